From an optimization exercise on the open Yosys and OpenROAD flow, aimed at small area and a short achievable clock period; shortcuts taken in it are not production practice.
In this exercise RTL edits were held to simulation tests only and were not proved equivalent to the original.
Order is by start time. A run may have started before the one above it ended, and the first run may already hold edits.
Not every run is shown, and edits may drop behaviour that the tests do not exercise.
The clock port is modelled as an ideal driver; clocking choices that lean on that would not hold on a real chip.

[design/flow/run.sh]
#!/bin/bash
# synth_recipe.tcl (not shown) runs the flow's synth.tcl, then flattens the netlist and writes it again
# the make line also repeats each setting of config.mk as NAME=value (left out here)
make -C /OpenROAD-flow-scripts/flow DESIGN_CONFIG=/design/flow/config.mk WORK_HOME=/design/flow/orfs CLKGATE_MAP_FILE= SYNTH_SCRIPT=/design/flow/synth_recipe.tcl finish
[design/flow/config.mk]
export PLATFORM = sky130hd
export DESIGN_NAME = l1_merge_write_buffer
export DESIGN_NICKNAME = l1_merge_write_buffer
export VERILOG_FILES = /design/flow/design.v
export SDC_FILE = /design/flow/constraint.sdc
export NUM_CORES = 4
export LEC_CHECK = 0
export CAP_MARGIN = 20
export CORE_MARGIN = 2
export CORE_UTILIZATION = 40
export SLEW_MARGIN = 20
[design/flow/constraint.sdc]
create_clock -name core_clock -period 10.0 [get_ports {clk_l1}]
set_input_delay 2.0000 -clock core_clock [delete_from_list [all_inputs] [get_ports {clk_l1}]]
set_output_delay 2.0000 -clock core_clock [all_outputs]
set_load 0.01 [all_outputs]
[design/flow/design.v]
package l1wb_pkg;
    typedef enum logic {IDLE, PRESENT} drain_state_t;
    function automatic int clog2_min1(input int n);
        clog2_min1 = (n > 1) ? $clog2(n) : 1;
    endfunction
endpackage
module l1wb_fwd_sel
#(
    parameter int DATA_W = 32,
    parameter int WORDS  = 4,
    parameter int DEPTH  = 8
) (
    input  logic [DEPTH-1:0]                         head_i,    
    input  logic [DEPTH-1:0]                         match_i,   
    input  logic [WORDS-1:0]                         word_i,    
    input  logic [DEPTH-1:0][WORDS*DATA_W-1:0]       data_i,
    input  logic [DEPTH-1:0][WORDS*(DATA_W/8)-1:0]   be_i,
    output logic [DATA_W-1:0]                        data_o,
    output logic [DATA_W/8-1:0]                      be_o
);
    localparam int BE_W = DATA_W / 8;
    for (genvar b = 0; b < BE_W; b++) begin : g_byte
        logic [DEPTH*WORDS-1:0] e, e_head, sel;
        logic                   nh;
        for (genvar i = 0; i < DEPTH; i++) begin : g_ent
            for (genvar w = 0; w < WORDS; w++) begin : g_word
                assign e[i*WORDS + w]      = match_i[i] & word_i[w] & be_i[i][w*BE_W + b];
                assign e_head[i*WORDS + w] = head_i[i];
            end
        end
        assign nh       = |(e & ~e_head);
        assign be_o[b]  = |e;
        assign sel      = e & ~(e_head & {DEPTH*WORDS{nh}});
        always_comb begin
            data_o[b*8 +: 8] = '0;
            for (int i = 0; i < DEPTH; i++)
                for (int w = 0; w < WORDS; w++)
                    data_o[b*8 +: 8] = data_o[b*8 +: 8] |
                        ({8{sel[i*WORDS + w]}} & data_i[i][w*DATA_W + b*8 +: 8]);
        end
    end
endmodule
module l1_merge_write_buffer
#(
    parameter  int DATA_W    = 32,
    parameter  int ADDR_W    = 32,
    parameter  int DEPTH     = 8,
    parameter  int WORDS     = 4,
    parameter  int DRAIN_THR = DEPTH / 2,
    parameter  int AGE_MAX   = 64,
    localparam int BE_W      = DATA_W / 8,
    localparam int OFF_W     = $clog2(WORDS * BE_W),
    localparam int TAG_W     = ADDR_W - OFF_W,
    localparam int CNT_W     = $clog2(DEPTH) + 1
) (
    input  logic                    clk_l1,
    input  logic                    rst_n,
    input  logic                    st_valid_i,
    output logic                    st_ready_o,
    input  logic [ADDR_W-1:0]       st_addr_i,
    input  logic [DATA_W-1:0]       st_data_i,
    input  logic [BE_W-1:0]         st_be_i,
    input  logic [ADDR_W-1:0]       ld_addr_i,
    output logic [DATA_W-1:0]       ld_fwd_data_o,
    output logic [BE_W-1:0]         ld_fwd_be_o,
    output logic                    ld_fwd_full_o,
    output logic                    dr_valid_o,
    input  logic                    dr_ready_i,
    output logic [TAG_W-1:0]        dr_tag_o,
    output logic [WORDS*DATA_W-1:0] dr_data_o,
    output logic [WORDS*BE_W-1:0]   dr_be_o,
    input  logic                    flush_i,
    output logic                    flush_done_o,
    output logic                    full_o,
    output logic                    empty_o,
    output logic [CNT_W-1:0]        count_o
);
    localparam int WSEL_W = l1wb_pkg::clog2_min1(WORDS);
    localparam int BSEL_W = $clog2(BE_W);
    localparam int AGE_W  = l1wb_pkg::clog2_min1(AGE_MAX + 1);
    logic [DEPTH-1:0]                   vld_q;
    logic [DEPTH-1:0][TAG_W-1:0]        tag_q;
    logic [DEPTH-1:0][WORDS*DATA_W-1:0] data_q;
    logic [DEPTH-1:0][WORDS*BE_W-1:0]   be_q;
    logic [DEPTH-1:0]  w_oh_q, r_oh_q;
    logic [CNT_W-1:0]  count_q;
    logic [AGE_W-1:0]  age_q;
    logic              flush_pend_q;
    l1wb_pkg::drain_state_t state_q;
    logic [DATA_W-1:0] ld_fwd_data_q, fwd_data;
    logic [BE_W-1:0]   ld_fwd_be_q, fwd_be;
    logic [TAG_W-1:0]  st_tag, ld_tag;
    logic [WORDS-1:0]  st_wd, ld_wd;
    logic [DEPTH-1:0]  lock, st_match, ld_match, wr_free, wr_merge;
    logic              presenting, full, empty, merge_hit, st_acc, alloc, pop, drain_go;
    assign st_tag = st_addr_i[ADDR_W-1:OFF_W];
    assign ld_tag = ld_addr_i[ADDR_W-1:OFF_W];
    assign st_wd  = WORDS'(1) << st_addr_i[OFF_W-1:BSEL_W];
    assign ld_wd  = WORDS'(1) << ld_addr_i[OFF_W-1:BSEL_W];
    assign presenting = (state_q == l1wb_pkg::PRESENT);
    assign full       = (count_q == CNT_W'(DEPTH));
    assign empty      = (count_q == '0);
    assign lock = presenting ? r_oh_q : '0;
    always_comb
        for (int i = 0; i < DEPTH; i++)
            st_match[i] = vld_q[i] && !lock[i] && (tag_q[i] == st_tag);
    assign merge_hit = |st_match;
    always_comb
        for (int i = 0; i < DEPTH; i++)
            ld_match[i] = vld_q[i] && (tag_q[i] == ld_tag);
    l1wb_fwd_sel #(.DATA_W(DATA_W), .WORDS(WORDS), .DEPTH(DEPTH)) u_fwd (
        .head_i  (r_oh_q),
        .match_i (ld_match),
        .word_i  (ld_wd),
        .data_i  (data_q),
        .be_i    (be_q),
        .data_o  (fwd_data),
        .be_o    (fwd_be)
    );
    assign full_o       = full;
    assign empty_o      = empty;
    assign count_o      = count_q;
    assign st_ready_o   = !flush_pend_q && (!full || merge_hit);
    assign st_acc       = st_valid_i && st_ready_o;
    assign alloc        = st_acc && !merge_hit;
    assign pop          = presenting && dr_ready_i;
    assign flush_done_o = flush_pend_q && empty;
    assign drain_go     = !empty && (count_q >= CNT_W'(DRAIN_THR) || flush_pend_q ||
                          (AGE_MAX != 0 && age_q == AGE_W'(AGE_MAX)));
    assign wr_free  = full ? '0 : w_oh_q;
    assign wr_merge = (st_valid_i && !flush_pend_q) ? st_match : '0;
    assign ld_fwd_data_o = ld_fwd_data_q;
    assign ld_fwd_be_o   = ld_fwd_be_q;
    always_ff @(posedge clk_l1 or negedge rst_n) begin
        if (!rst_n) begin
            vld_q         <= '0;
            w_oh_q        <= DEPTH'(1);
            r_oh_q        <= DEPTH'(1);
            count_q       <= '0;
            age_q         <= '0;
            flush_pend_q  <= 1'b0;
            state_q       <= l1wb_pkg::IDLE;
            ld_fwd_data_q <= '0;
            ld_fwd_be_q   <= '0;
            ld_fwd_full_o <= 1'b0;
        end else begin
            vld_q <= (vld_q & ~(pop ? r_oh_q : '0)) | (alloc ? w_oh_q : '0);
            if (alloc) w_oh_q <= {w_oh_q[DEPTH-2:0], w_oh_q[DEPTH-1]};
            if (pop)   r_oh_q <= {r_oh_q[DEPTH-2:0], r_oh_q[DEPTH-1]};
            case ({alloc, pop})
                2'b10:   count_q <= count_q + 1'b1;
                2'b01:   count_q <= count_q - 1'b1;
                default: count_q <= count_q;
            endcase
            if (pop)
                age_q <= '0;
            else if (!presenting && !empty && age_q != AGE_W'(AGE_MAX))
                age_q <= age_q + 1'b1;
            if (flush_i)
                flush_pend_q <= 1'b1;
            else if (flush_pend_q && empty)
                flush_pend_q <= 1'b0;
            case (state_q)
                l1wb_pkg::IDLE:    if (drain_go)   state_q <= l1wb_pkg::PRESENT;
                l1wb_pkg::PRESENT: if (dr_ready_i) state_q <= l1wb_pkg::IDLE;
                default: state_q <= l1wb_pkg::IDLE;
            endcase
            ld_fwd_data_q <= fwd_data;
            ld_fwd_be_q   <= fwd_be;
            ld_fwd_full_o <= &fwd_be;
        end
    end
    always_ff @(posedge clk_l1) begin
        for (int i = 0; i < DEPTH; i++) begin
            if (wr_free[i]) tag_q[i] <= st_tag;
            for (int w = 0; w < WORDS; w++)
                for (int b = 0; b < BE_W; b++) begin
                    if (wr_free[i]) begin
                        data_q[i][w*DATA_W + b*8 +: 8] <= st_data_i[b*8 +: 8];
                        be_q[i][w*BE_W + b]            <= st_wd[w] && st_be_i[b];
                    end else if (wr_merge[i] && st_wd[w] && st_be_i[b]) begin
                        data_q[i][w*DATA_W + b*8 +: 8] <= st_data_i[b*8 +: 8];
                        be_q[i][w*BE_W + b]            <= 1'b1;
                    end
                end
        end
    end
    always_comb begin
        dr_valid_o = presenting;
        dr_tag_o   = '0;
        dr_data_o  = '0;
        dr_be_o    = '0;
        for (int i = 0; i < DEPTH; i++) begin
            dr_tag_o  = dr_tag_o  | (r_oh_q[i] ? tag_q[i]  : '0);
            dr_data_o = dr_data_o | (r_oh_q[i] ? data_q[i] : '0);
            dr_be_o   = dr_be_o   | (r_oh_q[i] ? be_q[i]   : '0);
        end
    end
endmodule
==> results.py, run 1 <==
metrics = {
    "status": {
        "status": "no timing/DRC/antenna violations",
    },
    "floorplanning": {
        "pin_count": 323,
        "rows": 154,
        "die_w_um": 424,
        "start_util_pct": 40.1,
        "core-area_sq_um": 176000,
        "die_area_sq_um": 180000,
        "fp.dieH_um": 424,
    },
    "cts": {
        "cts_resized": 0,
        "clock-sinks": 1450,
        "cts_made_buffers": 161,
        "cts-root-buf": "clkbuf_16",
        "clockBufferDepth": 3,
        "post_cts_buffers": 0,
        "clkLatencyLatePin_ns": 0.84,
        "htree_levels": 4,
        "cts_tree": "built",
        "path_clk_slew_ns": 0.06,
        "cts_hold_buf": 0,
    },
    "logic_synthesis": {
        "synth_edf_count": 1376,
        "syn-instance-count": 5734,
        "ys_async_sr_fraction_pct": 5.10,
        "synth_seq_cells": 1450,
        "synth_top_flop_cell": "edfxtp_1",
        "yosys.area_share.simple_pct": 12.2,
        "synth_compound_area_share_pct": 16.3,
        "synth_comb_area_leader": "compound AO/OA/AOI/OAI gates",
        "ys_seq_area_share_pct": 61.3,
        "synthAdderAreaFrac_pct": 0.117,
        "synthMuxAreaShare_pct": 1.16,
        "yosysWarnings": 2,
        "netlist_area_sq_um": 70500,
        "synth_fp_nets": 5845,
        "avgSynthCellArea_sq_um": 12.3,
        "ys_types": 92,
        "synth_xor_area_share_pct": 5.47,
    },
    "timing": {
        "tns_ns": 0,
        "clock.fmax_mhz": 124,
        "hold_viol": 0,
        "min_period_ns": 8.08,
        "maxSlewViolCount": 0,
        "fin_ws_ns": 1.92,
        "fin_skew_ns": 0.0488,
        "finalCritPeriodShare_pct": 80.8,
        "setup_viol": 0,
        "maxSlewHeadroom_pct": 13.5,
        "grt_setup_unrepaired": "false",
        "tightest_slew_ns": 1.29,
    },
    "finish": {
        "final_nets": 5921,
        "layout_common_cells": "1,376 x edfxtp_1, 857 x a22oi_1, 576 x nand2_1",
        "layout_commonest_cell": "edfxtp_1",
        "drive_above_1_share_pct": 8.04,
        "fin_area_sq_um": 80800,
        "areaGrowthSynthToFinish_pct": 14.7,
    },
    "drt": {
        "vias": 60400,
        "remaining_drc_errors": 0,
        "wl_mm": 347,
        "via_per_inst": 7.28,
        "drt_iter0_markers": 14000,
        "ant_nets": 0,
        "wire_per_inst_um": 41.9,
        "drt_first_pass_iters": 13,
    },
    "worst_setup_path": {
        "start_kind": "primary input",
        "crit_fanout": 16,
        "ff2ff_setup_slack_ns": 3.89,
        "cp.arrival_ns": 6.08,
        "endpoint_kind": "output port",
        "timing_worst_setup_path_type": "in -> out",
        "critPathRequiredTime_ns": 8.00,
    },
    "global_route": {
        "grt_use_met3_pct": 13.0,
        "track_usage_pct": 37.4,
        "antenna_found_initial": 14,
        "overflow": 0,
        "met2_usage_pct": 52.5,
        "grt.busiest_layer": "met2",
        "grt_max_degree": 140,
        "grt_first_pass_wirelength_mm": 466,
        "grt_pass1_vias": 56400,
        "met1_usage_pct": 49.6,
    },
    "placed_design": {
        "gp_congestion": 1.08,
        "place_ws_ns": 1.98,
        "place_area_sq_um": 75300,
        "port_buffers": 318,
        "dpl.hpwl_mm": 233,
    },
    "flow_run": {
        "drv_cap": 0,
    },
    "worst_hold_path": {
        "hp-class": "reg -> reg",
    },
}
[sequential cells by signal, indices dropped and copies added, names as in the netlist]
name and count:
data_q 1024, tag_q 224, be_q 128, ld_fwd_data_q 32
r_oh_q 8, vld_q 8, w_oh_q 8, age_q 7
count_q 4, ld_fwd_be_q 4, flush_pend_q 1, ld_fwd_full_o 1
state_q 1
[cells by family (layout without fill, tap and decap cells)]
kind of cell               Yosys count  after routing
and+or+nand+nor                   1718           1718
buffers and inverters              574            786
AOI/OAI and AO/OA                 1500           1500
adders and majority gates            6              6
DFF                               1450           1450
xor gates and xnor gates           440            440
other                                0             12
muxes                               46             46
[critical path, stage by stage]
cell and delay [ns]:
clkdlybuf4s50_1 0.83, xnor2_1 0.71, nand4_1 0.22, nor4_1 0.76
nand4_1 0.36, nand4_1 0.21, nor2_1 0.21, a21oi_1 0.20
clkdlybuf4s50_1 0.56
[final timing paths]
check                                       from                     endpoint  cells past startpoint
setup / recovery                   st_addr_i[15]                   st_ready_o                      9
setup reg to reg            tag_q[111]$_DFFE_PP_  ld_fwd_data_q[31]$_DFF_PN0_                     10
hold reg to reg            data_q[446]$_DFFE_PP_  ld_fwd_data_q[30]$_DFF_PN0_                      2
hold / removal             data_q[446]$_DFFE_PP_  ld_fwd_data_q[30]$_DFF_PN0_                      2
min in group asynchronous                  rst_n  ld_fwd_data_q[27]$_DFF_PN0_                      1
max in group asynchronous                  rst_n        r_oh_q[4]$_DFFE_PN0P_                      2
[cell type report]
cell class | instances | area, sq um
Antenna cell | 12 | 30.0
Clock inverter | 73 | 861
Sequential cell | 1450 | 43200
Clock buffer | 226 | 4580
Inverter | 58 | 218
Fill cell | 15800 | 94700
Timing Repair Buffer | 429 | 4020
Tap cell | 2340 | 2930
Multi-Input combinational cell | 3710 | 25000
[synthesized netlist by cell type, drive strengths merged, types with 17 or more instances]
cell type | number | share of area [%]
nand2 | 580 | 3.1
o221ai | 19 | 0.24
a22o | 61 | 0.76
o22ai | 80 | 0.71
mux4 | 28 | 0.90
and2 | 63 | 0.56
nor2 | 185 | 1.0
nand4 | 319 | 2.8
clkbuf | 360 | 1.9
edfxtp | 1376 | 59
dfrtp | 72 | 2.6
and4 | 17 | 0.21
a31oi | 20 | 0.18
inv | 49 | 0.26
a41oi | 22 | 0.27
a32o | 23 | 0.33
a222oi | 49 | 0.70
nor4 | 63 | 0.59
and3 | 68 | 0.60
a22oi | 857 | 9.1
nand3 | 304 | 2.2
buf | 156 | 1.2
a21oi | 76 | 0.59
xnor2 | 268 | 3.3
xor2 | 172 | 2.1
a32oi | 47 | 0.58
nor3 | 54 | 0.38
o21ai | 44 | 0.32
a221oi | 46 | 0.57
[routing by layer]
metal	share of wire (%)	routed length, um
met2	41	142000
met3	16	54200
met4	7.5	26100
met5	0.026	92
met1	36	125000
[metrics by stage]
step / hold slack, ns / utilization (%) / std cells
floorplan: 0.455 / - / 5734
global placement: 0.497 / 42.9 / 7985
detailed placement: 0.484 / 42.9 / 7985
CTS: 0.466 / 46.0 / 8284
global route: 0.503 / 46.0 / 8293
finish: 0.470 / 46.0 / 8298
Power of run 1 is not shown: the default activity estimate is doubtful for this run.
==> run 2, diff against run 1 <==
--- a/design/flow/config.mk
+++ b/design/flow/config.mk
@@ -8,4 +8,5 @@
 export CAP_MARGIN = 20
 export CORE_MARGIN = 2
 export CORE_UTILIZATION = 40
+export SETUP_SLACK_MARGIN = 4.6
 export SLEW_MARGIN = 20
==> results.py, run 2 <==
metrics = {
    "logic_synthesis": {
        "yosysWarnings": 2,
        "synth.top_cell.area_share_pct": 58.6,
        "synth_top_flop_cell": "edfxtp_1",
        "ys_types": 92,
        "synth_edf_count": 1376,
        "netlist_area_sq_um": 70500,
        "synth_seq_cells": 1450,
        "synth_fp_nets": 5845,
        "syn-instance-count": 5734,
        "avgSynthCellArea_sq_um": 12.3,
        "netlist_top_cells_count": "1,376 x edfxtp_1, 857 x a22oi_1, 577 x nand2_1, 356 x clkbuf_1, 319 x nand4_1",
        "ys_async_sr_fraction_pct": 5.10,
        "ys_seq_area_share_pct": 61.3,
        "synthTopCellsByArea": "edfxtp_1 59%, a22oi_1 9.1%, xnor2_1 3.3%",
        "yosys.area.top_type": "edfxtp_1",
        "yosys.cell_count.top_type": "edfxtp_1",
    },
    "worst_setup_path": {
        "cp.arrival_ns": 4.11,
        "crit_slowest_cell": "nor4_4",
        "ff2ff_setup_slack_ns": 5.34,
        "reg2regPathDepth": 22,
        "crit_start": "st_addr_i[8]",
        "crit_top_cell": "nand4_1",
        "path_depth": 11,
        "crit-reg2reg-capture": "data_q[997]$_DFFE_PP_",
        "endpoint_kind": "output port",
        "setup.worst_path.end": "st_ready_o",
        "timing_worst_setup_path_type": "in -> out",
        "r2r-start": "tag_q[201]$_DFFE_PP_",
        "critPathRequiredTime_ns": 8.00,
        "crit_fanout": 3,
        "critical-path-max-stage-delay_ns": 0.49,
        "start_kind": "primary input",
        "crit_chain": "buf_6, buf_12, xor2_4, nor2_2, nand4_1, nor4_4, nand4_1, nand4_1, nor2_4, a21oi_2, buf_2",
        "crit_buf_inv": 3,
        "path_delay_family": "simple AND/OR/NAND/NOR gates",
    },
    "global_route": {
        "grt_first_pass_wirelength_mm": 502,
        "antenna_found_initial": 26,
        "grt_max_degree": 72,
        "overflow": 0,
        "track_usage_pct": 41.0,
        "grt_pass1_vias": 57800,
    },
    "cts": {
        "clockBufferDepth": 3,
        "cts_made_buffers": 161,
        "htree_levels": 4,
        "path_clk_slew_ns": 0.06,
        "cts_tree": "built",
        "cts_hold_buf": 0,
        "cts-root-buf": "clkbuf_16",
        "clkLatencyLatePin_ns": 0.86,
        "clock-sinks": 1450,
    },
    "timing": {
        "clock.fmax_mhz": 164,
        "min_period_ns": 6.11,
        "grt_setup_unrepaired": "true",
        "tightest_slew_ns": 1.40,
        "fin_skew_ns": 0.0641,
        "setup_viol": 0,
        "maxSlewViolCount": 0,
        "maxSlewHeadroom_pct": 6.22,
        "hold_viol": 0,
        "tns_ns": 0,
        "hold_ws_ns": 0.534,
        "finalCritPeriodShare_pct": 61.1,
    },
    "finish": {
        "areaGrowthSynthToFinish_pct": 20.0,
        "fin_area_sq_um": 84600,
        "largest_registers": "data_q x1024, tag_q x224, be_q x128",
        "layout_common_cells": "1,376 x edfxtp_1, 857 x a22oi_1, 536 x nand2_1",
        "largest_reg_flops": 1024,
        "final_nets": 6092,
        "largest-register": "data_q",
        "postLayoutCoreUtil_pct": 48.2,
        "layout_commonest_cell": "edfxtp_1",
        "drive_above_1_share_pct": 14.3,
    },
    "drt": {
        "routed.top_layer": "met5",
        "wire_per_inst_um": 45.0,
        "met1_length_mm": 136,
        "wl_mm": 381,
        "drt_iter0_markers": 14100,
        "ant_nets": 0,
        "vias": 62500,
        "via_per_inst": 7.37,
        "drt_first_pass_iters": 11,
        "routed-wl-met3_mm": 60.2,
        "dr_wl_met2_mm": 153,
        "remaining_drc_errors": 0,
    },
    "floorplanning": {
        "rows": 154,
        "start_util_pct": 40.1,
        "die_area_sq_um": 180000,
        "pin_count": 323,
        "core-area_sq_um": 176000,
        "die_w_um": 424,
        "fp.dieH_um": 424,
    },
    "worst_hold_path": {
        "hp-class": "reg -> reg",
    },
    "placed_design": {
        "gp_congestion": 1.01,
        "dpl.hpwl_mm": 241,
        "port_buffers": 318,
        "place_area_sq_um": 75400,
    },
    "status": {
        "status": "no timing/DRC/antenna violations",
    },
    "flow_run": {
        "drv_cap": 0,
    },
}
## run 2: cell counts after synthesis
Identical to the previous run, type by type.
## run 2: final cells by class
type                    instances  area (sq um)
clock inverters                88          1030
clock buffers                 208          4440
flip-flops and latches       1450         43200
fillers                     15500         91000
multi-input cells            3713         26400
well taps                    2340          2930
inverters                      58           218
repair buffers                597          6330
diodes                         19          47.5
## run 2: cell families after synthesis
group / Yosys count / share of synthesized area, %
XOR/XNOR: 440 / 5.47
flip-flops: 1450 / 61.3
adder cells (fa/ha/maj): 6 / 0.117
multiplexers: 46 / 1.16
buffers and inverters: 574 / 3.44
AO/OA/AOI/OAI: 1500 / 16.3
AND/OR/NAND/NOR: 1718 / 12.2
## run 2: repair_timing
action | in CTS | in global routing
pin swaps | 50 | 42
setup endpoints to repair | 1270 | 240
gates cloned | 14 | 2
gates resized for setup | 433 | 119
setup buffers | 117 | 34
## run 2: per-layer routing
metal	global-route usage, %	vias to the layer above
li1	-	23400
met1	53.5	30900
met2	57.1	6649
met3	14.8	1560
met4	26.5	16
met5	0.215	-
## run 2: worst min path at each step
stage | start | end | slack (ns) | depth (start not counted)
after floorplan | data_q[446]$_DFFE_PP_ | ld_fwd_data_q[30]$_DFF_PN0_ | 0.45 | 2
after global placement | data_q[446]$_DFFE_PP_ | ld_fwd_data_q[30]$_DFF_PN0_ | 0.49 | 2
after detailed placement | data_q[446]$_DFFE_PP_ | ld_fwd_data_q[30]$_DFF_PN0_ | 0.50 | 2
after CTS | data_q[446]$_DFFE_PP_ | ld_fwd_data_q[30]$_DFF_PN0_ | 0.52 | 2
after global routing | data_q[62]$_DFFE_PP_ | ld_fwd_data_q[30]$_DFF_PN0_ | 0.56 | 2
final | data_q[445]$_DFFE_PP_ | ld_fwd_data_q[29]$_DFF_PN0_ | 0.53 | 2
## run 2: tightest hold or removal path, cell delays in order (launching register included)
cell	delay [ns]
edfxtp_1	0.35
nand2_1	0.05
nand4_1	0.09
## run 2: per-stage QoR
stage / cells / worst slack, ns
floorplan: 5734 / 4.62
global route: 8462 / 3.91
detailed placement: 7990 / 2.12
finish: 8473 / 3.89
global placement: 7990 / 1.96
CTS: 8417 / 3.97
Power of run 2 is not shown: the default activity estimate is doubtful for this run.
==> run 3, diff against run 2 <==
--- a/design/flow/design.v
+++ b/design/flow/design.v
@@ -91,8 +91,13 @@
     logic [BE_W-1:0]   ld_fwd_be_q, fwd_be;
     logic [TAG_W-1:0]  st_tag, ld_tag;
     logic [WORDS-1:0]  st_wd, ld_wd;
-    logic [DEPTH-1:0]  lock, st_match, ld_match, wr_free, wr_merge;
+    logic [DEPTH-1:0]  dsel, lock, st_match, ld_match, wr_free, wr_merge;
     logic              presenting, full, empty, merge_hit, st_acc, alloc, pop, drain_go;
+    logic              rdy_free_q;
+    logic [DEPTH-1:0]  rdy_cand_q, rdy_hit;
+    logic [DEPTH-1:0]  vld_d, r_oh_d;
+    logic [CNT_W-1:0]  count_d;
+    logic              flush_pend_d, presenting_d;
     assign st_tag = st_addr_i[ADDR_W-1:OFF_W];
     assign ld_tag = ld_addr_i[ADDR_W-1:OFF_W];
     assign st_wd  = WORDS'(1) << st_addr_i[OFF_W-1:BSEL_W];
@@ -100,7 +105,8 @@
     assign presenting = (state_q == l1wb_pkg::PRESENT);
     assign full       = (count_q == CNT_W'(DEPTH));
     assign empty      = (count_q == '0);
-    assign lock = presenting ? r_oh_q : '0;
+    assign dsel = presenting ? r_oh_q : '0;
+    assign lock = dsel;
     always_comb
         for (int i = 0; i < DEPTH; i++)
             st_match[i] = vld_q[i] && !lock[i] && (tag_q[i] == st_tag);
@@ -120,8 +126,11 @@
     assign full_o       = full;
     assign empty_o      = empty;
     assign count_o      = count_q;
-    assign st_ready_o   = !flush_pend_q && (!full || merge_hit);
-    assign st_acc       = st_valid_i && st_ready_o;
+    always_comb
+        for (int i = 0; i < DEPTH; i++)
+            rdy_hit[i] = rdy_cand_q[i] && (tag_q[i] == st_tag);
+    assign st_ready_o   = rdy_free_q || (|rdy_hit);
+    assign st_acc       = st_valid_i && !flush_pend_q && (!full || merge_hit);
     assign alloc        = st_acc && !merge_hit;
     assign pop          = presenting && dr_ready_i;
     assign flush_done_o = flush_pend_q && empty;
@@ -131,6 +140,16 @@
     assign wr_merge = (st_valid_i && !flush_pend_q) ? st_match : '0;
     assign ld_fwd_data_o = ld_fwd_data_q;
     assign ld_fwd_be_o   = ld_fwd_be_q;
+    assign vld_d = (vld_q & ~(pop ? r_oh_q : '0)) | (alloc ? w_oh_q : '0);
+    assign r_oh_d = pop ? {r_oh_q[DEPTH-2:0], r_oh_q[DEPTH-1]} : r_oh_q;
+    always_comb
+        case ({alloc, pop})
+            2'b10:   count_d = count_q + 1'b1;
+            2'b01:   count_d = count_q - 1'b1;
+            default: count_d = count_q;
+        endcase
+    assign flush_pend_d = flush_i || (flush_pend_q && !empty);
+    assign presenting_d = presenting ? !dr_ready_i : drain_go;
     always_ff @(posedge clk_l1 or negedge rst_n) begin
         if (!rst_n) begin
             vld_q         <= '0;
@@ -140,31 +159,25 @@
             age_q         <= '0;
             flush_pend_q  <= 1'b0;
             state_q       <= l1wb_pkg::IDLE;
+            rdy_free_q    <= 1'b1;
+            rdy_cand_q    <= '0;
             ld_fwd_data_q <= '0;
             ld_fwd_be_q   <= '0;
             ld_fwd_full_o <= 1'b0;
         end else begin
-            vld_q <= (vld_q & ~(pop ? r_oh_q : '0)) | (alloc ? w_oh_q : '0);
+            vld_q <= vld_d;
             if (alloc) w_oh_q <= {w_oh_q[DEPTH-2:0], w_oh_q[DEPTH-1]};
-            if (pop)   r_oh_q <= {r_oh_q[DEPTH-2:0], r_oh_q[DEPTH-1]};
-            case ({alloc, pop})
-                2'b10:   count_q <= count_q + 1'b1;
-                2'b01:   count_q <= count_q - 1'b1;
-                default: count_q <= count_q;
-            endcase
+            r_oh_q  <= r_oh_d;
+            count_q <= count_d;
             if (pop)
                 age_q <= '0;
             else if (!presenting && !empty && age_q != AGE_W'(AGE_MAX))
                 age_q <= age_q + 1'b1;
-            if (flush_i)
-                flush_pend_q <= 1'b1;
-            else if (flush_pend_q && empty)
-                flush_pend_q <= 1'b0;
-            case (state_q)
-                l1wb_pkg::IDLE:    if (drain_go)   state_q <= l1wb_pkg::PRESENT;
-                l1wb_pkg::PRESENT: if (dr_ready_i) state_q <= l1wb_pkg::IDLE;
-                default: state_q <= l1wb_pkg::IDLE;
-            endcase
+            flush_pend_q <= flush_pend_d;
+            state_q      <= presenting_d ? l1wb_pkg::PRESENT : l1wb_pkg::IDLE;
+            rdy_free_q   <= !flush_pend_d && (count_d != CNT_W'(DEPTH));
+            rdy_cand_q   <= (!flush_pend_d && (count_d == CNT_W'(DEPTH))) ?
+                            (vld_d & ~(presenting_d ? r_oh_d : '0)) : '0;
             ld_fwd_data_q <= fwd_data;
             ld_fwd_be_q   <= fwd_be;
             ld_fwd_full_o <= &fwd_be;
@@ -191,9 +204,9 @@
         dr_data_o  = '0;
         dr_be_o    = '0;
         for (int i = 0; i < DEPTH; i++) begin
-            dr_tag_o  = dr_tag_o  | (r_oh_q[i] ? tag_q[i]  : '0);
-            dr_data_o = dr_data_o | (r_oh_q[i] ? data_q[i] : '0);
-            dr_be_o   = dr_be_o   | (r_oh_q[i] ? be_q[i]   : '0);
+            dr_tag_o  = dr_tag_o  | (dsel[i] ? tag_q[i]  : '0);
+            dr_data_o = dr_data_o | (dsel[i] ? data_q[i] : '0);
+            dr_be_o   = dr_be_o   | (dsel[i] ? be_q[i]   : '0);
         end
     end
 endmodule
--- a/design/flow/config.mk
+++ b/design/flow/config.mk
@@ -7,6 +7,10 @@
 export LEC_CHECK = 0
 export CAP_MARGIN = 20
 export CORE_MARGIN = 2
-export CORE_UTILIZATION = 40
-export SETUP_SLACK_MARGIN = 4.6
+export CORE_UTILIZATION = 45
+export CTS_BUF_LIST = sky130_fd_sc_hd__clkbuf_16
+export CTS_CLUSTER_DIAMETER = 100
+export CTS_CLUSTER_SIZE = 25
+export SETUP_SLACK_MARGIN = 4.3
 export SLEW_MARGIN = 20
+export SYNTH_HIERARCHICAL = 1
==> results.py, run 3 <==
metrics = {
    "drt": {
        "drt_first_pass_iters": 8,
        "wire_per_inst_um": 42.2,
        "drt_iter0_markers": 11000,
        "wl_mm": 300,
        "vias": 52800,
        "via_per_inst": 7.43,
        "ant_nets": 0,
        "remaining_drc_errors": 0,
    },
    "worst_setup_path": {
        "path_delay_family": "simple AND/OR/NAND/NOR gates",
        "endpoint_kind": "output port",
        "crit_fanout": 5,
        "crit_buf_inv": 4,
        "timing_worst_setup_path_type": "in -> out",
        "start_kind": "primary input",
        "ff2ff_setup_slack_ns": 4.83,
        "crit_chain": "buf_2, buf_12, buf_4, xnor2_1, nand4_1, nor4_4, a21oi_1, nand4_1, buf_2",
        "critPathRequiredTime_ns": 8.00,
        "critical-path-max-stage-delay_ns": 0.42,
        "crit_slowest_cell": "nand4_1",
        "cp.arrival_ns": 4.13,
    },
    "worst_hold_path": {
        "hp-class": "reg -> reg",
    },
    "timing": {
        "clock.fmax_mhz": 163,
        "maxSlewHeadroom_pct": 10.6,
        "tns_ns": 0,
        "maxSlewViolCount": 0,
        "fin_skew_ns": 0.0424,
        "grt_setup_unrepaired": "true",
        "setup_viol": 0,
        "min_period_ns": 6.13,
        "finalCritPeriodShare_pct": 61.3,
        "tightest_slew_ns": 1.34,
        "hold_viol": 0,
    },
    "floorplanning": {
        "start_util_pct": 45.4,
        "die_w_um": 391,
        "pin_count": 323,
        "rows": 141,
        "die_area_sq_um": 153000,
        "fp.dieH_um": 391,
        "core-area_sq_um": 148000,
    },
    "global_route": {
        "track_usage_pct": 38.2,
        "grt_first_pass_wirelength_mm": 404,
        "antenna_found_initial": 17,
        "grt_pass1_vias": 49400,
        "grt_max_degree": 80,
        "overflow": 0,
    },
    "finish": {
        "largest_reg_flops": 1024,
        "largest_registers": "data_q x1024, tag_q x224, be_q x128",
        "layout_commonest_cell": "edfxtp_1",
        "final_nets": 5221,
        "drive_above_1_share_pct": 9.95,
        "largest-register": "data_q",
        "layout_common_cells": "1,376 x edfxtp_1, 991 x a22oi_1, 314 x xor2_1",
        "areaGrowthSynthToFinish_pct": 13.0,
    },
    "logic_synthesis": {
        "ys_types": 72,
        "yosys.area.top_type": "edfxtp_1",
        "synth.top_cell.area_share_pct": 61.4,
        "ys_async_sr_fraction_pct": 5.69,
        "syn-instance-count": 4978,
        "netlist_top_cells_count": "1,376 x edfxtp_1, 991 x a22oi_1, 331 x xor2_1, 292 x clkbuf_1",
        "netlist_area_sq_um": 67300,
        "synth_top_flop_cell": "edfxtp_1",
        "synth_edf_count": 1376,
        "synth_fp_nets": 5089,
        "synth_seq_cells": 1459,
        "yosys.cell_count.top_type": "edfxtp_1",
        "synthTopCellsByArea": "edfxtp_1 61%, a22oi_1 11%, xor2_1 4.3%",
        "avgSynthCellArea_sq_um": 13.5,
        "ys_seq_area_share_pct": 64.5,
        "yosysWarnings": 8,
    },
    "placed_design": {
        "dpl.hpwl_mm": 194,
        "gp_congestion": 1.01,
        "port_buffers": 318,
    },
    "flow_run": {
        "drv_cap": 0,
    },
    "cts": {
        "cts-root-buf": "clkbuf_16",
        "path_clk_slew_ns": 0.11,
        "clkLatencyLatePin_ns": 0.76,
        "clockBufferDepth": 3,
        "htree_levels": 3,
        "clock-sinks": 1459,
        "cts_made_buffers": 70,
        "cts_tree": "built",
    },
    "status": {
        "status": "no timing/DRC/antenna violations",
    },
}
run 3: repair_timing:
item | in CTS | in global routing
setup buffers | 66 | 23
setup endpoints to repair | 1245 | 46
hold buffers | 0 | 0
pin swaps | 44 | 20
resized for setup | 413 | 72
gates cloned | 15 | 2
run 3: per-layer routing:
metal / track usage (%) / wire length (um) / up-vias
met1: 52.2 / 111000 / 26600
met4: 21.7 / 20500 / 14
li1: - / - / 20400
met3: 10.6 / 41900 / 926
met5: 0 / 98 / -
met2: 54.6 / 126000 / 4891
run 3: path summary, 6_finish.rpt:
| path | to | start | cells past startpoint |
|---|---|---|---|
| worst min-delay path | age_q[0]$_DFFE_PN0P_ | age_q[0]$_DFFE_PN0P_ | 1 |
| worst max register to register | rdy_cand_q[7]$_DFF_PN0_ | state_q$_DFF_PN0_ | 18 |
| worst min register to register | age_q[0]$_DFFE_PN0P_ | age_q[0]$_DFFE_PN0P_ | 1 |
| min in group asynchronous | ld_fwd_data_q[20]$_DFF_PN0_ | rst_n | 1 |
| worst max-delay path | st_ready_o | st_addr_i[19] | 9 |
| max in group asynchronous | state_q$_DFF_PN0_ | rst_n | 2 |
run 3: kinds of logic after synthesis:
group / synth area share [%]
AO/OA/AOI/OAI: 18.7
XOR/XNOR: 5.87
adder cells (fa/ha/maj): 0.123
buffers and inverters: 3.02
flip-flops: 64.5
multiplexers: 0.0781
AND/OR/NAND/NOR: 7.71
run 3: worst register-to-register path, stage by stage (launching register included):
cell	delay, ns
dfrtp_4	0.67
buf_12	0.26
and2_2	0.81
nand2b_1	0.29
nor4_4	0.06
buf_4	0.17
a2111oi_4	0.42
and3_4	0.29
inv_4	0.05
ha_4	0.17
buf_4	0.13
ha_1	0.26
a21o_1	0.19
a21oi_1	0.16
xnor2_1	0.09
nand2b_1	0.28
mux2i_4	0.43
a21boi_2	0.21
a32o_1	0.17
run 3: cell type report:
class / instances / area (sq um)
sequential: 1459 / 43400
timing repair buffer: 483 / 4880
clock inverter: 55 / 322
clock buffer: 71 / 1780
antenna: 9 / 22.5
tap: 1930 / 2410
inverter: 26 / 100
fill: 12800 / 72100
multi-input combinational: 3070 / 23100
run 3: metrics by stage:
step	utilization, %	instance area, sq um	hold slack (ns)	setup WS (ns)	instances
floorplan	-	67300	0.469	4.42	4978
global placement	48.4	71700	0.521	1.80	6860
detailed placement	48.4	71700	0.517	1.72	6860
CTS	51.0	75600	0.536	4.02	7067
global route	51.3	76000	0.569	3.94	7095
finish	51.3	76100	0.544	3.87	7103
Power of run 3 is not shown: the default activity estimate is doubtful for this run.
==> run 4, diff against run 3 <==
--- a/design/flow/design.v
+++ b/design/flow/design.v
@@ -91,13 +91,13 @@
     logic [BE_W-1:0]   ld_fwd_be_q, fwd_be;
     logic [TAG_W-1:0]  st_tag, ld_tag;
     logic [WORDS-1:0]  st_wd, ld_wd;
-    logic [DEPTH-1:0]  dsel, lock, st_match, ld_match, wr_free, wr_merge;
+    logic [DEPTH-1:0]  dsel_q, lock, st_match, ld_match, wr_free, wr_merge;
     logic              presenting, full, empty, merge_hit, st_acc, alloc, pop, drain_go;
     logic              rdy_free_q;
     logic [DEPTH-1:0]  rdy_cand_q, rdy_hit;
     logic [DEPTH-1:0]  vld_d, r_oh_d;
     logic [CNT_W-1:0]  count_d;
-    logic              flush_pend_d, presenting_d;
+    logic              flush_pend_d, presenting_d, full_d;
     assign st_tag = st_addr_i[ADDR_W-1:OFF_W];
     assign ld_tag = ld_addr_i[ADDR_W-1:OFF_W];
     assign st_wd  = WORDS'(1) << st_addr_i[OFF_W-1:BSEL_W];
@@ -105,8 +105,7 @@
     assign presenting = (state_q == l1wb_pkg::PRESENT);
     assign full       = (count_q == CNT_W'(DEPTH));
     assign empty      = (count_q == '0);
-    assign dsel = presenting ? r_oh_q : '0;
-    assign lock = dsel;
+    assign lock = dsel_q;
     always_comb
         for (int i = 0; i < DEPTH; i++)
             st_match[i] = vld_q[i] && !lock[i] && (tag_q[i] == st_tag);
@@ -148,6 +147,7 @@
             2'b01:   count_d = count_q - 1'b1;
             default: count_d = count_q;
         endcase
+    assign full_d = full ? !pop : (count_q == CNT_W'(DEPTH - 1) && alloc && !pop);
     assign flush_pend_d = flush_i || (flush_pend_q && !empty);
     assign presenting_d = presenting ? !dr_ready_i : drain_go;
     always_ff @(posedge clk_l1 or negedge rst_n) begin
@@ -161,6 +161,7 @@
             state_q       <= l1wb_pkg::IDLE;
             rdy_free_q    <= 1'b1;
             rdy_cand_q    <= '0;
+            dsel_q        <= '0;
             ld_fwd_data_q <= '0;
             ld_fwd_be_q   <= '0;
             ld_fwd_full_o <= 1'b0;
@@ -175,9 +176,9 @@
                 age_q <= age_q + 1'b1;
             flush_pend_q <= flush_pend_d;
             state_q      <= presenting_d ? l1wb_pkg::PRESENT : l1wb_pkg::IDLE;
-            rdy_free_q   <= !flush_pend_d && (count_d != CNT_W'(DEPTH));
-            rdy_cand_q   <= (!flush_pend_d && (count_d == CNT_W'(DEPTH))) ?
-                            (vld_d & ~(presenting_d ? r_oh_d : '0)) : '0;
+            dsel_q       <= presenting_d ? r_oh_d : '0;
+            rdy_free_q   <= !flush_pend_d && !full_d;
+            rdy_cand_q   <= (!flush_pend_d && full_d) ? ~(presenting_d ? r_oh_d : '0) : '0;
             ld_fwd_data_q <= fwd_data;
             ld_fwd_be_q   <= fwd_be;
             ld_fwd_full_o <= &fwd_be;
@@ -204,9 +205,9 @@
         dr_data_o  = '0;
         dr_be_o    = '0;
         for (int i = 0; i < DEPTH; i++) begin
-            dr_tag_o  = dr_tag_o  | (dsel[i] ? tag_q[i]  : '0);
-            dr_data_o = dr_data_o | (dsel[i] ? data_q[i] : '0);
-            dr_be_o   = dr_be_o   | (dsel[i] ? be_q[i]   : '0);
+            dr_tag_o  = dr_tag_o  | (dsel_q[i] ? tag_q[i]  : '0);
+            dr_data_o = dr_data_o | (dsel_q[i] ? data_q[i] : '0);
+            dr_be_o   = dr_be_o   | (dsel_q[i] ? be_q[i]   : '0);
         end
     end
 endmodule
==> design/flow/flow/run.sh (new file) <==
#!/bin/bash
# The standard layout with two changes: the port buffers are buf_2 cells instead of the
# default pick, and clock tree synthesis inserts no dummy loads.
set -euo pipefail
cd "$(dirname "$0")/.."
export BUFFER_PORTS_ARGS="-buffer_cell sky130_fd_sc_hd__buf_2"
export CTS_ARGS="-sink_clustering_enable -repair_clock_nets -sink_clustering_size 20 -sink_clustering_max_diameter 80 -buf_list sky130_fd_sc_hd__clkbuf_16 -dont_use_dummy_load"
bash standard.sh finish > orfs_flow.log 2>&1
==> design/flow/standard.sh (new file) <==
#!/bin/bash
# synth_recipe.tcl (not shown) runs the flow's synth.tcl, then flattens the netlist and writes it again
# the make line also repeats each setting of config.mk as NAME=value (left out here)
make -C /OpenROAD-flow-scripts/flow DESIGN_CONFIG=/design/flow/config.mk WORK_HOME=/design/flow/orfs CLKGATE_MAP_FILE= SYNTH_SCRIPT=/design/flow/synth_recipe.tcl "${@:-finish}"
--- a/design/flow/config.mk
+++ b/design/flow/config.mk
@@ -7,10 +7,8 @@
 export LEC_CHECK = 0
 export CAP_MARGIN = 20
 export CORE_MARGIN = 2
-export CORE_UTILIZATION = 45
-export CTS_BUF_LIST = sky130_fd_sc_hd__clkbuf_16
-export CTS_CLUSTER_DIAMETER = 100
-export CTS_CLUSTER_SIZE = 25
+export CORE_UTILIZATION = 50
+export PLACE_DENSITY = 0.75
 export SETUP_SLACK_MARGIN = 4.3
 export SLEW_MARGIN = 20
 export SYNTH_HIERARCHICAL = 1
removed: design/flow/run.sh
==> results.py, run 4 <==
metrics = {
    "global_route": {
        "grt_pass1_vias": 49000,
        "track_usage_pct": 38.8,
        "grt_first_pass_wirelength_mm": 374,
        "grt_max_degree": 129,
        "overflow": 0,
        "antenna_found_initial": 32,
    },
    "floorplanning": {
        "die_area_sq_um": 138000,
        "die_w_um": 371,
        "fp.dieH_um": 371,
        "start_util_pct": 50.4,
        "pin_count": 323,
        "rows": 134,
        "core-area_sq_um": 134000,
    },
    "timing": {
        "fin_skew_ns": 0.0907,
        "setup_viol": 0,
        "finalCritPeriodShare_pct": 60.1,
        "min_period_ns": 6.01,
        "maxSlewViolCount": 0,
        "fin_ws_ns": 3.99,
        "hold_viol": 0,
        "grt_setup_unrepaired": "true",
        "tightest_slew_ns": 1.32,
        "maxSlewHeadroom_pct": 11.3,
        "hold_ws_ns": 0.535,
        "tns_ns": 0,
        "clock.fmax_mhz": 166,
    },
    "finish": {
        "largest_reg_flops": 1024,
        "layout_common_cells": "1,376 x edfxtp_1, 990 x a22oi_1, 346 x xor2_1",
        "areaGrowthSynthToFinish_pct": 8.51,
        "final_cells": 6774,
        "largest_registers": "data_q x1024, tag_q x224, be_q x128",
        "drive_above_1_share_pct": 13.1,
        "layout_commonest_cell": "edfxtp_1",
        "largest-register": "data_q",
        "final_nets": 5109,
    },
    "worst_setup_path": {
        "endpoint_kind": "output port",
        "start_kind": "primary input",
        "cp.arrival_ns": 4.01,
        "critical-path-max-stage-delay_ns": 0.36,
        "timing_worst_setup_path_type": "in -> out",
        "critPathRequiredTime_ns": 8.00,
        "crit_fanout": 7,
        "crit_chain": "buf_16, xor2_2, nor4_2, nand4_1, nor3_2, a222oi_1, nand4_1, buf_2",
        "crit_slowest_cell": "nor4_2",
        "crit_top_cell": "nand4_1",
    },
    "logic_synthesis": {
        "ys_seq_area_share_pct": 64.7,
        "synth_edf_count": 1376,
        "yosysWarnings": 8,
        "ys_types": 66,
        "netlist_top_cells_count": "1,376 x edfxtp_1, 990 x a22oi_1, 365 x xor2_1, 294 x clkbuf_1, 262 x nand2_1",
        "synthTopCellsByArea": "edfxtp_1 61%, a22oi_1 11%, xor2_1 4.7%",
        "yosys.area.top_type": "edfxtp_1",
        "synth_fp_nets": 5072,
        "avgSynthCellArea_sq_um": 13.6,
        "synth_seq_cells": 1467,
        "synth.top_cell.area_share_pct": 61.3,
        "ys_async_sr_fraction_pct": 6.20,
        "syn-instance-count": 4961,
        "yosys.cell_count.top_type": "edfxtp_1",
        "synth_top_flop_cell": "edfxtp_1",
        "netlist_area_sq_um": 67400,
    },
    "drt": {
        "remaining_drc_errors": 0,
        "vias": 52500,
        "ant_nets": 0,
        "wire_per_inst_um": 40.8,
        "drt_iter0_markers": 11900,
        "wl_mm": 276,
        "via_per_inst": 7.75,
        "drt_first_pass_iters": 7,
    },
    "worst_hold_path": {
        "hp-class": "reg -> reg",
    },
    "cts": {
        "cts_made_buffers": 88,
        "cts-root-buf": "clkbuf_16",
        "clkLatencyLatePin_ns": 0.78,
        "cts_hold_buf": 0,
        "path_clk_slew_ns": 0.07,
        "clockBufferDepth": 3,
        "clock-sinks": 1467,
        "htree_levels": 3,
        "cts_tree": "built",
    },
    "status": {
        "status": "no timing/DRC/antenna violations",
    },
    "placed_design": {
        "gp_congestion": 1.07,
        "dpl.hpwl_mm": 181,
        "port_buffers": 318,
        "dp_cells": 6651,
        "place_ws_ns": 2.69,
    },
    "flow_run": {
        "drv_cap": 0,
    },
}
run 4: changes by cell type in the layout (fill, tap and decap cells not counted), sizes merged, moves of 11 or more:
cell	change
clkdlybuf4s15	-24
inv	-64
nand4	-15
o21ai	-13
clkdlybuf4s50	-253
and2	-13
xnor2	-28
clkbuf	+11
buf	+198
xor2	+34
run 4: repair_timing:
action | 4_1_cts | 5_1_grt
gates cloned | 0 | 3
gates resized for setup | 131 | 62
endpoints found under the setup margin | 33 | 29
pin swaps | 17 | 17
setup buffers | 6 | 16
endpoints found under the hold margin | 0 | 0
run 4: worst paths after layout:
check	start	end	slack, ns	depth (start not counted)
hold / removal	data_q[867]$_DFFE_PP_	ld_fwd_data_q[3]$_DFF_PN0_	0.53	2
max in group asynchronous	rst_n	dsel_q[4]$_DFF_PN0_	7.13	2
min in group asynchronous	rst_n	count_q[2]$_DFFE_PN0P_	1.36	1
hold reg to reg	data_q[867]$_DFFE_PP_	ld_fwd_data_q[3]$_DFF_PN0_	0.53	2
setup / recovery	st_addr_i[16]	st_ready_o	3.99	8
setup reg to reg	dsel_q[6]$_DFF_PN0_	count_q[3]$_DFFE_PN0P_	4.86	12
run 4: metal layers:
layer  track usage [%]  vias to the layer above  wire length [um]
met1              51.3                    25600             94800
met3              15.8                     1183             49200
li1                  -                    20100                 -
met2              54.1                     5631            112000
met5              1.15                        -               432
met4              21.2                       38             20000
run 4: kinds of logic (layout without fill, tap and decap cells):
| group | count (synthesis) | count (layout) | share of synthesized area [%] |
|---|---|---|---|
| flip-flops | 1467 | 1467 | 64.7 |
| other | 0 | 10 | 0 |
| AND/OR/NAND/NOR | 932 | 932 | 7.64 |
| multiplexers | 10 | 10 | 0.163 |
| XOR/XNOR | 457 | 457 | 5.94 |
| adder cells (fa/ha/maj) | 6 | 6 | 0.123 |
| buffers and inverters | 451 | 486 | 3.01 |
| AO/OA/AOI/OAI | 1638 | 1638 | 18.5 |
run 4: layout make-up:
cell class / count / area, sq um
fillers: 10900 / 60500
flip-flops and latches: 1467 / 43600
multi-input cells: 3043 / 22700
repair buffers: 389 / 2360
well taps: 1768 / 2210
clock buffers: 88 / 2200
inverters: 9 / 33.8
diodes: 10 / 25.0
run 4: through the flow:
step	utilization (%)	instance area, sq um
CTS	54.4	72700
finish	54.7	73100
detailed placement	52.2	69800
global placement	52.2	69700
global route	54.7	73100
floorplan	-	67400
run 4: critical path, delay by kind of cell:
family                    cells  cell delay (ns)
buffers and inverters         2             0.34
and+or+nand+nor               4             1.34
xor gates and xnor gates      1             0.18
AOI/OAI and AO/OA             1             0.15
Power of run 4 is not shown: the default activity estimate is doubtful for this run.
==> run 5, diff against run 4 <==
==> design/flow/run.sh (new file) <==
#!/bin/bash
# synth_recipe.tcl (not shown) runs the flow's synth.tcl, then flattens the netlist and writes it again
# the make line also repeats each setting of config.mk as NAME=value (left out here)
make -C /OpenROAD-flow-scripts/flow DESIGN_CONFIG=/design/flow/config.mk WORK_HOME=/design/flow/orfs CLKGATE_MAP_FILE= SYNTH_SCRIPT=/design/flow/synth_recipe.tcl finish
--- a/design/flow/config.mk
+++ b/design/flow/config.mk
@@ -8,6 +8,9 @@
 export CAP_MARGIN = 20
 export CORE_MARGIN = 2
 export CORE_UTILIZATION = 50
+export CTS_BUF_LIST = sky130_fd_sc_hd__clkbuf_16
+export CTS_CLUSTER_DIAMETER = 80
+export CTS_CLUSTER_SIZE = 20
 export PLACE_DENSITY = 0.75
 export SETUP_SLACK_MARGIN = 4.3
 export SLEW_MARGIN = 20
removed: design/flow/flow/run.sh
removed: design/flow/standard.sh
==> results.py, run 5 <==
metrics = {
    "finish": {
        "largest_reg_flops": 1024,
        "fillCellCount": 10500,
        "drive_above_1_share_pct": 9.35,
        "areaGrowthSynthToFinish_pct": 12.4,
        "layout_commonest_cell": "edfxtp_1",
        "largest-register": "data_q",
        "final_nets": 5158,
        "largest_registers": "data_q x1024, tag_q x224, be_q x128",
        "layout_common_cells": "1,376 x edfxtp_1, 989 x a22oi_1, 345 x xor2_1",
    },
    "worst_setup_path": {
        "r2r-start": "tag_q[103]$_DFFE_PP_",
        "crit_chain": "buf_4, xor2_1, nor4_4, nand4_1, buf_6, nor2_2, a22oi_1, nand4_1, buf_2",
        "ff2ff_setup_slack_ns": 5.16,
        "crit_fanout": 16,
        "critPathRequiredTime_ns": 8.00,
        "endpoint_kind": "output port",
        "reg2regPathDepth": 12,
        "path_delay_family": "buffers and inverters",
        "timing_worst_setup_path_type": "in -> out",
        "cp.arrival_ns": 3.95,
        "crit-reg2reg-capture": "ld_fwd_data_q[20]$_DFF_PN0_",
        "crit_slowest_cell": "xor2_1",
        "crit_top_cell": "nand4_1",
        "start_kind": "primary input",
        "critical-path-max-stage-delay_ns": 0.49,
        "crit_buf_inv": 3,
    },
    "worst_hold_path": {
        "min_to": "ld_fwd_data_q[13]$_DFF_PN0_",
        "hp-class": "reg -> reg",
        "min_from": "data_q[877]$_DFFE_PP_",
        "holdPathStages": 2,
    },
    "global_route": {
        "grt_max_degree": 83,
        "overflow": 0,
        "grt_first_pass_wirelength_mm": 377,
        "antenna_found_initial": 15,
        "track_usage_pct": 39.0,
        "grt_pass1_vias": 49600,
    },
    "timing": {
        "min_period_ns": 5.95,
        "tns_ns": 0,
        "fin_ws_ns": 4.05,
        "maxSlewHeadroom_pct": 19.3,
        "clock.fmax_mhz": 168,
        "tightest_slew_ns": 1.21,
        "fin_skew_ns": 0.0538,
        "finalCritPeriodShare_pct": 59.5,
        "hold_viol": 0,
        "grt_setup_unrepaired": "true",
        "setup_viol": 0,
        "maxSlewViolCount": 0,
    },
    "drt": {
        "wl_mm": 277,
        "wire_per_inst_um": 40.2,
        "ant_nets": 0,
        "vias": 53600,
        "remaining_drc_errors": 0,
        "drt_iter0_markers": 13000,
        "drt_first_pass_iters": 9,
        "via_per_inst": 7.77,
    },
    "logic_synthesis": {
        "ys_types": 66,
        "ys_seq_area_share_pct": 64.7,
        "synthTopCellsByArea": "edfxtp_1 61%, a22oi_1 11%, xor2_1 4.7%",
        "synth.top_cell.area_share_pct": 61.3,
        "yosysWarnings": 8,
        "syn-instance-count": 4961,
        "ys_async_sr_fraction_pct": 6.20,
        "synth_edf_count": 1376,
        "synth_seq_cells": 1467,
        "yosys.cell_count.top_type": "edfxtp_1",
        "avgSynthCellArea_sq_um": 13.6,
        "netlist_area_sq_um": 67400,
        "synth_top_flop_cell": "edfxtp_1",
        "synth_fp_nets": 5072,
        "yosys.area.top_type": "edfxtp_1",
        "netlist_top_cells_count": "1,376 x edfxtp_1, 990 x a22oi_1, 365 x xor2_1, 294 x clkbuf_1, 262 x nand2_1",
    },
    "cts": {
        "cts_made_buffers": 87,
        "clock-sinks": 1467,
        "path_clk_slew_ns": 0.08,
        "cts_hold_buf": 0,
        "clockBufferDepth": 3,
        "cts_tree": "built",
        "htree_levels": 3,
        "clkLatencyLatePin_ns": 0.78,
        "cts-root-buf": "clkbuf_16",
    },
    "floorplanning": {
        "pin_count": 323,
        "fp.dieH_um": 371,
        "die_area_sq_um": 138000,
        "start_util_pct": 50.4,
        "rows": 134,
        "die_w_um": 371,
        "core-area_sq_um": 134000,
    },
    "placed_design": {
        "dpl.hpwl_mm": 180,
        "place_ws_ns": 2.31,
        "gp_congestion": 1.07,
        "port_buffers": 318,
    },
    "flow_run": {
        "drv_cap": 0,
    },
    "status": {
        "status": "no timing/DRC/antenna violations",
    },
}
-- run 5: cell counts after synthesis --
Identical to the previous run, type by type.
-- run 5: cells by family after synthesis --
| logic type | count (synthesis) | share of synthesized area, % |
|---|---|---|
| AO/OA/AOI/OAI | 1638 | 18.5 |
| flip-flops | 1467 | 64.7 |
| adder cells (fa/ha/maj) | 6 | 0.123 |
| XOR/XNOR | 457 | 5.94 |
| multiplexers | 10 | 0.163 |
| AND/OR/NAND/NOR | 932 | 7.64 |
| buffers and inverters | 451 | 3.01 |
-- run 5: metrics by stage --
stage | util, % | hold WS [ns] | area, sq um | cells
finish | 56.7 | 0.537 | 75800 | 6897
global route | 56.7 | 0.566 | 75800 | 6891
CTS | 56.5 | 0.536 | 75500 | 6883
detailed placement | 53.5 | 0.508 | 71500 | 6669
global placement | 53.5 | 0.515 | 71500 | 6669
floorplan | - | 0.470 | 67400 | 4961
-- run 5: tightest hold or removal path: stages (launching register included) --
cell and delay, ns:
edfxtp_1 0.36, a221oi_1 0.09, nand4_1 0.08
-- run 5: layout make-up --
cell class / count / area, sq um / share of cell area [%]
diodes: 8 / 20.0 / 0.0264
clock buffers: 88 / 2200 / 2.91
clock inverters: 75 / 400 / 0.528
inverters: 9 / 33.8 / 0.0446
multi-input cells: 3043 / 22800 / 30.1
flip-flops and latches: 1467 / 43600 / 57.6
well taps: 1768 / 2210 / 2.92
repair buffers: 439 / 4440 / 5.86
-- run 5: how the worst max path moves through the flow --
stage / depth (start not counted) / to / startpoint
finish: 9 / st_ready_o / st_addr_i[22]
floorplan: 14 / ld_fwd_data_q[16]$_DFF_PN0_ / ld_addr_i[21]
detailed placement: 14 / ld_fwd_data_q[17]$_DFF_PN0_ / ld_addr_i[9]
CTS: 10 / st_ready_o / st_addr_i[14]
global placement: 14 / ld_fwd_data_q[17]$_DFF_PN0_ / ld_addr_i[9]
global route: 9 / st_ready_o / st_addr_i[22]
-- run 5: timing repair --
item / 4_1_cts / 5_1_grt
endpoints found under the setup margin: 787 / 41
gates cloned: 6 / 0
setup buffers: 45 / 5
pin swaps: 57 / 19
resized for setup: 390 / 62
-- run 5: per-layer routing --
| metal | global-route usage (%) | part of all wire [%] | vias to the layer above |
|---|---|---|---|
| met4 | 21.9 | 7.6 | 29 |
| met3 | 15.6 | 18 | 1199 |
| li1 | - | - | 20300 |
| met2 | 54.1 | 40 | 5969 |
| met1 | 51.9 | 34 | 26100 |
| met5 | 1.36 | 0.15 | - |
Power of run 5 is not shown: the default activity estimate is doubtful for this run.
==> run 6, diff against run 5 <==
--- a/design/flow/design.v
+++ b/design/flow/design.v
@@ -11,7 +11,7 @@
     parameter int DEPTH  = 8
 ) (
     input  logic [DEPTH-1:0]                         head_i,    
-    input  logic [DEPTH-1:0]                         match_i,   
+    input  logic [DEPTH-1:0]                         nmatch_i,  
     input  logic [WORDS-1:0]                         word_i,    
     input  logic [DEPTH-1:0][WORDS*DATA_W-1:0]       data_i,
     input  logic [DEPTH-1:0][WORDS*(DATA_W/8)-1:0]   be_i,
@@ -24,7 +24,7 @@
         logic                   nh;
         for (genvar i = 0; i < DEPTH; i++) begin : g_ent
             for (genvar w = 0; w < WORDS; w++) begin : g_word
-                assign e[i*WORDS + w]      = match_i[i] & word_i[w] & be_i[i][w*BE_W + b];
+                assign e[i*WORDS + w]      = ~nmatch_i[i] & word_i[w] & be_i[i][w*BE_W + b];
                 assign e_head[i*WORDS + w] = head_i[i];
             end
         end
@@ -39,6 +39,63 @@
                         ({8{sel[i*WORDS + w]}} & data_i[i][w*DATA_W + b*8 +: 8]);
         end
     end
+endmodule
+module l1wb_g_xor2 (input logic a, b, output logic y); assign y = a ^ b; endmodule
+module l1wb_g_nor2 (input logic a, b, output logic y); assign y = ~(a | b); endmodule
+module l1wb_g_nor3 (input logic a, b, c, output logic y); assign y = ~(a | b | c); endmodule
+module l1wb_g_nand2 (input logic a, b, output logic y); assign y = ~(a & b); endmodule
+module l1wb_g_nand4 (input logic a, b, c, d, output logic y); assign y = ~(a & b & c & d); endmodule
+module l1wb_g_inv (input logic a, output logic y); assign y = ~a; endmodule
+module l1wb_tag_parts (
+    input  logic [27:0] a_i,
+    input  logic [27:0] b_i,
+    output logic [2:0]  part_o
+);
+    logic [27:0] x;
+    logic [13:0] m2;
+    logic [6:0]  m4n;
+    for (genvar j = 0; j < 28; j++) begin : g_x
+        l1wb_g_xor2 u_x (.a(a_i[j]), .b(b_i[j]), .y(x[j]));
+    end
+    for (genvar k = 0; k < 14; k++) begin : g_m2
+        l1wb_g_nor2 u_m2 (.a(x[2*k]), .b(x[2*k+1]), .y(m2[k]));
+    end
+    for (genvar l = 0; l < 7; l++) begin : g_m4
+        l1wb_g_nand2 u_m4 (.a(m2[2*l]), .b(m2[2*l+1]), .y(m4n[l]));
+    end
+    l1wb_g_nor3 u_pa (.a(m4n[0]), .b(m4n[1]), .c(m4n[2]), .y(part_o[0]));
+    l1wb_g_nor2 u_pb (.a(m4n[3]), .b(m4n[4]), .y(part_o[1]));
+    l1wb_g_nor2 u_pc (.a(m4n[5]), .b(m4n[6]), .y(part_o[2]));
+endmodule
+module l1wb_tag_match (
+    input  logic [27:0]      tag_i,
+    input  logic [7:0][27:0] tags_i,
+    input  logic [7:0]       qual_i,
+    output logic [7:0][2:0]  part_o,
+    output logic [7:0]       nmatch_o
+);
+    for (genvar i = 0; i < 8; i++) begin : g_ent
+        l1wb_tag_parts u_cmp (.a_i(tag_i), .b_i(tags_i[i]), .part_o(part_o[i]));
+        l1wb_g_nand4 u_hit (.a(part_o[i][0]), .b(part_o[i][1]), .c(part_o[i][2]), .d(qual_i[i]),
+                            .y(nmatch_o[i]));
+    end
+endmodule
+module l1wb_st_ready (
+    input  logic             free_i,
+    input  logic [7:0]       cand_i,
+    input  logic [27:0]      tag_i,
+    input  logic [7:0][27:0] tags_i,
+    output logic [7:0][2:0]  part_o,
+    output logic             ready_o
+);
+    logic [7:0] nhit;
+    logic       h0, h1, nready;
+    l1wb_tag_match u_match (.tag_i(tag_i), .tags_i(tags_i), .qual_i(cand_i), .part_o(part_o),
+                            .nmatch_o(nhit));
+    l1wb_g_nand4 u_h0 (.a(nhit[0]), .b(nhit[1]), .c(nhit[2]), .d(nhit[3]), .y(h0));
+    l1wb_g_nand4 u_h1 (.a(nhit[4]), .b(nhit[5]), .c(nhit[6]), .d(nhit[7]), .y(h1));
+    l1wb_g_nor3  u_or (.a(h0), .b(h1), .c(free_i), .y(nready));
+    l1wb_g_inv   u_rd (.a(nready), .y(ready_o));
 endmodule
 module l1_merge_write_buffer
 #(
@@ -91,10 +148,11 @@
     logic [BE_W-1:0]   ld_fwd_be_q, fwd_be;
     logic [TAG_W-1:0]  st_tag, ld_tag;
     logic [WORDS-1:0]  st_wd, ld_wd;
-    logic [DEPTH-1:0]  dsel_q, lock, st_match, ld_match, wr_free, wr_merge;
+    logic [DEPTH-1:0]  dsel_q, lock, st_match, wr_free, wr_merge;
     logic              presenting, full, empty, merge_hit, st_acc, alloc, pop, drain_go;
     logic              rdy_free_q;
-    logic [DEPTH-1:0]  rdy_cand_q, rdy_hit;
+    logic [DEPTH-1:0]  rdy_cand_q;
+    logic [DEPTH-1:0][2:0] st_part;
     logic [DEPTH-1:0]  vld_d, r_oh_d;
     logic [CNT_W-1:0]  count_d;
     logic              flush_pend_d, presenting_d, full_d;
@@ -108,14 +166,20 @@
     assign lock = dsel_q;
     always_comb
         for (int i = 0; i < DEPTH; i++)
-            st_match[i] = vld_q[i] && !lock[i] && (tag_q[i] == st_tag);
+            st_match[i] = vld_q[i] && !lock[i] && (&st_part[i]);
     assign merge_hit = |st_match;
-    always_comb
-        for (int i = 0; i < DEPTH; i++)
-            ld_match[i] = vld_q[i] && (tag_q[i] == ld_tag);
+    logic [DEPTH-1:0]      ld_nmatch;
+    logic [DEPTH-1:0][2:0] ld_part_unused;
+    l1wb_tag_match u_ld_match (
+        .tag_i    (ld_tag),
+        .tags_i   (tag_q),
+        .qual_i   (vld_q),
+        .part_o   (ld_part_unused),
+        .nmatch_o (ld_nmatch)
+    );
     l1wb_fwd_sel #(.DATA_W(DATA_W), .WORDS(WORDS), .DEPTH(DEPTH)) u_fwd (
         .head_i  (r_oh_q),
-        .match_i (ld_match),
+        .nmatch_i (ld_nmatch),
         .word_i  (ld_wd),
         .data_i  (data_q),
         .be_i    (be_q),
@@ -125,10 +189,14 @@
     assign full_o       = full;
     assign empty_o      = empty;
     assign count_o      = count_q;
-    always_comb
-        for (int i = 0; i < DEPTH; i++)
-            rdy_hit[i] = rdy_cand_q[i] && (tag_q[i] == st_tag);
-    assign st_ready_o   = rdy_free_q || (|rdy_hit);
+    l1wb_st_ready u_ready (
+        .free_i  (rdy_free_q),
+        .cand_i  (rdy_cand_q),
+        .tag_i   (st_tag),
+        .tags_i  (tag_q),
+        .part_o  (st_part),
+        .ready_o (st_ready_o)
+    );
     assign st_acc       = st_valid_i && !flush_pend_q && (!full || merge_hit);
     assign alloc        = st_acc && !merge_hit;
     assign pop          = presenting && dr_ready_i;
==> design/flow/flow/run.sh (new file) <==
#!/bin/bash
# The standard layout with two changes: the port buffers are buf_2 cells instead of the
# default pick, and clock tree synthesis inserts no dummy loads.
set -euo pipefail
cd "$(dirname "$0")/.."
export BUFFER_PORTS_ARGS="-buffer_cell sky130_fd_sc_hd__buf_2"
export CTS_ARGS="-sink_clustering_enable -repair_clock_nets -sink_clustering_size 20 -sink_clustering_max_diameter 80 -buf_list sky130_fd_sc_hd__clkbuf_16 -dont_use_dummy_load"
bash standard.sh finish > orfs_flow.log 2>&1
==> design/flow/standard.sh (new file) <==
#!/bin/bash
# synth_recipe.tcl (not shown) runs the flow's synth.tcl, then flattens the netlist and writes it again
# the make line also repeats each setting of config.mk as NAME=value (left out here)
make -C /OpenROAD-flow-scripts/flow DESIGN_CONFIG=/design/flow/config.mk WORK_HOME=/design/flow/orfs CLKGATE_MAP_FILE= SYNTH_SCRIPT=/design/flow/synth_recipe.tcl "${@:-finish}"
--- a/design/flow/config.mk
+++ b/design/flow/config.mk
@@ -8,9 +8,6 @@
 export CAP_MARGIN = 20
 export CORE_MARGIN = 2
 export CORE_UTILIZATION = 50
-export CTS_BUF_LIST = sky130_fd_sc_hd__clkbuf_16
-export CTS_CLUSTER_DIAMETER = 80
-export CTS_CLUSTER_SIZE = 20
 export PLACE_DENSITY = 0.75
 export SETUP_SLACK_MARGIN = 4.3
 export SLEW_MARGIN = 20
removed: design/flow/run.sh
==> results.py, run 6 <==
metrics = {
    "logic_synthesis": {
        "netlist_area_sq_um": 68000,
        "synth_edf_count": 1376,
        "yosys.cell_count.top_type": "edfxtp_1",
        "yosys.area_share.simple_pct": 8.77,
        "syn-instance-count": 5127,
        "ys_seq_area_share_pct": 64.1,
        "synth_compound_area_share_pct": 18.6,
        "yosys.area.top_type": "edfxtp_1",
        "synthMuxAreaShare_pct": 0.0626,
        "ys_types": 69,
        "synth_top_flop_cell": "edfxtp_1",
        "netlist_top_cells_count": "1,376 x edfxtp_1, 1,032 x a22oi_1, 455 x xor2_1, 327 x nor2_1, 324 x nand2_1",
        "avgSynthCellArea_sq_um": 13.3,
        "yosysWarnings": 8,
        "synth_comb_area_leader": "compound AO/OA/AOI/OAI gates",
        "ys_async_sr_fraction_pct": 6.20,
        "synth_xor_area_share_pct": 5.89,
        "synth_seq_cells": 1467,
        "synthTopCellsByArea": "edfxtp_1 61%, a22oi_1 11%, xor2_1 5.9%",
        "synth.top_cell.area_share_pct": 60.8,
        "synth_fp_nets": 5238,
        "synthAdderAreaFrac_pct": 0.121,
    },
    "floorplanning": {
        "die_w_um": 373,
        "core-area_sq_um": 135000,
        "fp.dieH_um": 373,
        "pin_count": 323,
        "die_area_sq_um": 139000,
        "start_util_pct": 50.3,
        "rows": 135,
    },
    "cts": {
        "clkLatencyLatePin_ns": 0.77,
        "path_clk_slew_ns": 0.08,
        "htree_levels": 3,
        "cts_hold_buf": 0,
        "cts-root-buf": "clkbuf_16",
        "clockBufferDepth": 3,
        "cts_made_buffers": 89,
        "cts_tree": "built",
        "clock-sinks": 1467,
    },
    "drt": {
        "drt_iter0_markers": 11100,
        "wl_mm": 262,
        "drt_first_pass_iters": 8,
        "vias": 52200,
        "wire_per_inst_um": 37.3,
        "ant_nets": 0,
        "via_per_inst": 7.43,
        "remaining_drc_errors": 0,
    },
    "timing": {
        "maxSlewHeadroom_pct": 6.91,
        "tns_ns": 0,
        "hold_ws_ns": 0.517,
        "tightest_slew_ns": 1.39,
        "fin_skew_ns": 0.116,
        "setup_viol": 0,
        "clock.fmax_mhz": 172,
        "grt_setup_unrepaired": "true",
        "maxSlewViolCount": 0,
        "finalCritPeriodShare_pct": 58.1,
        "min_period_ns": 5.81,
        "hold_viol": 0,
    },
    "worst_setup_path": {
        "critical-path-max-stage-delay_ns": 0.59,
        "start_kind": "primary input",
        "cp.arrival_ns": 6.37,
        "timing_worst_setup_path_type": "in -> reg",
        "critPathRequiredTime_ns": 10.56,
        "endpoint_kind": "flip-flop",
        "crit_fanout": 10,
        "crit_chain": "buf_2, xor2_1, nor2_1, nand2_1, nor3_2, nand4_1, nor2_2, o21ai_0, o2111ai_4, o21ai_4, and3_1, a22oi_1, nand3_1, or4_1",
        "crit_slowest_cell": "or4_1",
    },
    "global_route": {
        "met2_usage_pct": 53.4,
        "grt_use_met3_pct": 12.7,
        "grt_first_pass_wirelength_mm": 362,
        "met1_usage_pct": 47.9,
        "track_usage_pct": 36.4,
        "grt_max_degree": 77,
        "antenna_found_initial": 34,
        "overflow": 0,
        "grt_pass1_vias": 48500,
        "grt.busiest_layer": "met2",
    },
    "finish": {
        "largest_reg_flops": 1024,
        "seqCellArea_sq_um": 43600,
        "drive_above_1_share_pct": 10.8,
        "fillCellCount": 11100,
        "largest_registers": "data_q x1024, tag_q x224, be_q x128",
        "areaGrowthSynthToFinish_pct": 7.48,
        "layout_common_cells": "1,376 x edfxtp_1, 1,032 x a22oi_1, 455 x xor2_1",
        "final_cells": 7023,
        "fin_area_sq_um": 73100,
        "multi_input_area_sq_um": 22900,
        "final_nets": 5325,
        "largest-register": "data_q",
        "layout_commonest_cell": "edfxtp_1",
    },
    "status": {
        "status": "no timing/DRC/antenna violations",
    },
    "placed_design": {
        "port_buffers": 318,
        "gp_congestion": 1.04,
        "dpl.hpwl_mm": 173,
        "place_area_sq_um": 70600,
        "dp_cells": 6890,
    },
    "worst_hold_path": {
        "hp-class": "reg -> reg",
    },
    "flow_run": {
        "drv_cap": 0,
    },
}
## run 6: logic make-up after synthesis
| group | after synthesis |
|---|---|
| flops | 1467 |
| mux | 3 |
| xor+xnor | 457 |
| compound gates | 1621 |
| buf+inv | 381 |
| simple gates | 1192 |
| fa+ha+maj | 6 |
## run 6: area by class of cell
class / count / area share (%)
sequential: 1467 / 59.7
multi-input combinational: 3279 / 31.3
tap: 1781 / 3.05
clock buffer: 89 / 3.05
timing repair buffer: 365 / 2.74
antenna: 30 / 0.103
inverter: 12 / 0.0616
## run 6: worst paths after layout
check	start	to	slack, ns	cells past startpoint
max	ld_addr_i[4]	ld_fwd_data_q[11]$_DFF_PN0_	4.19	14
min	w_oh_q[2]$_DFFE_PN0N_	w_oh_q[2]$_DFFE_PN0N_	0.52	1
max reg2reg	tag_q[202]$_DFFE_PP_	ld_fwd_data_q[11]$_DFF_PN0_	5.17	13
min reg2reg	w_oh_q[2]$_DFFE_PN0N_	w_oh_q[2]$_DFFE_PN0N_	0.52	1
max in group asynchronous	rst_n	dsel_q[4]$_DFF_PN0_	7.28	2
min in group asynchronous	rst_n	ld_fwd_data_q[30]$_DFF_PN0_	1.35	1
## run 6: per-stage QoR
step / utilization, % / worst slack, ns
floorplan: - / 5.17
global placement: 52.2 / 3.39
detailed placement: 52.2 / 3.37
CTS: 53.9 / 4.30
global route: 54.0 / 4.30
finish: 54.0 / 4.19
## run 6: per-layer routing
layer  up-vias  share of wire (%)
li1      20400                  -
met1     25500                 35
met2      5184                 43
met3       990                 16
met4        36                6.2
met5         -               0.20
## run 6: worst max-delay path: cells and delay by family
family | cells | cell delay, ns
and+or+nand+nor | 8 | 2.92
AOI/OAI and AO/OA | 4 | 1.09
buffers and inverters | 1 | 0.18
xor gates and xnor gates | 1 | 0.17
## run 6: repair_timing
| action | CTS | global route |
|---|---|---|
| setup buffers | 1 | 13 |
| hold endpoints to repair | 0 | 0 |
| pin swaps | 1 | 7 |
| resized for setup | 13 | 12 |
| endpoints found under the setup margin | 90 | 32 |
## run 6: Yosys stat by module (local to each module, per instance), excerpt
module	flops+latches	copies in the design	cells	cell area, sq um
l1wb_g_inv	0	1	1	3.75
l1wb_g_nand2	0	112	1	3.75
l1wb_g_nor3	0	17	1	10.0
l1wb_g_nor2	0	256	1	3.75
l1_merge_write_buffer	1467	1	2996	53300
l1wb_g_nand4	0	18	1	6.26
l1wb_g_xor2	0	448	1	8.76
Power of run 6 is not shown: the default activity estimate is doubtful for this run.
==> run 7, diff against run 6 <==
==> design/flow/flow/run.sh (replaced) <==
#!/bin/bash
# The standard layout with three changes: the port buffers are buf_2 cells instead of the
# default pick, clock tree synthesis inserts no dummy loads, and after clock tree synthesis
# one more setup repair runs that may change cell footprints (flow/post_cts.tcl).
set -euo pipefail
cd "$(dirname "$0")/.."
export BUFFER_PORTS_ARGS="-buffer_cell sky130_fd_sc_hd__buf_2"
export CTS_ARGS="-sink_clustering_enable -repair_clock_nets -sink_clustering_size 20 -sink_clustering_max_diameter 80 -buf_list sky130_fd_sc_hd__clkbuf_16 -dont_use_dummy_load"
export POST_CTS_TCL="$(pwd)/flow/post_cts.tcl"
bash standard.sh finish > orfs_flow.log 2>&1
==> design/flow/flow/post_cts.tcl (new file) <==
# Extra setup repair after clock tree synthesis, free to change cell footprints.
log_cmd repair_timing -setup -setup_margin 4.6 -repair_tns 100 -verbose
log_cmd detailed_placement
check_placement -verbose
==> results.py, run 7 <==
metrics = {
    "drt": {
        "vias": 52100,
        "wl_mm": 262,
        "via_per_inst": 7.42,
        "drt_iter0_markers": 11700,
        "drt_first_pass_iters": 8,
        "ant_nets": 0,
        "wire_per_inst_um": 37.3,
        "remaining_drc_errors": 0,
    },
    "worst_setup_path": {
        "endpoint_kind": "flip-flop",
        "reg2regPathDepth": 13,
        "timing_worst_setup_path_type": "in -> reg",
        "start_kind": "primary input",
        "cp.arrival_ns": 6.21,
        "crit-reg2reg-capture": "ld_fwd_data_q[11]$_DFF_PN0_",
        "r2r-start": "tag_q[217]$_DFFE_PP_",
        "crit_fanout": 10,
        "critPathRequiredTime_ns": 10.56,
        "ff2ff_setup_slack_ns": 5.34,
    },
    "worst_hold_path": {
        "min_from": "w_oh_q[2]$_DFFE_PN0N_",
        "holdPathStages": 1,
        "hp-class": "reg -> reg",
        "min_to": "w_oh_q[2]$_DFFE_PN0N_",
    },
    "logic_synthesis": {
        "synthAdderAreaFrac_pct": 0.121,
        "synth_comb_area_leader": "compound AO/OA/AOI/OAI gates",
        "netlist_top_cells_count": "1,376 x edfxtp_1, 1,032 x a22oi_1, 455 x xor2_1, 327 x nor2_1, 324 x nand2_1",
        "ys_types": 69,
        "yosysWarnings": 8,
        "synth_compound_area_share_pct": 18.6,
        "yosys.area_share.simple_pct": 8.77,
        "ys_async_sr_fraction_pct": 6.20,
        "ys_seq_area_share_pct": 64.1,
        "syn-instance-count": 5127,
        "netlist_area_sq_um": 68000,
        "synth_edf_count": 1376,
        "synthTopCellsByArea": "edfxtp_1 61%, a22oi_1 11%, xor2_1 5.9%",
        "avgSynthCellArea_sq_um": 13.3,
        "synth_seq_cells": 1467,
        "yosys.area.top_type": "edfxtp_1",
        "synth_top_flop_cell": "edfxtp_1",
        "synth.top_cell.area_share_pct": 60.8,
        "yosys.cell_count.top_type": "edfxtp_1",
        "synthMuxAreaShare_pct": 0.0626,
        "synth_fp_nets": 5238,
        "synth_xor_area_share_pct": 5.89,
    },
    "finish": {
        "drive_above_1_share_pct": 11.1,
        "final_nets": 5333,
        "largest_registers": "data_q x1024, tag_q x224, be_q x128",
        "layout_common_cells": "1,376 x edfxtp_1, 1,032 x a22oi_1, 455 x xor2_1",
        "largest-register": "data_q",
        "largest_reg_flops": 1024,
        "layout_commonest_cell": "edfxtp_1",
        "postLayoutCoreUtil_pct": 54.2,
        "areaGrowthSynthToFinish_pct": 7.79,
    },
    "global_route": {
        "overflow": 0,
        "track_usage_pct": 36.4,
        "grt_first_pass_wirelength_mm": 362,
        "antenna_found_initial": 38,
        "grt_pass1_vias": 48600,
        "grt_max_degree": 77,
    },
    "cts": {
        "clock-sinks": 1467,
        "cts_tree": "built",
        "path_clk_slew_ns": 0.08,
        "clkLatencyLatePin_ns": 0.78,
    },
    "placed_design": {
        "gp_congestion": 1.04,
        "place_ws_ns": 3.37,
        "port_buffers": 318,
        "dpl.hpwl_mm": 173,
    },
    "timing": {
        "grt_setup_unrepaired": "false",
        "fin_ws_ns": 4.35,
        "maxSlewViolCount": 0,
        "setup_viol": 0,
        "finalCritPeriodShare_pct": 56.5,
        "clock.fmax_mhz": 177,
        "min_period_ns": 5.65,
        "tns_ns": 0,
        "maxSlewHeadroom_pct": 12.7,
        "hold_viol": 0,
        "tightest_slew_ns": 1.30,
        "fin_skew_ns": 0.122,
    },
    "floorplanning": {
        "start_util_pct": 50.3,
        "die_area_sq_um": 139000,
        "core-area_sq_um": 135000,
        "fp.dieH_um": 373,
        "pin_count": 323,
        "die_w_um": 373,
        "rows": 135,
    },
    "flow_run": {
        "drv_cap": 0,
    },
    "status": {
        "status": "no timing/DRC/antenna violations",
    },
}
## run 7: routing by layer
layer  track usage, %  vias up  part of all wire [%]
met3             12.7      998                    16
li1                 -    20500                     -
met5             1.05        -                  0.16
met4             18.1       38                   6.4
met1             47.8    25400                    35
met2             53.7     5238                    43
## run 7: final cells by class
| class | count | area [sq um] |
|---|---|---|
| flip-flops and latches | 1467 | 43600 |
| well taps | 1781 | 2230 |
| repair buffers | 373 | 2170 |
| multi-input cells | 3279 | 22900 |
| inverters | 12 | 45.0 |
| fillers | 11100 | 62000 |
| diodes | 28 | 70.1 |
| clock buffers | 89 | 2230 |
## run 7: kinds of logic (layout without fill, tap and decap cells)
| logic type | after synthesis | count (layout) |
|---|---|---|
| compound gates | 1621 | 1621 |
| simple gates | 1192 | 1192 |
| mux | 3 | 3 |
| flops | 1467 | 1467 |
| other cells | 0 | 28 |
| fa+ha+maj | 6 | 6 |
| xor+xnor | 457 | 457 |
| buf+inv | 381 | 474 |
## run 7: metrics by stage
| step | hold WS [ns] | cells | instance area [sq um] |
|---|---|---|---|
| final | 0.518 | 7029 | 73300 |
| after floorplan | 0.465 | 5127 | 68000 |
| after detailed placement | 0.494 | 6890 | 70600 |
| after global placement | 0.491 | 6890 | 70600 |
| after global routing | 0.534 | 7012 | 73300 |
## run 7: how the worst max path moves through the flow
stage	from	endpoint	slack (ns)
6_report	ld_addr_i[7]	ld_fwd_data_q[11]$_DFF_PN0_	4.35
5_1_grt	st_addr_i[28]	st_ready_o	4.42
3_5_place_dp	ld_addr_i[11]	ld_fwd_data_q[5]$_DFF_PN0_	3.37
3_3_place_gp	ld_addr_i[11]	ld_fwd_data_q[12]$_DFF_PN0_	3.39
2_1_floorplan	st_addr_i[9]	st_ready_o	5.17
## run 7: Yosys stat by module (local to each module, per instance), excerpt
module,times used,flops+latches
l1wb_g_nand4,18,0
l1wb_g_inv,1,0
l1wb_g_nor3,17,0
l1wb_g_nor2,256,0
l1_merge_write_buffer,1,1467
l1wb_g_xor2,448,0
l1wb_g_nand2,112,0
## run 7: critical path: stages
cell	delay, ns
buf_2	0.18
xor2_1	0.17
nor2_1	0.13
nand2_1	0.11
nor3_2	0.30
nand4_1	0.55
nor2_4	0.44
o21ai_0	0.23
o2111ai_4	0.24
o21ai_4	0.22
and3_1	0.56
a22oi_1	0.33
nand3_1	0.12
or4_1	0.59
Power of run 7 is not shown: the default activity estimate is doubtful for this run.
==> run 8, diff against run 7 <==
--- a/design/flow/flow/run.sh
+++ b/design/flow/flow/run.sh
@@ -1,7 +1,7 @@
 #!/bin/bash
 # The standard layout with three changes: the port buffers are buf_2 cells instead of the
 # default pick, clock tree synthesis inserts no dummy loads, and after clock tree synthesis
-# one more setup repair runs that may change cell footprints (flow/post_cts.tcl).
+# more setup repair runs that may change cell footprints (flow/post_cts.tcl).
 set -euo pipefail
 cd "$(dirname "$0")/.."
 export BUFFER_PORTS_ARGS="-buffer_cell sky130_fd_sc_hd__buf_2"
==> design/flow/flow/post_cts.tcl (replaced) <==
# Extra setup repair after clock tree synthesis, free to change cell footprints. The load
# address inputs and drain outputs are first repaired against tighter I/O delays, then the
# constraint's own delays are restored and the whole design is repaired again.
set_input_delay 2.4 -clock core_clock [get_ports {ld_addr_i[*]}]
set_output_delay 2.3 -clock core_clock [get_ports {dr_data_o[*] dr_be_o[*] dr_tag_o[*]}]
log_cmd repair_timing -setup -setup_margin 4.6 -repair_tns 100 -verbose
set_input_delay 2.0 -clock core_clock [get_ports {ld_addr_i[*]}]
set_output_delay 2.0 -clock core_clock [get_ports {dr_data_o[*] dr_be_o[*] dr_tag_o[*]}]
log_cmd repair_timing -setup -setup_margin 4.6 -repair_tns 100 -verbose
log_cmd detailed_placement
check_placement -verbose
==> results.py, run 8 <==
metrics = {
    "global_route": {
        "grt_max_degree": 77,
        "antenna_found_initial": 31,
        "track_usage_pct": 36.7,
        "grt_first_pass_wirelength_mm": 364,
        "overflow": 0,
        "grt_pass1_vias": 48700,
    },
    "floorplanning": {
        "die_area_sq_um": 139000,
        "die_w_um": 373,
        "start_util_pct": 50.3,
        "core-area_sq_um": 135000,
        "fp.dieH_um": 373,
        "rows": 135,
        "pin_count": 323,
    },
    "timing": {
        "tightest_slew_ns": 1.42,
        "setup_viol": 0,
        "grt_setup_unrepaired": "false",
        "finalCritPeriodShare_pct": 55.4,
        "hold_viol": 0,
        "tns_ns": 0,
        "clock.fmax_mhz": 181,
        "maxSlewHeadroom_pct": 4.70,
        "min_period_ns": 5.54,
        "fin_skew_ns": 0.121,
        "maxSlewViolCount": 0,
    },
    "finish": {
        "largest_registers": "data_q x1024, tag_q x224, be_q x128",
        "layout_commonest_cell": "edfxtp_1",
        "seqCellArea_sq_um": 43600,
        "final_nets": 5344,
        "fillCellCount": 11000,
        "largest_reg_flops": 1024,
        "drive_above_1_share_pct": 11.7,
        "largest-register": "data_q",
        "areaGrowthSynthToFinish_pct": 8.13,
        "layout_common_cells": "1,376 x edfxtp_1, 1,032 x a22oi_1, 455 x xor2_1",
        "multi_input_area_sq_um": 23000,
    },
    "placed_design": {
        "dpl.hpwl_mm": 173,
        "gp_congestion": 1.04,
        "port_buffers": 318,
    },
    "logic_synthesis": {
        "netlist_area_sq_um": 68000,
        "yosys.area.top_type": "edfxtp_1",
        "ys_seq_area_share_pct": 64.1,
        "yosys.cell_count.top_type": "edfxtp_1",
        "ys_async_sr_fraction_pct": 6.20,
        "syn-instance-count": 5127,
        "synth_top_flop_cell": "edfxtp_1",
        "synth_seq_cells": 1467,
        "netlist_top_cells_count": "1,376 x edfxtp_1, 1,032 x a22oi_1, 455 x xor2_1, 327 x nor2_1, 324 x nand2_1",
        "avgSynthCellArea_sq_um": 13.3,
        "synth.top_cell.area_share_pct": 60.8,
        "synth_fp_nets": 5238,
        "synthTopCellsByArea": "edfxtp_1 61%, a22oi_1 11%, xor2_1 5.9%",
        "ys_types": 69,
        "synth_edf_count": 1376,
        "yosysWarnings": 8,
    },
    "worst_setup_path": {
        "ff2ff_setup_slack_ns": 5.45,
        "r2r-start": "tag_q[63]$_DFFE_PP_",
        "critical-path-max-stage-delay_ns": 0.98,
        "crit_start": "ld_addr_i[10]",
        "critPathRequiredTime_ns": 10.66,
        "start_kind": "primary input",
        "cp.arrival_ns": 6.19,
        "timing_worst_setup_path_type": "in -> reg",
        "crit-reg2reg-capture": "ld_fwd_data_q[12]$_DFF_PN0_",
        "crit_chain": "buf_2, xor2_1, nor2_1, nand2_1, nor3_2, nand4_1, buf_4, buf_4, nor2b_1, and2_1, a22o_1, a221oi_1, o22ai_1, or4_1",
        "crit_top_cell": "buf_4",
        "crit_slowest_cell": "and2_1",
        "crit_fanout": 8,
        "endpoint_kind": "flip-flop",
        "reg2regPathDepth": 13,
    },
    "cts": {
        "clock-sinks": 1467,
        "clkLatencyLatePin_ns": 0.78,
        "cts_tree": "built",
        "path_clk_slew_ns": 0.08,
    },
    "drt": {
        "wire_per_inst_um": 37.5,
        "vias": 52500,
        "drt_first_pass_iters": 10,
        "wl_mm": 264,
        "remaining_drc_errors": 0,
        "drt_iter0_markers": 11000,
        "ant_nets": 0,
        "via_per_inst": 7.47,
    },
    "worst_hold_path": {
        "hp-class": "reg -> reg",
        "min_to": "w_oh_q[2]$_DFFE_PN0N_",
        "min_from": "w_oh_q[2]$_DFFE_PN0N_",
        "holdPathStages": 1,
    },
    "flow_run": {
        "drv_cap": 0,
    },
    "status": {
        "status": "no timing/DRC/antenna violations",
    },
}
run 8: cell counts after synthesis:
Identical to the previous run, type by type.
run 8: cells by family after synthesis:
group                    Yosys count  synth area share (%)
flip-flops                      1467                  64.1
AND/OR/NAND/NOR                 1192                  8.77
buffers and inverters            381                  2.43
XOR/XNOR                         457                  5.89
adder cells (fa/ha/maj)            6                 0.121
AO/OA/AOI/OAI                   1621                  18.6
multiplexers                       3                0.0626
run 8: how the worst max path moves through the flow:
stage	end	cells after the start	slack [ns]
5_1_grt	st_ready_o	10	4.44
3_3_place_gp	ld_fwd_data_q[12]$_DFF_PN0_	14	3.39
3_5_place_dp	ld_fwd_data_q[5]$_DFF_PN0_	14	3.37
6_report	ld_fwd_data_q[12]$_DFF_PN0_	14	4.46
2_1_floorplan	st_ready_o	8	5.17
run 8: final cells by class:
cell class | count | area share, %
sequential | 1467 | 59.3
clock buffer | 89 | 3.03
timing repair buffer | 382 | 3.19
antenna | 19 | 0.0647
multi-input combinational | 3281 | 31.3
inverter | 12 | 0.0613
tap | 1781 | 3.03
run 8: routing by layer:
layer	up-vias	wire length, um	global-route usage (%)
li1	20500	-	-
met1	25800	91700	47.9
met2	5138	113000	53.9
met3	1076	41700	13.8
met4	38	17200	17.5
met5	-	482	0.943
run 8: modules after synthesis, one instance, submodules excluded, a selection:
module | cell area [sq um] | copies in the design | cells inside
l1_merge_write_buffer | 53300 | 1 | 2996
l1wb_g_inv | 3.75 | 1 | 1
l1wb_g_nand2 | 3.75 | 112 | 1
l1wb_g_nand4 | 6.26 | 18 | 1
l1wb_g_nor2 | 3.75 | 256 | 1
l1wb_g_nor3 | 10.0 | 17 | 1
l1wb_g_xor2 | 8.76 | 448 | 1
run 8: critical path, delay by kind of cell:
kind            cells  cell delay (ns)
simple gates        7             2.90
xor+xnor            1             0.12
buf+inv             3             0.63
compound gates      3             0.52
run 8: stage by stage:
step           setup slack, ns  util [%]  cell area, sq um  hold slack, ns  instances
6_report                  4.46      54.3             73500           0.516       7031
5_1_grt                   4.44      54.3             73500           0.534       7017
3_5_place_dp              3.37      52.2             70600           0.494       6890
3_3_place_gp              3.39      52.2             70600           0.491       6890
2_1_floorplan             5.17         -             68000           0.465       5127
Power of run 8 is not shown: the default activity estimate is doubtful for this run.
==> run 9, diff against run 8 <==
==> design/flow/flow/run.sh (replaced) <==
#!/bin/bash
# The standard layout with three changes: the port buffers are buf_1 cells instead of the
# default pick, clock tree synthesis inserts no dummy loads, and after clock tree synthesis
# more setup repair runs that may change cell footprints (flow/post_cts.tcl).
set -euo pipefail
cd "$(dirname "$0")/.."
export BUFFER_PORTS_ARGS="-buffer_cell sky130_fd_sc_hd__buf_1"
export CTS_ARGS="-sink_clustering_enable -repair_clock_nets -sink_clustering_size 20 -sink_clustering_max_diameter 80 -buf_list sky130_fd_sc_hd__clkbuf_16 -dont_use_dummy_load"
export POST_CTS_TCL="$(pwd)/flow/post_cts.tcl"
bash standard.sh finish > orfs_flow.log 2>&1
==> results.py, run 9 <==
metrics = {
    "placed_design": {
        "gp_congestion": 1.01,
        "port_buffers": 318,
        "dpl.hpwl_mm": 173,
    },
    "cts": {
        "clock-sinks": 1467,
        "cts_tree": "built",
        "path_clk_slew_ns": 0.06,
        "clkLatencyLatePin_ns": 0.75,
    },
    "logic_synthesis": {
        "yosys.area.top_type": "edfxtp_1",
        "synthTopCellsByArea": "edfxtp_1 61%, a22oi_1 11%, xor2_1 5.9%",
        "synth.top_cell.area_share_pct": 60.8,
        "synth_top_flop_cell": "edfxtp_1",
        "ys_async_sr_fraction_pct": 6.20,
        "ys_seq_area_share_pct": 64.1,
        "netlist_area_sq_um": 68000,
        "yosys.cell_count.top_type": "edfxtp_1",
        "yosysWarnings": 8,
        "avgSynthCellArea_sq_um": 13.3,
        "ys_types": 69,
        "netlist_top_cells_count": "1,376 x edfxtp_1, 1,032 x a22oi_1, 455 x xor2_1, 327 x nor2_1, 324 x nand2_1",
        "synth_seq_cells": 1467,
        "syn-instance-count": 5127,
        "synth_fp_nets": 5238,
        "synth_edf_count": 1376,
    },
    "status": {
        "status": "no timing/DRC/antenna violations",
    },
    "finish": {
        "layout_commonest_cell": "edfxtp_1",
        "largest-register": "data_q",
        "layout_common_cells": "1,376 x edfxtp_1, 1,032 x a22oi_1, 455 x xor2_1",
        "final_nets": 5362,
        "largest_registers": "data_q x1024, tag_q x224, be_q x128",
        "drive_above_1_share_pct": 7.60,
        "areaGrowthSynthToFinish_pct": 7.98,
        "largest_reg_flops": 1024,
    },
    "worst_setup_path": {
        "start_kind": "primary input",
        "timing_worst_setup_path_type": "in -> out",
        "cp.arrival_ns": 3.55,
        "endpoint_kind": "output port",
        "crit_fanout": 16,
        "critPathRequiredTime_ns": 8.00,
    },
    "drt": {
        "routed-wl-met3_mm": 43.6,
        "wl_mm": 265,
        "ant_nets": 0,
        "remaining_drc_errors": 0,
        "drt_first_pass_iters": 8,
        "vias": 52200,
        "dr_wl_met2_mm": 112,
        "routed.top_layer": "met5",
        "wire_per_inst_um": 37.6,
        "via_per_inst": 7.41,
        "met1_length_mm": 91.4,
        "drt_iter0_markers": 11400,
    },
    "global_route": {
        "track_usage_pct": 36.8,
        "grt_first_pass_wirelength_mm": 364,
        "overflow": 0,
        "grt_max_degree": 81,
        "antenna_found_initial": 28,
        "grt_pass1_vias": 48700,
    },
    "flow_run": {
        "drv_cap": 0,
    },
    "floorplanning": {
        "die_area_sq_um": 139000,
        "start_util_pct": 50.3,
        "fp.dieH_um": 373,
        "pin_count": 323,
        "die_w_um": 373,
        "rows": 135,
        "core-area_sq_um": 135000,
    },
    "timing": {
        "clock.fmax_mhz": 180,
        "maxSlewViolCount": 0,
        "hold_viol": 0,
        "finalCritPeriodShare_pct": 55.5,
        "grt_setup_unrepaired": "false",
        "fin_skew_ns": 0.0999,
        "tns_ns": 0,
        "setup_viol": 0,
        "min_period_ns": 5.55,
        "maxSlewHeadroom_pct": 10.2,
        "tightest_slew_ns": 1.34,
    },
    "worst_hold_path": {
        "hp-class": "reg -> reg",
    },
}
[run 9: changes by cell type in the layout (fill, tap and decap cells not counted), sizes merged]
cell	change
buf	-21
clkbuf	+41
diode	+1
nor2	-1
nor2b	-1
[run 9: per-module statistics from Yosys, one instance, submodules excluded, excerpt]
module	cell area (sq um)	cells	flip-flops and latches	copies in the design
l1wb_g_nand2	3.75	1	0	112
l1_merge_write_buffer	53300	2996	1467	1
l1wb_g_nand4	6.26	1	0	18
l1wb_g_nor2	3.75	1	0	256
l1wb_g_xor2	8.76	1	0	448
l1wb_g_nor3	10.0	1	0	17
l1wb_g_inv	3.75	1	0	1
[run 9: layout make-up]
| cell class | instances | area (sq um) |
|---|---|---|
| well taps | 1781 | 2230 |
| inverters | 12 | 45.0 |
| diodes | 20 | 50.0 |
| repair buffers | 403 | 2230 |
| clock buffers | 88 | 2200 |
| fillers | 11000 | 61900 |
| multi-input cells | 3279 | 23000 |
| flip-flops and latches | 1467 | 43600 |
[run 9: critical path: stages]
cell and delay, ns:
buf_8 0.13, xor2_1 0.14, nor2_1 0.18, nand2_2 0.13
nor3_4 0.34, nand4_1 0.18, nand4_1 0.16, nor3_2 0.05
inv_1 0.09, buf_2 0.14
[run 9: metrics by stage]
stage	hold slack (ns)	utilization [%]	std cells	instance area [sq um]	setup WS [ns]
floorplan	0.465	-	5127	68000	5.17
global placement	0.490	52.0	6909	70300	3.05
detailed placement	0.496	52.0	6911	70400	3.05
global route	0.536	54.2	7036	73400	4.46
finish	0.514	54.3	7050	73400	4.45
[run 9: kinds of logic after synthesis]
kind of cell | share of synthesized area (%)
mux | 0.0626
simple gates | 8.77
xor+xnor | 5.89
buf+inv | 2.43
fa+ha+maj | 0.121
compound gates | 18.6
flops | 64.1
[run 9: per-layer routing]
metal  track usage [%]  vias up
met3              14.1     1037
met4              19.0       30
met2              53.3     5224
met5              1.54        -
met1              48.0    25400
li1                  -    20500
[run 9: path summary, 6_finish.rpt]
| kind | startpoint | to | slack [ns] | depth (start not counted) |
|---|---|---|---|---|
| max in group asynchronous | rst_n | dsel_q[3]$_DFF_PN0_ | 7.06 | 2 |
| min in group asynchronous | rst_n | ld_fwd_be_q[1]$_DFF_PN0_ | 1.33 | 1 |
| min | w_oh_q[6]$_DFFE_PN0N_ | w_oh_q[6]$_DFFE_PN0N_ | 0.51 | 1 |
| max | st_addr_i[12] | st_ready_o | 4.45 | 10 |
| max reg2reg | tag_q[63]$_DFFE_PP_ | ld_fwd_data_q[12]$_DFF_PN0_ | 5.57 | 13 |
| min reg2reg | w_oh_q[6]$_DFFE_PN0N_ | w_oh_q[6]$_DFFE_PN0N_ | 0.51 | 1 |
Power of run 9 is not shown: the default activity estimate is doubtful for this run.
==> run 10, diff against run 9 <==
==> design/flow/flow/run.sh (replaced) <==
#!/bin/bash
# The standard layout with three changes: the port buffers are buf_2 cells instead of the
# default pick, clock tree synthesis uses clkbuf_8 leaf buffers and no dummy loads, and after
# clock tree synthesis
# more setup repair runs that may change cell footprints (flow/post_cts.tcl).
set -euo pipefail
cd "$(dirname "$0")/.."
export BUFFER_PORTS_ARGS="-buffer_cell sky130_fd_sc_hd__buf_2"
export CTS_ARGS="-sink_clustering_enable -repair_clock_nets -sink_clustering_size 15 -sink_clustering_max_diameter 60 -buf_list sky130_fd_sc_hd__clkbuf_16 -sink_clustering_buffer sky130_fd_sc_hd__clkbuf_8 -dont_use_dummy_load"
export POST_CTS_TCL="$(pwd)/flow/post_cts.tcl"
bash standard.sh finish > orfs_flow.log 2>&1
==> results.py, run 10 <==
metrics = {
    "status": {
        "status": "no timing/DRC/antenna violations",
    },
    "logic_synthesis": {
        "synth_edf_count": 1376,
        "yosysWarnings": 8,
        "yosys.area.top_type": "edfxtp_1",
        "ys_seq_area_share_pct": 64.1,
        "ys_types": 69,
        "netlist_area_sq_um": 68000,
        "synth_fp_nets": 5238,
        "netlist_top_cells_count": "1,376 x edfxtp_1, 1,032 x a22oi_1, 455 x xor2_1, 327 x nor2_1, 324 x nand2_1",
        "ys_async_sr_fraction_pct": 6.20,
        "yosys.cell_count.top_type": "edfxtp_1",
        "avgSynthCellArea_sq_um": 13.3,
        "syn-instance-count": 5127,
        "synth_top_flop_cell": "edfxtp_1",
        "synthTopCellsByArea": "edfxtp_1 61%, a22oi_1 11%, xor2_1 5.9%",
        "synth_seq_cells": 1467,
        "synth.top_cell.area_share_pct": 60.8,
    },
    "floorplanning": {
        "die_area_sq_um": 139000,
        "die_w_um": 373,
        "pin_count": 323,
        "rows": 135,
        "start_util_pct": 50.3,
        "fp.dieH_um": 373,
        "core-area_sq_um": 135000,
    },
    "finish": {
        "layout_commonest_cell": "edfxtp_1",
        "postLayoutCoreUtil_pct": 54.2,
        "largest_registers": "data_q x1024, tag_q x224, be_q x128",
        "fillCellCount": 11000,
        "drive_above_1_share_pct": 12.4,
        "largest-register": "data_q",
        "largest_reg_flops": 1024,
        "final_cells": 7082,
        "final_nets": 5391,
        "areaGrowthSynthToFinish_pct": 7.87,
        "layout_common_cells": "1,376 x edfxtp_1, 1,032 x a22oi_1, 455 x xor2_1",
    },
    "worst_setup_path": {
        "r2r-start": "tag_q[63]$_DFFE_PP_",
        "start_kind": "primary input",
        "endpoint_kind": "output port",
        "crit_fanout": 16,
        "crit-reg2reg-capture": "ld_fwd_data_q[12]$_DFF_PN0_",
        "ff2ff_setup_slack_ns": 5.45,
        "critPathRequiredTime_ns": 8.00,
        "reg2regPathDepth": 13,
        "timing_worst_setup_path_type": "in -> out",
        "cp.arrival_ns": 3.54,
    },
    "global_route": {
        "antenna_found_initial": 36,
        "overflow": 0,
        "track_usage_pct": 36.8,
        "grt_first_pass_wirelength_mm": 365,
        "grt_max_degree": 77,
        "grt_pass1_vias": 49200,
    },
    "timing": {
        "clock.fmax_mhz": 181,
        "fin_skew_ns": 0.0921,
        "tns_ns": 0,
        "maxSlewViolCount": 0,
        "setup_viol": 0,
        "grt_setup_unrepaired": "false",
        "hold_viol": 0,
        "maxSlewHeadroom_pct": 10.7,
        "finalCritPeriodShare_pct": 55.4,
        "fin_ws_ns": 4.46,
        "min_period_ns": 5.54,
        "tightest_slew_ns": 1.33,
    },
    "drt": {
        "ant_nets": 0,
        "drt_iter0_markers": 11500,
        "via_per_inst": 7.44,
        "vias": 52700,
        "wl_mm": 265,
        "wire_per_inst_um": 37.4,
        "remaining_drc_errors": 0,
        "drt_first_pass_iters": 8,
    },
    "placed_design": {
        "gp_congestion": 1.04,
        "place_ws_ns": 3.37,
        "dp_cells": 6890,
        "dpl.hpwl_mm": 173,
        "port_buffers": 318,
    },
    "worst_hold_path": {
        "min_to": "w_oh_q[2]$_DFFE_PN0N_",
        "hp-class": "reg -> reg",
        "holdPathStages": 1,
        "min_from": "w_oh_q[2]$_DFFE_PN0N_",
    },
    "cts": {
        "clock-sinks": 1467,
        "cts_tree": "built",
        "clkLatencyLatePin_ns": 0.80,
        "path_clk_slew_ns": 0.09,
    },
    "flow_run": {
        "drv_cap": 0,
    },
}
-- run 10: area by class of cell --
cell class | count | area [sq um] | share of cell area [%]
diodes | 23 | 57.6 | 0.0785
clock buffers | 130 | 1980 | 2.70
inverters | 12 | 45.0 | 0.0614
multi-input cells | 3281 | 23000 | 31.3
flip-flops and latches | 1467 | 43600 | 59.5
well taps | 1781 | 2230 | 3.04
repair buffers | 388 | 2430 | 3.31
-- run 10: metal layers --
metal / track usage, % / vias to the layer above / share of wire [%]
met1: 47.7 / 25700 / 35
met5: 1.85 / - / 0.19
li1: - / 20600 / -
met3: 13.8 / 1076 / 16
met2: 53.5 / 5371 / 43
met4: 19.1 / 38 / 6.4
-- run 10: worst max path at each step --
| stage | startpoint | endpoint | slack (ns) | depth (start not counted) |
|---|---|---|---|---|
| floorplan | st_addr_i[9] | st_ready_o | 5.17 | 8 |
| finish | st_addr_i[9] | st_ready_o | 4.46 | 10 |
| detailed placement | ld_addr_i[11] | ld_fwd_data_q[5]$_DFF_PN0_ | 3.37 | 14 |
| global placement | ld_addr_i[11] | ld_fwd_data_q[12]$_DFF_PN0_ | 3.39 | 14 |
| global route | st_addr_i[27] | st_ready_o | 4.45 | 10 |
-- run 10: through the flow --
stage | instance area, sq um | hold WS, ns
after floorplan | 68000 | 0.465
final | 73400 | 0.518
after global routing | 73300 | 0.538
after global placement | 70600 | 0.491
after detailed placement | 70600 | 0.494
-- run 10: critical path, stage by stage --
cell and delay, ns:
buf_8 0.14, xor2_1 0.15, nor2_1 0.17, nand2_1 0.12, nor3_4 0.31, nand4_1 0.20, nand4_1 0.17, nor3_2 0.05
inv_1 0.08, buf_2 0.14
-- run 10: per-module statistics from Yosys (local to each module, per instance), a selection --
module,flops+latches,cell area [sq um]
l1_merge_write_buffer,1467,53300
l1wb_g_inv,0,3.75
l1wb_g_nand2,0,3.75
l1wb_g_nand4,0,6.26
l1wb_g_nor2,0,3.75
l1wb_g_nor3,0,10.0
l1wb_g_xor2,0,8.76
-- run 10: cells by family after synthesis --
group | after synthesis | synth area share [%]
xor+xnor | 457 | 5.89
flops | 1467 | 64.1
mux | 3 | 0.0626
fa+ha+maj | 6 | 0.121
buf+inv | 381 | 2.43
compound gates | 1621 | 18.6
simple gates | 1192 | 8.77
Power of run 10 is not shown: the default activity estimate is doubtful for this run.
==> run 11, diff against run 10 <==
==> design/flow/flow/run.sh (replaced) <==
#!/bin/bash
# The standard layout with three changes: the port buffers are buf_2 cells instead of the
# default pick, clock tree synthesis inserts no dummy loads, and after clock tree synthesis
# more setup repair runs that may change cell footprints (flow/post_cts.tcl).
set -euo pipefail
cd "$(dirname "$0")/.."
export BUFFER_PORTS_ARGS="-buffer_cell sky130_fd_sc_hd__buf_2"
export CTS_ARGS="-sink_clustering_enable -repair_clock_nets -sink_clustering_size 28 -sink_clustering_max_diameter 80 -buf_list sky130_fd_sc_hd__clkbuf_16 -dont_use_dummy_load"
export POST_CTS_TCL="$(pwd)/flow/post_cts.tcl"
bash standard.sh finish > orfs_flow.log 2>&1
==> results.py, run 11 <==
metrics = {
    "logic_synthesis": {
        "synthAdderAreaFrac_pct": 0.121,
        "ys_types": 69,
        "yosys.area.top_type": "edfxtp_1",
        "synth_edf_count": 1376,
        "yosys.area_share.simple_pct": 8.77,
        "avgSynthCellArea_sq_um": 13.3,
        "yosys.cell_count.top_type": "edfxtp_1",
        "synth_seq_cells": 1467,
        "syn-instance-count": 5127,
        "yosysWarnings": 8,
        "synth_compound_area_share_pct": 18.6,
        "synth_comb_area_leader": "compound AO/OA/AOI/OAI gates",
        "synth_fp_nets": 5238,
        "ys_seq_area_share_pct": 64.1,
        "ys_async_sr_fraction_pct": 6.20,
        "synthTopCellsByArea": "edfxtp_1 61%, a22oi_1 11%, xor2_1 5.9%",
        "netlist_area_sq_um": 68000,
        "synth_top_flop_cell": "edfxtp_1",
        "netlist_top_cells_count": "1,376 x edfxtp_1, 1,032 x a22oi_1, 455 x xor2_1, 327 x nor2_1, 324 x nand2_1",
        "synthMuxAreaShare_pct": 0.0626,
        "synth.top_cell.area_share_pct": 60.8,
        "synth_xor_area_share_pct": 5.89,
    },
    "finish": {
        "multi_input_area_sq_um": 23000,
        "largest-register": "data_q",
        "layout_common_cells": "1,376 x edfxtp_1, 1,032 x a22oi_1, 455 x xor2_1",
        "fillCellCount": 11000,
        "seqCellArea_sq_um": 43600,
        "largest_registers": "data_q x1024, tag_q x224, be_q x128",
        "layout_commonest_cell": "edfxtp_1",
        "largest_reg_flops": 1024,
        "final_nets": 5334,
        "drive_above_1_share_pct": 11.5,
        "areaGrowthSynthToFinish_pct": 7.73,
    },
    "worst_setup_path": {
        "critical-path-max-stage-delay_ns": 0.25,
        "cp.arrival_ns": 3.55,
        "crit_fanout": 16,
        "start_kind": "primary input",
        "crit_chain": "clkbuf_4, xor2_1, nor2_1, nand2_1, nor2_4, nand4_1, nand4_1, nor3_2, inv_1, buf_2",
        "crit_slowest_cell": "nor2_1",
        "critPathRequiredTime_ns": 8.00,
        "endpoint_kind": "output port",
        "timing_worst_setup_path_type": "in -> out",
        "crit_top_cell": "nand4_1",
    },
    "drt": {
        "via_per_inst": 7.46,
        "wire_per_inst_um": 37.4,
        "ant_nets": 0,
        "drt_iter0_markers": 11100,
        "wl_mm": 263,
        "drt_first_pass_iters": 8,
        "remaining_drc_errors": 0,
        "vias": 52500,
    },
    "global_route": {
        "overflow": 0,
        "antenna_found_initial": 37,
        "track_usage_pct": 36.5,
        "grt_max_degree": 77,
        "grt_first_pass_wirelength_mm": 362,
        "grt_pass1_vias": 48700,
    },
    "floorplanning": {
        "rows": 135,
        "die_w_um": 373,
        "core-area_sq_um": 135000,
        "fp.dieH_um": 373,
        "start_util_pct": 50.3,
        "pin_count": 323,
        "die_area_sq_um": 139000,
    },
    "placed_design": {
        "dpl.hpwl_mm": 173,
        "gp_congestion": 1.04,
        "port_buffers": 318,
    },
    "timing": {
        "tightest_slew_ns": 1.40,
        "maxSlewHeadroom_pct": 6.39,
        "grt_setup_unrepaired": "false",
        "hold_viol": 0,
        "setup_viol": 0,
        "fin_skew_ns": 0.121,
        "clock.fmax_mhz": 180,
        "finalCritPeriodShare_pct": 55.5,
        "tns_ns": 0,
        "min_period_ns": 5.55,
        "maxSlewViolCount": 0,
    },
    "worst_hold_path": {
        "hp-class": "reg -> reg",
    },
    "cts": {
        "cts_tree": "built",
        "clkLatencyLatePin_ns": 0.77,
        "path_clk_slew_ns": 0.05,
        "clock-sinks": 1467,
    },
    "flow_run": {
        "drv_cap": 0,
    },
    "status": {
        "status": "no timing/DRC/antenna violations",
    },
}
-- run 11: path summary, 6_finish.rpt --
check                                      startpoint                           to  slack (ns)  depth (start not counted)
worst max-delay path                    st_addr_i[24]                   st_ready_o        4.45                         10
worst min register to register  w_oh_q[1]$_DFFE_PN0N_        w_oh_q[1]$_DFFE_PN0N_        0.52                          1
worst max register to register    tag_q[62]$_DFFE_PP_  ld_fwd_data_q[12]$_DFF_PN0_        5.44                         13
min in group asynchronous                       rst_n     ld_fwd_be_q[1]$_DFF_PN0_        1.34                          1
worst min-delay path            w_oh_q[1]$_DFFE_PN0N_        w_oh_q[1]$_DFFE_PN0N_        0.52                          1
max in group asynchronous                       rst_n          dsel_q[6]$_DFF_PN0_        7.21                          2
-- run 11: cells by family (layout without fill, tap and decap cells) --
group	after synthesis	after routing
AOI/OAI and AO/OA	1621	1621
xor gates and xnor gates	457	457
adders and majority gates	6	6
buffers and inverters	381	473
DFF	1467	1467
muxes	3	3
other	0	36
and+or+nand+nor	1192	1194
-- run 11: layout make-up --
cell class,count,share of cell area (%)
clock buffers,76,2.60
diodes,36,0.123
inverters,12,0.0615
repair buffers,385,3.24
multi-input cells,3281,31.4
well taps,1781,3.04
flip-flops and latches,1467,59.6
-- run 11: worst max-delay path, delay by kind of cell --
| kind | cells | cell delay (ns) |
|---|---|---|
| XOR/XNOR | 1 | 0.17 |
| buffers and inverters | 3 | 0.44 |
| AND/OR/NAND/NOR | 6 | 0.92 |
-- run 11: metrics by stage --
step | utilization (%) | std cells | area [sq um] | hold slack [ns] | setup WS [ns]
after global routing | 54.1 | 7008 | 73200 | 0.535 | 4.44
after detailed placement | 52.2 | 6890 | 70600 | 0.494 | 3.37
final | 54.1 | 7038 | 73300 | 0.516 | 4.45
after floorplan | - | 5127 | 68000 | 0.465 | 5.17
after global placement | 52.2 | 6890 | 70600 | 0.491 | 3.39
-- run 11: routing by layer --
metal / vias up / share of wire (%) / track usage, %
met5: - / 0.12 / 0.943
met4: 28 / 6.4 / 18.8
met3: 1017 / 16 / 13.7
met2: 5276 / 43 / 53.2
met1: 25700 / 35 / 47.4
li1: 20500 / - / -
-- run 11: per-module statistics from Yosys (local to each module, per instance), a selection --
module / copies in the design / area [sq um] / flip-flops and latches / cells inside
l1wb_g_xor2: 448 / 8.76 / 0 / 1
l1wb_g_nor2: 256 / 3.75 / 0 / 1
l1wb_g_nand2: 112 / 3.75 / 0 / 1
l1wb_g_nor3: 17 / 10.0 / 0 / 1
l1_merge_write_buffer: 1 / 53300 / 1467 / 2996
l1wb_g_inv: 1 / 3.75 / 0 / 1
l1wb_g_nand4: 18 / 6.26 / 0 / 1
Power of run 11 is not shown: the default activity estimate is doubtful for this run.

## afterwards: timing with drivers on the ports
In the flow no input, the clock included, has a driving cell. The finished layouts below were timed again as built, in two steps. Step 1, drivers: a clkbuf_16 drives clk_l1 and a buf_2 each remaining input, both assumed. Step 2 also shifts input and output timing later by t, the mid clock arrival at the registers, as if the neighbouring blocks saw the same clock. Three values: ideal, step 1, step 2; two values: the first two.
| run | t (ns) | setup slack, ns | worst setup path at the end | worst data-port slew with drivers (ns) | pins driven straight from the clock port |
|---|---|---|---|---|---|
| run 1 | 0.903 | 1.920 / 1.895 / 1.550 | input to register | 0.17 | 1 |
| run 2 | 0.935 | 3.893 / 3.861 / 3.508 | input to register | 0.19 | 1 |
| run 3 | 0.815 | 3.870 / 3.852 / 3.473 | input to register | 0.17 | 1 |
| run 4 | 0.820 | 3.987 / 3.878 / 3.339 | input to register | 0.19 | 1 |
| run 5 | 0.845 | 4.053 / 3.984 / 3.365 | input to register | 0.17 | 1 |
| run 6 | 0.793 | 4.186 / 4.180 / 3.387 | input to register | 0.21 | 1 |
| run 7 | 0.811 | 4.352 / 4.335 / 3.555 | input to register | 0.20 | 1 |
| run 8 | 0.810 | 4.463 / 4.418 / 3.663 | input to register | 0.22 | 1 |
| run 9 | 0.780 | 4.445 / 4.402 / 3.765 | input to register | 0.19 | 1 |
| run 10 | 0.832 | 4.464 / 4.418 / 3.651 | input to register | 0.20 | 1 |
| run 11 | 0.793 | 4.449 / 4.406 / 3.674 | input to register | 0.21 | 1 |
After both steps setup and hold are still met in every run listed. The setup slack of run 10, which loses most, moves by -0.046 ns with the drivers and by -0.813 ns with both steps.
